Context: an optimization exercise on an open-source flow, tuned for small area. The choices shown serve that exercise and are no tape-out recipe.
Function was checked by simulation only, so behaviour that the tests miss may differ from the original.
Order is by start time. A run may have started before the one above it ended, and the first run may already hold edits.
Some runs may be left out. An edit can pass the tests and still lose a function that they never use.
Power is estimated from default activity; no workload was simulated.

**design/flow/design.v**
```verilog
package queue_table_pkg;
    typedef logic [4-1:0] queue_idx_t;
    typedef logic [32-1:0] table_word_t;
    typedef logic [16-1:0] rb_ptr_t;
    typedef enum logic [2:0] {
        DSC_TAIL   = 3'd0,
        DSC_HEAD   = 3'd1,
        DSC_L_ADDR = 3'd2,
        DSC_H_ADDR = 3'd3,
        PKT_TAIL   = 3'd4,
        PKT_HEAD   = 3'd5,
        PKT_L_ADDR = 3'd6,
        PKT_H_ADDR = 3'd7
    } table_sel_e;
    typedef enum logic [1:0] {
        OP_NONE  = 2'd0,
        OP_READ  = 2'd1,
        OP_WRITE = 2'd2
    } port_op_e;
endpackage
`timescale 1ns/1ps
module host_access_ctrl (
    input  logic                                        pcie_clk,
    input  logic                                        pcie_reset_n,
    input  logic [16-1:0]              pcie_address_0,
    input  logic                                        pcie_write_0,
    input  logic                                        pcie_read_0,
    input  logic [511:0]                                pcie_writedata_0,
    input  logic [63:0]                                 pcie_byteenable_0,
    output logic [2*8-1:0]                 host_op_b,
    output logic [4*8-1:0] host_addr_b,
    output logic [32*8-1:0]    host_wr_data_b,
    output logic                                        read_issued
);
    localparam int BYTES_PER_WORD = 32 / 8;
    queue_table_pkg::queue_idx_t page_idx;
    queue_table_pkg::queue_idx_t rd_queue_pend;
    logic                        reg_region;
    logic                        reg_read;
    logic                        rd_pending;
    assign page_idx   = pcie_address_0[12 +: 4];
    assign reg_region = pcie_address_0[12-1:6] < 1;
    assign reg_read   = pcie_read_0 && reg_region;
    always_ff @(posedge pcie_clk) begin
        if (!pcie_reset_n) begin
            rd_pending  <= 1'b0;
            read_issued <= 1'b0;
        end else begin
            read_issued <= rd_pending && !pcie_write_0;
            if (reg_read) begin
                rd_pending <= 1'b1;
            end else if (!pcie_write_0) begin
                rd_pending <= 1'b0;
            end
        end
    end
    always_ff @(posedge pcie_clk) begin
        if (reg_read) begin
            rd_queue_pend <= page_idx;
        end
    end
    for (genvar t = 0; t < 8; t++) begin : g_tbl
        localparam queue_table_pkg::table_sel_e SEL = queue_table_pkg::table_sel_e'(t);
        localparam bit HOST_WR = (SEL != queue_table_pkg::DSC_TAIL) &&
                                 (SEL != queue_table_pkg::PKT_TAIL);
        logic word_en;
        assign word_en = &pcie_byteenable_0[t*BYTES_PER_WORD +: BYTES_PER_WORD];
        always_ff @(posedge pcie_clk) begin
            if (!pcie_reset_n) begin
                host_op_b[2*t +: 2] <= queue_table_pkg::OP_NONE;
            end else if (pcie_write_0) begin
                host_op_b[2*t +: 2] <= (HOST_WR && word_en) ? queue_table_pkg::OP_WRITE
                                                            : queue_table_pkg::OP_NONE;
            end else if (rd_pending) begin
                host_op_b[2*t +: 2] <= queue_table_pkg::OP_READ;
            end else begin
                host_op_b[2*t +: 2] <= queue_table_pkg::OP_NONE;
            end
        end
        always_ff @(posedge pcie_clk) begin
            host_addr_b[t*4 +: 4] <=
                pcie_write_0 ? page_idx : rd_queue_pend;
            host_wr_data_b[t*32 +: 32] <=
                pcie_writedata_0[t*32 +: 32];
        end
    end
endmodule
`timescale 1ns/1ps
module queue_table_bank (
    input  logic                         pcie_clk,
    input  queue_table_pkg::queue_idx_t  addr_b,
    input  queue_table_pkg::table_word_t wr_data_b,
    input  queue_table_pkg::port_op_e    op_b,
    output queue_table_pkg::table_word_t rd_data_b,
    input  queue_table_pkg::port_op_e    op_a_0,
    input  queue_table_pkg::port_op_e    op_a_1,
    input  queue_table_pkg::queue_idx_t  addr_a,
    input  queue_table_pkg::queue_idx_t  wr_addr_a,
    input  queue_table_pkg::table_word_t wr_data_a,
    output queue_table_pkg::table_word_t rd_data_a,
    output logic                         rd_valid_a
);
    queue_table_pkg::table_word_t mem [0:16-1];
    logic                         rd_a;
    logic                         wr_a;
    logic                         rd_b;
    logic                         wr_b;
    logic                         hit_a;
    logic                         hit_b;
    logic                         rd_a_q;
    logic                         byp_sel;
    queue_table_pkg::table_word_t byp_word;
    queue_table_pkg::table_word_t mem_q_a;
    queue_table_pkg::table_word_t mem_q_b;
    assign rd_a = op_a_0 == queue_table_pkg::OP_READ;
    assign wr_a = op_a_1 == queue_table_pkg::OP_WRITE;
    assign rd_b = op_b == queue_table_pkg::OP_READ;
    assign wr_b = op_b == queue_table_pkg::OP_WRITE;
    assign hit_b = rd_a && wr_b && (addr_b == addr_a);
    assign hit_a = rd_a && wr_a && (wr_addr_a == addr_a);
    always_ff @(posedge pcie_clk) begin
        if (wr_b) begin
            mem[addr_b] <= wr_data_b;
        end
        if (wr_a) begin
            mem[wr_addr_a] <= wr_data_a;
        end
    end
    always_ff @(posedge pcie_clk) begin
        if (rd_a && !hit_a && !hit_b) begin
            mem_q_a <= mem[addr_a];
        end
        byp_sel  <= hit_a || hit_b;
        byp_word <= hit_a ? wr_data_a : wr_data_b;
        rd_a_q   <= rd_a;
    end
    always_ff @(posedge pcie_clk) begin
        rd_data_a  <= byp_sel ? byp_word : mem_q_a;
        rd_valid_a <= rd_a_q;
    end
    always_ff @(posedge pcie_clk) begin
        if (rd_b) begin
            mem_q_b <= mem[addr_b];
        end
        rd_data_b <= mem_q_b;
    end
endmodule
`timescale 1ns/1ps
module queue_state_merge (
    input  logic                                          pcie_clk,
    input  logic                                          pcie_reset_n,
    input  logic                                          queue_rd_en,
    input  logic                                          tail_wr_en,
    input  queue_table_pkg::queue_idx_t                   rd_queue,
    input  queue_table_pkg::queue_idx_t                   wr_queue,
    input  queue_table_pkg::rb_ptr_t                      new_dsc_tail,
    input  queue_table_pkg::rb_ptr_t                      new_pkt_tail,
    output logic [2*8-1:0]                   eng_op_a_0,
    output logic [2*8-1:0]                   eng_op_a_1,
    output logic [4*8-1:0] eng_addr_a,
    output logic [4*8-1:0] eng_wr_addr_a,
    output logic [32*8-1:0]      eng_wr_data_a,
    input  logic [32*8-1:0]      eng_rd_data_a,
    input  logic [8-1:0]                     eng_rd_valid_a,
    input  logic [32*8-1:0]      host_rd_data_b,
    input  logic                                          read_issued,
    output logic                                          queue_ready,
    output queue_table_pkg::rb_ptr_t                      dsc_head,
    output queue_table_pkg::rb_ptr_t                      dsc_tail,
    output queue_table_pkg::rb_ptr_t                      pkt_head,
    output queue_table_pkg::rb_ptr_t                      pkt_tail,
    output logic [63:0]                                   dsc_buf_addr,
    output logic [63:0]                                   pkt_buf_addr,
    output logic [511:0]                                  pcie_readdata_0,
    output logic                                          pcie_readdatavalid_0
);
    localparam int W = 32;
    logic [1:0] rd_issued_d;
    for (genvar t = 0; t < 8; t++) begin : g_eng
        localparam queue_table_pkg::table_sel_e SEL = queue_table_pkg::table_sel_e'(t);
        localparam bit IS_TAIL = (SEL == queue_table_pkg::DSC_TAIL) ||
                                 (SEL == queue_table_pkg::PKT_TAIL);
        always_ff @(posedge pcie_clk) begin
            if (!pcie_reset_n) begin
                eng_op_a_0[2*t +: 2] <= queue_table_pkg::OP_NONE;
                eng_op_a_1[2*t +: 2] <= queue_table_pkg::OP_NONE;
            end else begin
                eng_op_a_0[2*t +: 2] <= queue_rd_en ? queue_table_pkg::OP_READ
                                                    : queue_table_pkg::OP_NONE;
                eng_op_a_1[2*t +: 2] <= (IS_TAIL && tail_wr_en) ? queue_table_pkg::OP_WRITE
                                                                : queue_table_pkg::OP_NONE;
            end
        end
        always_ff @(posedge pcie_clk) begin
            eng_addr_a[t*4 +: 4]    <= rd_queue;
            eng_wr_addr_a[t*4 +: 4] <= wr_queue;
            eng_wr_data_a[t*W +: W] <= (SEL == queue_table_pkg::PKT_TAIL) ? W'(new_pkt_tail)
                                                                         : W'(new_dsc_tail);
        end
    end
    assign queue_ready  = |eng_rd_valid_a;
    assign dsc_head     = eng_rd_data_a[queue_table_pkg::DSC_HEAD*W +: 16];
    assign dsc_tail     = eng_rd_data_a[queue_table_pkg::DSC_TAIL*W +: 16];
    assign pkt_head     = eng_rd_data_a[queue_table_pkg::PKT_HEAD*W +: 16];
    assign pkt_tail     = eng_rd_data_a[queue_table_pkg::PKT_TAIL*W +: 16];
    assign dsc_buf_addr = {eng_rd_data_a[queue_table_pkg::DSC_H_ADDR*W +: W],
                           eng_rd_data_a[queue_table_pkg::DSC_L_ADDR*W +: W]};
    assign pkt_buf_addr = {eng_rd_data_a[queue_table_pkg::PKT_H_ADDR*W +: W],
                           eng_rd_data_a[queue_table_pkg::PKT_L_ADDR*W +: W]};
    always_ff @(posedge pcie_clk) begin
        if (!pcie_reset_n) begin
            rd_issued_d          <= 2'b00;
            pcie_readdatavalid_0 <= 1'b0;
        end else begin
            rd_issued_d          <= {rd_issued_d[0], read_issued};
            pcie_readdatavalid_0 <= rd_issued_d[1];
        end
    end
    always_ff @(posedge pcie_clk) begin
        if (rd_issued_d[1]) begin
            pcie_readdata_0 <= {256'd0, host_rd_data_b};
        end
    end
endmodule
`timescale 1ns/1ps
module queue_table_top (
    input  logic                           pcie_clk,
    input  logic                           pcie_reset_n,
    input  logic [16-1:0] pcie_address_0,
    input  logic                           pcie_write_0,
    input  logic                           pcie_read_0,
    input  logic [511:0]                   pcie_writedata_0,
    input  logic [63:0]                    pcie_byteenable_0,
    output logic [511:0]                   pcie_readdata_0,
    output logic                           pcie_readdatavalid_0,
    input  logic                           queue_rd_en,
    input  logic [3:0]                     rd_queue,
    input  logic                           tail_wr_en,
    input  logic [3:0]                     wr_queue,
    input  logic [15:0]                    new_dsc_tail,
    input  logic [15:0]                    new_pkt_tail,
    output logic                           queue_ready,
    output logic [15:0]                    dsc_head,
    output logic [15:0]                    dsc_tail,
    output logic [63:0]                    dsc_buf_addr,
    output logic [15:0]                    pkt_head,
    output logic [15:0]                    pkt_tail,
    output logic [63:0]                    pkt_buf_addr
);
    localparam int N  = 8;
    localparam int W  = 32;
    localparam int QW = 4;
    logic              read_issued;
    logic [2*N-1:0]    host_op_b;
    logic [QW*N-1:0]   host_addr_b;
    logic [W*N-1:0]    host_wr_data_b;
    logic [W*N-1:0]    host_rd_data_b;
    logic [2*N-1:0]    eng_op_a_0;
    logic [2*N-1:0]    eng_op_a_1;
    logic [QW*N-1:0]   eng_addr_a;
    logic [QW*N-1:0]   eng_wr_addr_a;
    logic [W*N-1:0]    eng_wr_data_a;
    logic [W*N-1:0]    eng_rd_data_a;
    logic [N-1:0]      eng_rd_valid_a;
    host_access_ctrl host_access_ctrl_inst (
        .pcie_clk          (pcie_clk),
        .pcie_reset_n      (pcie_reset_n),
        .pcie_address_0    (pcie_address_0),
        .pcie_write_0      (pcie_write_0),
        .pcie_read_0       (pcie_read_0),
        .pcie_writedata_0  (pcie_writedata_0),
        .pcie_byteenable_0 (pcie_byteenable_0),
        .host_op_b         (host_op_b),
        .host_addr_b       (host_addr_b),
        .host_wr_data_b    (host_wr_data_b),
        .read_issued       (read_issued)
    );
    for (genvar t = 0; t < N; t++) begin : g_bank
        queue_table_bank queue_table_bank_inst (
            .pcie_clk   (pcie_clk),
            .addr_b     (host_addr_b[t*QW +: QW]),
            .wr_data_b  (host_wr_data_b[t*W +: W]),
            .op_b       (queue_table_pkg::port_op_e'(host_op_b[2*t +: 2])),
            .rd_data_b  (host_rd_data_b[t*W +: W]),
            .op_a_0     (queue_table_pkg::port_op_e'(eng_op_a_0[2*t +: 2])),
            .op_a_1     (queue_table_pkg::port_op_e'(eng_op_a_1[2*t +: 2])),
            .addr_a     (eng_addr_a[t*QW +: QW]),
            .wr_addr_a  (eng_wr_addr_a[t*QW +: QW]),
            .wr_data_a  (eng_wr_data_a[t*W +: W]),
            .rd_data_a  (eng_rd_data_a[t*W +: W]),
            .rd_valid_a (eng_rd_valid_a[t])
        );
    end
    queue_state_merge queue_state_merge_inst (
        .pcie_clk             (pcie_clk),
        .pcie_reset_n         (pcie_reset_n),
        .queue_rd_en          (queue_rd_en),
        .tail_wr_en           (tail_wr_en),
        .rd_queue             (rd_queue),
        .wr_queue             (wr_queue),
        .new_dsc_tail         (new_dsc_tail),
        .new_pkt_tail         (new_pkt_tail),
        .eng_op_a_0           (eng_op_a_0),
        .eng_op_a_1           (eng_op_a_1),
        .eng_addr_a           (eng_addr_a),
        .eng_wr_addr_a        (eng_wr_addr_a),
        .eng_wr_data_a        (eng_wr_data_a),
        .eng_rd_data_a        (eng_rd_data_a),
        .eng_rd_valid_a       (eng_rd_valid_a),
        .host_rd_data_b       (host_rd_data_b),
        .read_issued          (read_issued),
        .queue_ready          (queue_ready),
        .dsc_head             (dsc_head),
        .dsc_tail             (dsc_tail),
        .pkt_head             (pkt_head),
        .pkt_tail             (pkt_tail),
        .dsc_buf_addr         (dsc_buf_addr),
        .pkt_buf_addr         (pkt_buf_addr),
        .pcie_readdata_0      (pcie_readdata_0),
        .pcie_readdatavalid_0 (pcie_readdatavalid_0)
    );
endmodule
```
**design/flow/constraint.sdc**
```tcl
create_clock -name core_clock -period 5.0 [get_ports {pcie_clk}]
set_input_delay 1.0000 -clock core_clock [delete_from_list [all_inputs] [get_ports {pcie_clk}]]
set_output_delay 1.0000 -clock core_clock [all_outputs]
set_load 0.01 [all_outputs]
```
**design/flow/config.mk**
```make
export PLATFORM = sky130hd
export DESIGN_NAME = queue_table_top
export DESIGN_NICKNAME = queue_table_top
export VERILOG_FILES = /design/flow/design.v
export SDC_FILE = /design/flow/constraint.sdc
export NUM_CORES = 4
export LEC_CHECK = 0
export CAP_MARGIN = 20
export CORE_MARGIN = 2
export CORE_UTILIZATION = 40
export SLEW_MARGIN = 20
export SYNTH_MEMORY_MAX_BITS = 8192
```
**design/flow/run.sh**
```bash
#!/bin/bash
# synth_recipe.tcl (not shown) runs the flow's synth.tcl, then flattens the netlist and writes it again
# the make line also repeats each setting of config.mk as NAME=value (left out here)
make -C /OpenROAD-flow-scripts/flow DESIGN_CONFIG=/design/flow/config.mk WORK_HOME=/design/flow/orfs CLKGATE_MAP_FILE= SYNTH_SCRIPT=/design/flow/synth_recipe.tcl finish
```
==> results of run 1 <==
[worst reg2reg max path, cell delays in order, from the launching register on]
cell and delay [ns]:
dfxtp_1 0.68, nor2b_1 0.36, nand3_1 0.56, buf_4 0.44
nor2_4 0.76, buf_4 0.40
[flip-flops by register name, summed over array words and instances, names as in the netlist, 32 cells and up]
signal and cells:
g_bank.queue_table_bank_inst.byp_word 192, g_bank.queue_table_bank_inst.mem 3584, g_bank.queue_table_bank_inst.mem_q_a 192, g_bank.queue_table_bank_inst.mem_q_b 224
g_bank.queue_table_bank_inst.rd_data_a 192, g_bank.queue_table_bank_inst.rd_data_b 224, host_access_ctrl_inst.host_wr_data_b 224, queue_state_merge_inst.eng_wr_data_a 32
queue_state_merge_inst.pcie_readdata_0 224
[synth_stat cells (7+ instances only)]
cell and n:
a22oi_1 793, and2_1 9, buf_1 58, buf_2 227, buf_4 291, clkbuf_1 325
dfxtp_1 899, edfxtp_1 4228, mux2_2 200, mux2_4 28, mux2i_1 231, mux4_2 1549
nand2_1 386, nand2b_1 8, nand3_1 65, nand4_1 7, nor2_1 180, nor2b_1 17
o22ai_1 92
[how the worst max path moves through the flow]
stage / end / slack (ns) / cells past startpoint
2_1_floorplan: queue_state_merge_inst.pcie_readdata_0[0] / 1.62 / 0
3_3_place_gp: g_bank[3].queue_table_bank_inst.mem_q_a[18] / 1.51 / 6
3_5_place_dp: g_bank[1].queue_table_bank_inst.mem[13][20] / 1.47 / 5
4_1_cts: g_bank[1].queue_table_bank_inst.mem[13][6] / 1.42 / 5
5_1_grt: g_bank[1].queue_table_bank_inst.mem[13][6] / 1.30 / 5
6_report: g_bank[1].queue_table_bank_inst.mem[13][6] / 1.49 / 5
[report_power, final]
part           total [mW]  internal, mW  switching, mW
clock                41.2          23.6           17.6
sequential           47.2          46.6          0.624
combinational        4.62          2.02           2.59
total                93.1          72.3           20.8
[cells by family after synthesis]
logic type | Yosys count | share of synthesized area
mux | 2008 | 0.200
simple gates | 684 | 0.0140
flops | 5127 | 0.728
buf+inv | 909 | 0.0242
other cells | 1 | 0.0000188
xor+xnor | 5 | 0.000220
compound gates | 901 | 0.0334
[layout make-up]
cell class / count / area, µm² / area share
Multi-Input combinational cell: 3886 / 51500 / 0.220
Tap cell: 6655 / 8330 / 0.0356
Inverter: 5 / 18.8 / 0.0000802
Clock inverter: 252 / 3190 / 0.0136
Clock buffer: 768 / 15400 / 0.0659
Sequential cell: 5127 / 145000 / 0.620
Antenna cell: 30 / 75.1 / 0.000321
Timing Repair Buffer: 1033 / 10400 / 0.0444
[through the flow]
stage | setup slack [ns] | utilization | total power, mW
2_1_floorplan | 1.62 | - | 50.8
3_3_place_gp | 1.51 | 0.433 | 52.7
3_5_place_dp | 1.47 | 0.433 | 52.8
4_1_cts | 1.42 | 0.471 | 93.9
5_1_grt | 1.30 | 0.471 | 95.9
6_report | 1.49 | 0.471 | 93.1
[per-layer routing]
| metal | global-route usage | vias up |
|---|---|---|
| li1 | - | 41675 |
| met1 | 0.320 | 55892 |
| met2 | 0.377 | 5670 |
| met3 | 0.0435 | 1030 |
| met4 | 0.0865 | 10 |
| met5 | 0 | - |
==> results.toml, run 1 <==
[run_status]
status = "complete, no violations"

[placement]
post_dp_cell_area_um2 = 215000
io_buffer_count = 721
place.gp.congestion = 0.776
placed_cells = 16705
hpwl_um = 341000

[route]
drcViolationCount = 0
met2_length_um = 288000
wl_met3_um = 53000
highest_layer = "met5"
drt-met1-wl_um = 237000
wl_um = 602000
wl_per_cell_um = 33.9
via_per_inst = 5.87
ant_nets = 0
dr_total_vias = 104277
drt_iter0_markers = 12559
first_pass_iters = 6

[critical_path]
crit_family = "simple AND/OR/NAND/NOR gates"
crit_start = "host_access_ctrl_inst.host_addr_b[2]"
path_class = "reg -> reg"
max_stage_delay_ns = 0.74
r2r-start = "host_access_ctrl_inst.host_addr_b[2]"
critPathMaxFanout = 16
start_kind = "flop"
endpoint_kind = "flop"
crit_required_ns = 5.75
cp_slowest_cell = "nor2_4"
crit_chain = "nor2b_1, nand3_1, buf_4, nor2_4, buf_4"
worst_r2r_path_depth = 5
cp_common_cell = "buf_4"
r2r-end = "g_bank[1].queue_table_bank_inst.mem[13][6]"
arrival_ns = 4.27
rrSetupSlack_ns = 1.49
worst-path-buf-inv = 2

[pwr]
p_leak_nw = 76.3
pwr_density_cell_nw_per_um2 = 398
peakVddDrop_mv = 0.483

[sta]
finalSetupTns_ns = 0
timing.slew.headroom = 0.197
setup_viol = 0
rsz0062_at_grt = "false"
fin_crit_sh = 0.703
tightest_slew_ns = 1.20
final_max_slew_viol_count = 0
fin_skew_ns = 0.0603
hold_ws_ns = 0.326
hold_viol_final = 0
timing.fmax_mhz = 285
fin_crit_ns = 3.51

[floorplanning]
rows = 259
die-width_um = 710
core_area_um2 = 497000
die_h_um = 710
die-area_um2 = 503000
io_pins = 1344
initial_core_util = 0.401

[global_route]
grtUsageTotal = 0.235
grt_max_degree = 146
grt_pass1_vias = 107699
grt_antenna_before_repair = 60
grt_pass1_wl_um = 832000
gr-total-overflow = 0

[layout]
nNetsFinal = 11241
stdcell_area_um2 = 234000
nFillCells = 40692
synthToLayoutAreaGrowth_pct = 17.5
final_common_cell = "edfxtp_1"
final_cell_mix = "edfxtp_1 (4228), mux4_2 (1549), dfxtp_1 (886), a22oi_1 (793), clkdlybuf4s50_1 (721)"
drive_gt1_frac = 0.279
final_cells = 17756

[clocking]
clock-sinks = 5127
cts_hold_buf = 0
h-tree-depth = 6
cts_root_buf = "clkbuf_16"
clock_latency_ns = 1.09
clk_pin_slew_ns = 0.07
numCtsBuffers = 550
cts_resized = 0
cts_setup_buffers = 0
clockBufferDepth = 4
cts_tree = "built"

[synthesis]
synth.area.top_cells = "edfxtp_1 (64%), mux4_2 (18%), dfxtp_1 (9.0%)"
syn_inst = 9635
synth_edf_count = 4228
synth_top_area_cell = "edfxtp_1"
netlist_area_um2 = 199000
avgSynthCellArea_um2 = 20.7
ys.flop_type = "edfxtp_1"
ys_types = 38
yosysTopAreaCellShare = 0.638
yosysSeqAreaShare = 0.728
ys_async_sr_fraction = 0
synth_seq_cells = 5127
ys.warnings.count = 3

[run]
maxCapViolCount = 0

[min_path]
worstHoldStart = "g_bank[1].queue_table_bank_inst.mem_q_b[18]"
hold_end = "g_bank[1].queue_table_bank_inst.rd_data_b[18]"
worstHoldPathType = "reg -> reg"
hold_path_depth = 0
==> run 2, diff against run 1 <==
==> design/flow/design.v (replaced) <==
package queue_table_pkg;
    typedef logic [4-1:0] queue_idx_t;
    typedef logic [32-1:0] table_word_t;
    typedef logic [16-1:0] rb_ptr_t;
    typedef enum logic [2:0] {
        DSC_TAIL   = 3'd0,
        DSC_HEAD   = 3'd1,
        DSC_L_ADDR = 3'd2,
        DSC_H_ADDR = 3'd3,
        PKT_TAIL   = 3'd4,
        PKT_HEAD   = 3'd5,
        PKT_L_ADDR = 3'd6,
        PKT_H_ADDR = 3'd7
    } table_sel_e;
    typedef enum logic [1:0] {
        OP_NONE  = 2'd0,
        OP_READ  = 2'd1,
        OP_WRITE = 2'd2
    } port_op_e;
endpackage
`timescale 1ns/1ps
module queue_table_top (
    input  logic                           pcie_clk,
    input  logic                           pcie_reset_n,
    input  logic [16-1:0] pcie_address_0,
    input  logic                           pcie_write_0,
    input  logic                           pcie_read_0,
    input  logic [511:0]                   pcie_writedata_0,
    input  logic [63:0]                    pcie_byteenable_0,
    output logic [511:0]                   pcie_readdata_0,
    output logic                           pcie_readdatavalid_0,
    input  logic                           queue_rd_en,
    input  logic [3:0]                     rd_queue,
    input  logic                           tail_wr_en,
    input  logic [3:0]                     wr_queue,
    input  logic [15:0]                    new_dsc_tail,
    input  logic [15:0]                    new_pkt_tail,
    output logic                           queue_ready,
    output logic [15:0]                    dsc_head,
    output logic [15:0]                    dsc_tail,
    output logic [63:0]                    dsc_buf_addr,
    output logic [15:0]                    pkt_head,
    output logic [15:0]                    pkt_tail,
    output logic [63:0]                    pkt_buf_addr
);
    localparam int NQ = 16;
    localparam int O0 = 0;      
    localparam int O1 = 16;     
    localparam int O2 = 48;
    localparam int O3 = 80;
    localparam int O4 = 112;    
    localparam int O5 = 128;
    localparam int O6 = 160;
    localparam int O7 = 192;
    localparam int LW = 224;
    logic [LW-1:0] line [NQ];
    logic [3:0] wq_host;
    assign wq_host = pcie_address_0[12 +: 4];
    logic [7:0] host_we;    
    always_comb begin
        for (int t = 0; t < 8; t++)
            host_we[t] = pcie_reset_n && pcie_write_0 && (&pcie_byteenable_0[4*t +: 4]) &&
                         (t != 0) && (t != 4);
    end
    logic tail_we;
    assign tail_we = pcie_reset_n && tail_wr_en;
    for (genvar q = 0; q < NQ; q++) begin : g_q
        logic hsel, tsel;
        assign hsel = (wq_host == q);
        assign tsel = tail_we && (wr_queue == q);
        always_ff @(posedge pcie_clk) begin
            if (tsel) begin
                line[q][O0 +: 16] <= new_dsc_tail;
                line[q][O4 +: 16] <= new_pkt_tail;
            end
            if (host_we[1] && hsel) line[q][O1 +: 32] <= pcie_writedata_0[32*1 +: 32];
            if (host_we[2] && hsel) line[q][O2 +: 32] <= pcie_writedata_0[32*2 +: 32];
            if (host_we[3] && hsel) line[q][O3 +: 32] <= pcie_writedata_0[32*3 +: 32];
            if (host_we[5] && hsel) line[q][O5 +: 32] <= pcie_writedata_0[32*5 +: 32];
            if (host_we[6] && hsel) line[q][O6 +: 32] <= pcie_writedata_0[32*6 +: 32];
            if (host_we[7] && hsel) line[q][O7 +: 32] <= pcie_writedata_0[32*7 +: 32];
        end
    end
    logic [3:0]   lk_q;
    logic         lk_v1, lk_v2;
    logic [191:0] lk_a, lk_b;
    logic [LW-1:0] lk_line;
    assign lk_line = line[lk_q];
    always_ff @(posedge pcie_clk) begin
        lk_q  <= rd_queue;
        lk_v1 <= pcie_reset_n && queue_rd_en;
        lk_v2 <= lk_v1;
        queue_ready <= lk_v2;
        lk_a <= {lk_line[O7 +: 32], lk_line[O6 +: 32], lk_line[O5 +: 16], lk_line[O4 +: 16],
                 lk_line[O3 +: 32], lk_line[O2 +: 32], lk_line[O1 +: 16], lk_line[O0 +: 16]};
        lk_b <= lk_a;
    end
    assign dsc_tail     = lk_b[0   +: 16];
    assign dsc_head     = lk_b[16  +: 16];
    assign dsc_buf_addr = lk_b[32  +: 64];
    assign pkt_tail     = lk_b[96  +: 16];
    assign pkt_head     = lk_b[112 +: 16];
    assign pkt_buf_addr = lk_b[128 +: 64];
    logic          reg_read;
    logic          rd_pending;
    logic [3:0]    rd_q;
    logic [2:0]    rd_issued;
    logic [LW-1:0] rd_line;
    assign reg_read = pcie_read_0 && (pcie_address_0[12-1:6] == '0);
    always_ff @(posedge pcie_clk) begin
        if (!pcie_reset_n) begin
            rd_pending   <= 1'b0;
            rd_issued[0] <= 1'b0;
        end else begin
            rd_issued[0] <= rd_pending && !pcie_write_0;
            if (reg_read)           rd_pending <= 1'b1;
            else if (!pcie_write_0) rd_pending <= 1'b0;
        end
        rd_issued[2:1]       <= rd_issued[1:0];
        pcie_readdatavalid_0 <= rd_issued[2];
        if (reg_read) rd_q <= wq_host;
        if (rd_pending) rd_line <= line[rd_q];
    end
    assign pcie_readdata_0 = {256'd0,
                              rd_line[O7 +: 32], rd_line[O6 +: 32], rd_line[O5 +: 32],
                              16'd0, rd_line[O4 +: 16],
                              rd_line[O3 +: 32], rd_line[O2 +: 32], rd_line[O1 +: 32],
                              16'd0, rd_line[O0 +: 16]};
endmodule
==> results.toml, run 2 <==
[critical_path]
arrival_ns = 4.83
start_kind = "flop"
r2r-end = "rd_line[137]"
worst_r2r_path_depth = 6
rrSetupSlack_ns = 0.90
critPathMaxFanout = 29
crit_required_ns = 5.73
path_class = "reg -> reg"
endpoint_kind = "flop"
r2r-start = "rd_q[3]"

[layout]
nNetsFinal = 13255
synthToLayoutAreaGrowth_pct = 18.0
reg_top3 = "line x3584, rd_line x224"
largest_reg_flops = 3584
max_flop_register = "line"
drive_gt1_frac = 0.111
nFillCells = 37301
final_common_cell = "edfxtp_1"
final_cell_mix = "edfxtp_1 (3812), a22oi_1 (1390), nor2_1 (980), mux2i_1 (899), o22ai_1 (718)"
final_cells = 18851

[floorplanning]
core_area_um2 = 434000
die-width_um = 663
die_h_um = 663
die-area_um2 = 440000
rows = 242
io_pins = 1344
initial_core_util = 0.401

[clocking]
clock-sinks = 4208
h-tree-depth = 5
cts_resized = 0
clk_pin_slew_ns = 0.06
clock_latency_ns = 1.05
cts_tree = "built"
numCtsBuffers = 434
cts_root_buf = "clkbuf_16"
cts_hold_buf = 0
clockBufferDepth = 4
cts_setup_buffers = 0

[sta]
timing.fmax_mhz = 244
timing.slew.headroom = 0.132
setup_viol = 0
rsz0062_at_grt = "false"
fin_skew_ns = 0.122
final_max_slew_viol_count = 0
hold_ws_ns = 0.270
fin_crit_ns = 4.10
tightest_slew_ns = 1.30
fin_crit_sh = 0.821
finalSetupTns_ns = 0
hold_viol_final = 0
worst_slack_ns = 0.897

[synthesis]
synth_top_area_cell = "edfxtp_1"
synth_edf_count = 3812
yosysSeqAreaShare = 0.704
ys.flop_type = "edfxtp_1"
yosysTopAreaCellShare = 0.658
synth_seq_cells = 4208
yosysMostFrequentCell = "edfxtp_1"
synth.area.top_cells = "edfxtp_1 (66%), a22oi_1 (6.0%), mux2i_1 (5.2%)"
avgSynthCellArea_um2 = 14.5
ys.warnings.count = 2
syn_inst = 11951
netlist_area_um2 = 174000
synth_top_cells_by_count = "edfxtp_1 (3812), a22oi_1 (1390), nor2_1 (1097)"
ys_async_sr_fraction = 0
ys_types = 54

[global_route]
grtUsageTotal = 0.319
grt_antenna_before_repair = 167
grt_max_degree = 101
gr-total-overflow = 0
grt_pass1_vias = 118835
grt_pass1_wl_um = 976000

[route]
drcViolationCount = 0
via_per_inst = 6.70
drt_iter0_markers = 22784
dr_total_vias = 126291
first_pass_iters = 7
wl_per_cell_um = 39.0
ant_nets = 0
wl_um = 735000

[pwr]
power_mw = 77.0
p_leak_nw = 66.7
peakVddDrop_mv = 0.331
pwr_density_cell_nw_per_um2 = 375

[run_status]
status = "complete, no violations"

[min_path]
worstHoldPathType = "reg -> reg"
worstHoldStart = "lk_a[115]"
hold_path_depth = 0
hold_end = "lk_b[115]"

[placement]
placed_cells = 17914
io_buffer_count = 689
place.gp.congestion = 0.907
hpwl_um = 422000
dp_slack_ns = 0.971

[run]
maxCapViolCount = 0
[run 2: per-layer routing]
layer  global-route usage  share of wire
met5              0.00130        0.00091
met4                0.213          0.076
met3               0.0963           0.14
met2                0.465           0.42
met1                0.411           0.36
[run 2: worst max-delay path: stages, from the launching register on]
cell	delay, ns
edfxtp_1	0.71
buf_4	0.44
or2_4	0.90
buf_4	0.58
o22ai_1	0.17
a2111oi_0	0.67
a21oi_1	0.23
[run 2: per-stage QoR]
stage                      util  cell area, µm²
after floorplan               -          175000
after global placement    0.438          190000
after detailed placement  0.438          190000
after CTS                 0.472          205000
after global routing      0.473          205000
final                     0.473          205000
[run 2: report_power, final]
group          switching (mW)  internal (mW)  total (mW)
logic                    2.63           1.33        3.97
clock network            14.4           19.5        33.9
registers               0.335           38.8        39.1
[run 2: cell families after synthesis]
family                 count (synthesis)  synth area share
buffers and inverters               1301            0.0382
flip-flops                          4208             0.704
other                                  1         0.0000216
AO/OA/AOI/OAI                       3766             0.161
multiplexers                         917            0.0529
AND/OR/NAND/NOR                     1758            0.0437
[run 2: how the worst max path moves through the flow]
stage,from,endpoint,slack [ns],cells after the start
3_3_place_gp,pcie_address_0[15],line[10][149],0.99,5
5_1_grt,rd_q[3],rd_line[11],1.03,6
3_5_place_dp,pcie_address_0[15],line[10][69],0.97,5
6_report,rd_q[3],rd_line[137],0.90,6
4_1_cts,rd_q[3],rd_line[11],1.17,6
2_1_floorplan,wr_queue[0],line[0][0],0.90,2
[run 2: layout make-up]
type / count / area [µm²] / area share
tap: 5734 / 7170 / 0.0350
multi-input combinational: 6729 / 47200 / 0.230
clock inverter: 237 / 2760 / 0.0135
sequential: 4208 / 122000 / 0.597
timing repair buffer: 1209 / 13100 / 0.0637
clock buffer: 587 / 12100 / 0.0591
inverter: 35 / 139 / 0.000677
antenna: 112 / 280 / 0.00137
==> run 3, diff against run 2 <==
--- a/design/flow/design.v
+++ b/design/flow/design.v
@@ -18,6 +18,31 @@
         OP_WRITE = 2'd2
     } port_op_e;
 endpackage
+module qt_aoi3 (
+    input  logic [2:0] s,
+    input  logic [2:0] d,
+    output logic       y_n
+);
+    assign y_n = !((s[0] & d[0]) | (s[1] & d[1]) | (s[2] & d[2]));
+endmodule
+module qt_nand6 (
+    input  logic [5:0] a,
+    output logic       y
+);
+    assign y = !(&a);
+endmodule
+module qt_mux16 (
+    input  logic [15:0] s,
+    input  logic [15:0] d,
+    output logic        y
+);
+    logic [5:0] g;
+    for (genvar k = 0; k < 5; k++) begin : g_aoi
+        qt_aoi3 u_aoi (.s(s[3*k +: 3]), .d(d[3*k +: 3]), .y_n(g[k]));
+    end
+    assign g[5] = !(s[15] & d[15]);
+    qt_nand6 u_out (.a(g), .y(y));
+endmodule
 `timescale 1ns/1ps
 module queue_table_top (
     input  logic                           pcie_clk,
@@ -46,50 +71,75 @@
     localparam int NQ = 16;
     localparam int O0 = 0;      
     localparam int O1 = 16;     
-    localparam int O2 = 48;
-    localparam int O3 = 80;
+    localparam int O2 = 48;     
+    localparam int O3 = 80;     
     localparam int O4 = 112;    
-    localparam int O5 = 128;
-    localparam int O6 = 160;
-    localparam int O7 = 192;
+    localparam int O5 = 128;    
+    localparam int O6 = 160;    
+    localparam int O7 = 192;    
     localparam int LW = 224;
-    logic [LW-1:0] line [NQ];
-    logic [3:0] wq_host;
-    assign wq_host = pcie_address_0[12 +: 4];
-    logic [7:0] host_we;    
+    function automatic int tbl_of(input int b);
+        tbl_of = (b >= O1) + (b >= O2) + (b >= O3) + (b >= O4) + (b >= O5) + (b >= O6) + (b >= O7);
+    endfunction
+    function automatic bit lk_bit(input int b);
+        lk_bit = !((b >= O1 + 16 && b < O2) || (b >= O5 + 16 && b < O6));
+    endfunction
+    logic [3:0]    host_q;
+    logic [LW-1:0] wdata;
+    logic [7:0]    word_we;
+    assign host_q = pcie_address_0[12 +: 4];
+    assign wdata = {pcie_writedata_0[7*32 +: 32], pcie_writedata_0[6*32 +: 32],
+                    pcie_writedata_0[5*32 +: 32], new_pkt_tail,
+                    pcie_writedata_0[3*32 +: 32], pcie_writedata_0[2*32 +: 32],
+                    pcie_writedata_0[1*32 +: 32], new_dsc_tail};
     always_comb begin
-        for (int t = 0; t < 8; t++)
-            host_we[t] = pcie_reset_n && pcie_write_0 && (&pcie_byteenable_0[4*t +: 4]) &&
-                         (t != 0) && (t != 4);
-    end
-    logic tail_we;
-    assign tail_we = pcie_reset_n && tail_wr_en;
-    for (genvar q = 0; q < NQ; q++) begin : g_q
-        logic hsel, tsel;
-        assign hsel = (wq_host == q);
-        assign tsel = tail_we && (wr_queue == q);
-        always_ff @(posedge pcie_clk) begin
-            if (tsel) begin
-                line[q][O0 +: 16] <= new_dsc_tail;
-                line[q][O4 +: 16] <= new_pkt_tail;
-            end
-            if (host_we[1] && hsel) line[q][O1 +: 32] <= pcie_writedata_0[32*1 +: 32];
-            if (host_we[2] && hsel) line[q][O2 +: 32] <= pcie_writedata_0[32*2 +: 32];
-            if (host_we[3] && hsel) line[q][O3 +: 32] <= pcie_writedata_0[32*3 +: 32];
-            if (host_we[5] && hsel) line[q][O5 +: 32] <= pcie_writedata_0[32*5 +: 32];
-            if (host_we[6] && hsel) line[q][O6 +: 32] <= pcie_writedata_0[32*6 +: 32];
-            if (host_we[7] && hsel) line[q][O7 +: 32] <= pcie_writedata_0[32*7 +: 32];
+        for (int t = 0; t < 8; t++) begin
+            if (t == 0 || t == 4)
+                word_we[t] = pcie_reset_n && tail_wr_en;
+            else
+                word_we[t] = pcie_reset_n && pcie_write_0 && (&pcie_byteenable_0[4*t +: 4]);
         end
     end
-    logic [3:0]   lk_q;
+    logic [LW-1:0] line [NQ];
+    for (genvar q = 0; q < NQ; q++) begin : g_q
+        logic [7:0] we;
+        always_comb begin
+            for (int t = 0; t < 8; t++)
+                we[t] = word_we[t] && (((t == 0 || t == 4) ? wr_queue : host_q) == q);
+        end
+        for (genvar b = 0; b < LW; b++) begin : g_b
+            always_ff @(posedge pcie_clk)
+                if (we[tbl_of(b)]) line[q][b] <= wdata[b];
+        end
+    end
+    logic [3:0]    lk_q;        
+    logic [3:0]    rd_q;        
+    logic [15:0]   lk_sel, rd_sel;
+    logic [LW-1:0] lk_line, rd_line_d;
+    always_comb begin
+        for (int i = 0; i < NQ; i++) begin
+            lk_sel[i] = (lk_q == i);
+            rd_sel[i] = (rd_q == i);
+        end
+    end
+    for (genvar b = 0; b < LW; b++) begin : g_rd
+        logic [15:0] col;
+        for (genvar q = 0; q < NQ; q++) begin : g_col
+            assign col[q] = line[q][b];
+        end
+        if (lk_bit(b)) begin : g_lk
+            qt_mux16 u_lk (.s(lk_sel), .d(col), .y(lk_line[b]));
+        end else begin : g_nolk
+            assign lk_line[b] = 1'b0;
+        end
+        qt_mux16 u_rd (.s(rd_sel), .d(col), .y(rd_line_d[b]));
+    end
     logic         lk_v1, lk_v2;
     logic [191:0] lk_a, lk_b;
-    logic [LW-1:0] lk_line;
-    assign lk_line = line[lk_q];
     always_ff @(posedge pcie_clk) begin
-        lk_q  <= rd_queue;
-        lk_v1 <= pcie_reset_n && queue_rd_en;
-        lk_v2 <= lk_v1;
+        lk_q        <= rd_queue;
+        lk_v1       <= pcie_reset_n && queue_rd_en;
+        lk_v2       <= lk_v1;
         queue_ready <= lk_v2;
         lk_a <= {lk_line[O7 +: 32], lk_line[O6 +: 32], lk_line[O5 +: 16], lk_line[O4 +: 16],
                  lk_line[O3 +: 32], lk_line[O2 +: 32], lk_line[O1 +: 16], lk_line[O0 +: 16]};
@@ -103,7 +153,6 @@
     assign pkt_buf_addr = lk_b[128 +: 64];
     logic          reg_read;
     logic          rd_pending;
-    logic [3:0]    rd_q;
     logic [2:0]    rd_issued;
     logic [LW-1:0] rd_line;
     assign reg_read = pcie_read_0 && (pcie_address_0[12-1:6] == '0);
@@ -118,8 +167,11 @@
         end
         rd_issued[2:1]       <= rd_issued[1:0];
         pcie_readdatavalid_0 <= rd_issued[2];
-        if (reg_read) rd_q <= wq_host;
-        if (rd_pending) rd_line <= line[rd_q];
+        if (reg_read) rd_q <= host_q;
+    end
+    for (genvar b = 0; b < LW; b++) begin : g_hold
+        always_ff @(posedge pcie_clk)
+            if (rd_pending) rd_line[b] <= rd_line_d[b];
     end
     assign pcie_readdata_0 = {256'd0,
                               rd_line[O7 +: 32], rd_line[O6 +: 32], rd_line[O5 +: 32],
--- a/design/flow/config.mk
+++ b/design/flow/config.mk
@@ -8,5 +8,7 @@
 export CAP_MARGIN = 20
 export CORE_MARGIN = 2
 export CORE_UTILIZATION = 40
+export CTS_BUF_LIST = sky130_fd_sc_hd__clkbuf_8
 export SLEW_MARGIN = 20
+export SYNTH_HIERARCHICAL = 1
 export SYNTH_MEMORY_MAX_BITS = 8192
==> results.toml, run 3 <==
[synthesis]
synth-adder-area-share = 0
ys_async_sr_fraction = 0
ys.flop_type = "edfxtp_1"
yosysMostFrequentCell = "edfxtp_1"
synth_compound_area_frac = 0.135
yosysTopAreaCellShare = 0.743
synth.area.top_cells = "edfxtp_1 (74%), a222oi_1 (14%), dfxtp_1 (5.1%)"
ys_types = 26
netlist_area_um2 = 154000
synth_comb_area_leader = "compound AO/OA/AOI/OAI gates"
synthSimpleGateAreaFrac = 0.0550
yosysSeqAreaShare = 0.795
avgSynthCellArea_um2 = 19.1
synth_edf_count = 3812
synth_seq_cells = 4208
synth_mux_area_frac = 0
ys.warnings.count = 8
syn_inst = 8044
synth_top_area_cell = "edfxtp_1"
synth_xor_area_frac = 0
synth_top_cells_by_count = "edfxtp_1 (3812), a222oi_1 (2080), nand2_1 (421)"

[layout]
reg_top3 = "line x3584, rd_line x224"
synthToLayoutAreaGrowth_pct = 19.5
final_cells = 15369
nFillCells = 31803
final_common_cell = "edfxtp_1"
nNetsFinal = 10314
drive_gt1_frac = 0.131
max_flop_register = "line"
largest_reg_flops = 3584
post-route-util = 0.481
final_cell_mix = "edfxtp_1 (3812), a222oi_1 (2080), clkbuf_8 (748), clkdlybuf4s50_1 (689), nand2_1 (421)"

[clocking]
clock-sinks = 4208
numCtsBuffers = 676
clock_latency_ns = 1.26
h-tree-depth = 6
cts_tree = "built"
clockBufferDepth = 4
cts_root_buf = "clkbuf_8"
cts_hold_buf = 0
cts_resized = 0
cts_setup_buffers = 0
clk_pin_slew_ns = 0.06

[critical_path]
worst_r2r_path_depth = 7
r2r-start = "lk_q[2]"
arrival_ns = 2.59
r2r-end = "lk_a[75]"
critPathMaxFanout = 1
path_class = "reg -> out"
start_kind = "flop"
crit_chain = "clkdlybuf4s50_1"
max_stage_delay_ns = 0.67
crit_required_ns = 4.00
crit_family = "flip-flops"
worst-path-buf-inv = 1
cp_slowest_cell = "dfxtp_1"
rrSetupSlack_ns = 1.43
endpoint_kind = "output pin"

[pwr]
p_sw_mw = 16.1
pwr_density_cell_nw_per_um2 = 387
sequentialPowerShare = 0.550
power_frac_comb = 0.037
internal_power_mw = 55.1
p_leak_nw = 57.3
clock_power_share = 0.413
p_sw_frac = 0.227
peakVddDrop_mv = 0.285
power_mw = 71.2

[route]
highest_layer = "met5"
drcViolationCount = 0
ant_nets = 0
first_pass_iters = 13
drt-met1-wl_um = 191000
met2_length_um = 262000
via_per_inst = 6.79
wl_met3_um = 75000
dr_total_vias = 104295
wl_per_cell_um = 36.9
wl_um = 567000
drt_iter0_markers = 24385

[sta]
rsz0062_at_grt = "false"
timing.fmax_mhz = 279
final_max_slew_viol_count = 0
setup_viol = 0
hold_ws_ns = 0.292
tightest_slew_ns = 1.26
fin_skew_ns = 0.0804
fin_crit_ns = 3.59
hold_viol_final = 0
timing.slew.headroom = 0.162
fin_crit_sh = 0.718

[min_path]
hold_end = "lk_b[128]"
hold_path_depth = 0
worstHoldStart = "lk_a[128]"
worstHoldPathType = "reg -> reg"

[placement]
io_buffer_count = 689
placed_cells = 14036
hpwl_um = 296000
place.gp.congestion = 0.797

[floorplanning]
die_h_um = 624
initial_core_util = 0.402
rows = 227
core_area_um2 = 383000
die-width_um = 624
die-area_um2 = 390000
io_pins = 1344

[global_route]
gr-total-overflow = 0
grt_max_degree = 128
grtUsageTotal = 0.277
grt_pass1_vias = 103074
grt_antenna_before_repair = 147
grt_pass1_wl_um = 768000

[run]
maxCapViolCount = 0

[run_status]
status = "complete, no violations"
## run 3: cell count changes after synthesis, moves of 416 or more
cell,previous run,this run
nor2_1,1097,31
clkbuf_1,504,10
a222oi_1,0,2080
a22oi_1,1390,0
and4_1,0,416
mux2i_1,899,0
o22ai_1,718,0
## run 3: kinds of logic after synthesis
group,Yosys count
flops,4208
compound gates,2081
buf+inv,314
other cells,1
simple gates,1440
## run 3: power groups by stage
stage	Clock, mW	Sequential, mW	Combinational, mW
floorplan	0	39.8	0.982
global placement	0	39.9	2.50
detailed placement	0	39.9	2.56
CTS	29.8	39.2	2.57
global route	31.3	39.2	2.72
finish	29.4	39.2	2.60
## run 3: final cells by class
class	count	area, µm²	share of cell area
diodes	83	208	0.00113
well taps	5038	6300	0.0343
clock inverters	502	3190	0.0173
repair buffers	981	10300	0.0559
multi-input cells	3809	31300	0.170
flip-flops and latches	4208	122000	0.665
clock buffers	748	10300	0.0559
## run 3: worst max path at each step
stage	slack, ns	end	startpoint	cells past startpoint
after floorplan	-1.34	rd_line[100]	rd_q[3]	3
after global placement	0.90	line[2][41]	pcie_address_0[12]	4
after detailed placement	0.81	line[4][29]	pcie_address_0[13]	4
after CTS	1.39	pkt_tail[0]	lk_b[96]	1
after global routing	1.33	pkt_tail[0]	lk_b[96]	1
final	1.41	pkt_tail[0]	lk_b[96]	1
## run 3: stage by stage
step / TNS [ns] / instance area (µm²) / setup slack, ns
2_1_floorplan: -359.12 / 155000 / -1.34
3_3_place_gp: 0 / 170000 / 0.897
3_5_place_dp: 0 / 170000 / 0.810
4_1_cts: 0 / 184000 / 1.39
5_1_grt: 0 / 184000 / 1.33
6_report: 0 / 184000 / 1.41
## run 3: modules after synthesis (local to each module, per instance)
module | flip-flops and latches | times used
qt_aoi3 | 0 | 2080
qt_mux16 | 0 | 416
qt_nand6 | 0 | 416
queue_table_top | 4208 | 1
## run 3: per-layer routing
metal  vias up  GRT usage
li1      41186          -
met1     52390      0.341
met3      1670     0.0684
met5         -          0
met4        74      0.187
met2      8975      0.435
## run 3: worst reg2reg max path: cells and delay by family, from the launching register on
kind | cells | cell delay (ns)
buffers and inverters | 2 | 1.71
flip-flops | 1 | 0.46
AND/OR/NAND/NOR | 4 | 1.02
AO/OA/AOI/OAI | 1 | 0.29
==> run 4, diff against run 3 <==
--- a/design/flow/design.v
+++ b/design/flow/design.v
@@ -42,6 +42,36 @@
     end
     assign g[5] = !(s[15] & d[15]);
     qt_nand6 u_out (.a(g), .y(y));
+endmodule
+module qt_nand7 (
+    input  logic [6:0] a,
+    output logic       y
+);
+    assign y = !(&a);
+endmodule
+module qt_mux16h (
+    input  logic [15:0] s,
+    input  logic [15:0] d,
+    input  logic        hold,
+    input  logic        q,
+    output logic        y
+);
+    logic [6:0] g;
+    for (genvar k = 0; k < 5; k++) begin : g_aoi
+        qt_aoi3 u_aoi (.s(s[3*k +: 3]), .d(d[3*k +: 3]), .y_n(g[k]));
+    end
+    assign g[5] = !(s[15] & d[15]);
+    assign g[6] = !(hold & q);
+    qt_nand7 u_out (.a(g), .y(y));
+endmodule
+module qt_hold (
+    input  logic we,
+    input  logic we_n,
+    input  logic wd,
+    input  logic q,
+    output logic d
+);
+    assign d = (we & wd) | (we_n & q);
 endmodule
 `timescale 1ns/1ps
 module queue_table_top (
@@ -108,18 +138,22 @@
                 we[t] = word_we[t] && (((t == 0 || t == 4) ? wr_queue : host_q) == q);
         end
         for (genvar b = 0; b < LW; b++) begin : g_b
+            logic nxt;
+            qt_hold u_hold (.we(we[tbl_of(b)]), .we_n(!we[tbl_of(b)]), .wd(wdata[b]),
+                            .q(line[q][b]), .d(nxt));
             always_ff @(posedge pcie_clk)
-                if (we[tbl_of(b)]) line[q][b] <= wdata[b];
+                line[q][b] <= nxt;
         end
     end
     logic [3:0]    lk_q;        
     logic [3:0]    rd_q;        
+    logic          rd_pending;  
     logic [15:0]   lk_sel, rd_sel;
-    logic [LW-1:0] lk_line, rd_line_d;
+    logic [LW-1:0] lk_line, rd_line_d, rd_line;
     always_comb begin
         for (int i = 0; i < NQ; i++) begin
             lk_sel[i] = (lk_q == i);
-            rd_sel[i] = (rd_q == i);
+            rd_sel[i] = rd_pending && (rd_q == i);
         end
     end
     for (genvar b = 0; b < LW; b++) begin : g_rd
@@ -132,7 +166,7 @@
         end else begin : g_nolk
             assign lk_line[b] = 1'b0;
         end
-        qt_mux16 u_rd (.s(rd_sel), .d(col), .y(rd_line_d[b]));
+        qt_mux16h u_rd (.s(rd_sel), .d(col), .hold(!rd_pending), .q(rd_line[b]), .y(rd_line_d[b]));
     end
     logic         lk_v1, lk_v2;
     logic [191:0] lk_a, lk_b;
@@ -152,9 +186,7 @@
     assign pkt_head     = lk_b[112 +: 16];
     assign pkt_buf_addr = lk_b[128 +: 64];
     logic          reg_read;
-    logic          rd_pending;
     logic [2:0]    rd_issued;
-    logic [LW-1:0] rd_line;
     assign reg_read = pcie_read_0 && (pcie_address_0[12-1:6] == '0);
     always_ff @(posedge pcie_clk) begin
         if (!pcie_reset_n) begin
@@ -171,7 +203,7 @@
     end
     for (genvar b = 0; b < LW; b++) begin : g_hold
         always_ff @(posedge pcie_clk)
-            if (rd_pending) rd_line[b] <= rd_line_d[b];
+            rd_line[b] <= rd_line_d[b];
     end
     assign pcie_readdata_0 = {256'd0,
                               rd_line[O7 +: 32], rd_line[O6 +: 32], rd_line[O5 +: 32],
==> design/flow/flow/run.sh (new file) <==
#!/bin/bash
# Standard ORFS layout (standard.sh, standard synthesis unchanged) with two knobs
# passed through the environment:
#  - port buffers use the smallest buffer cell
#  - clock tree built from larger sink clusters, without dummy loads
set -euo pipefail
export BUFFER_PORTS_ARGS="-buffer_cell sky130_fd_sc_hd__buf_1"
export CTS_ARGS="-sink_clustering_enable -repair_clock_nets -buf_list sky130_fd_sc_hd__clkbuf_8 -sink_clustering_size 16 -sink_clustering_max_diameter 45 -dont_use_dummy_load"
bash standard.sh > standard.log 2>&1
==> design/flow/standard.sh (new file) <==
#!/bin/bash
# synth_recipe.tcl (not shown) runs the flow's synth.tcl, then flattens the netlist and writes it again
# the make line also repeats each setting of config.mk as NAME=value (left out here)
make -C /OpenROAD-flow-scripts/flow DESIGN_CONFIG=/design/flow/config.mk WORK_HOME=/design/flow/orfs CLKGATE_MAP_FILE= SYNTH_SCRIPT=/design/flow/synth_recipe.tcl "${@:-finish}"
removed: design/flow/run.sh
==> results.toml, run 4 <==
[run_status]
status = "complete, no violations"

[layout]
largest_reg_flops = 3584
final_common_cell = "dfxtp_1"
nNetsFinal = 14202
synthToLayoutAreaGrowth_pct = 13.4
max_flop_register = "line"
nFillCells = 34483
reg_top3 = "line x3584, rd_line x224"
final_cell_mix = "dfxtp_1 (4201), a22o_1 (3584), a222oi_1 (2080), buf_1 (688), nand2_1 (645)"
stdcell_area_um2 = 170000
post-route-util = 0.455
drive_gt1_frac = 0.0865

[sta]
fin_crit_sh = 0.678
final_max_slew_viol_count = 0
rsz0062_at_grt = "false"
tightest_slew_ns = 1.37
finalSetupTns_ns = 0
hold_viol_final = 0
timing.slew.headroom = 0.0856
fin_crit_ns = 3.39
setup_viol = 0
worst_slack_ns = 1.61
timing.fmax_mhz = 295
fin_skew_ns = 0.155

[route]
wl_um = 722000
first_pass_iters = 14
wl_per_cell_um = 38.8
drcViolationCount = 0
ant_nets = 0
via_per_inst = 7.53
dr_total_vias = 140183
drt_iter0_markers = 31155

[global_route]
grt_max_degree = 125
grt_pass1_wl_um = 992000
grt_antenna_before_repair = 111
grt_pass1_vias = 130956
gr-total-overflow = 0
grtUsageTotal = 0.357

[synthesis]
netlist_area_um2 = 149000
yosysSeqAreaShare = 0.564
ys_types = 36
syn_inst = 12039
avgSynthCellArea_um2 = 12.4
yosysTopAreaCellShare = 0.563
synth_top_area_cell = "dfxtp_1"
ys.warnings.count = 9
ys_async_sr_fraction = 0
synth_top_cells_by_count = "dfxtp_1 (4204), a22o_1 (3584), a222oi_1 (2080)"
yosysMostFrequentCell = "dfxtp_1"
synth.area.top_cells = "dfxtp_1 (56%), a22o_1 (21%), a222oi_1 (14%)"
ys.flop_type = "dfxtp_1"
synth_edf_count = 4
synth_seq_cells = 4208

[clocking]
clock-sinks = 4208
h-tree-depth = 5
cts_root_buf = "clkbuf_8"
clock_latency_ns = 1.23
cts_tree = "built"
cts_resized = 0
clk_pin_slew_ns = 0.08
clockBufferDepth = 4
numCtsBuffers = 479

[placement]
dp_slack_ns = 0.714
hpwl_um = 365000
io_buffer_count = 689
place.gp.congestion = 0.819
post_dp_cell_area_um2 = 163000

[critical_path]
r2r-start = "rd_q[3]"
arrival_ns = 4.45
path_class = "reg -> reg"
r2r-end = "rd_line[147]"
worst_r2r_path_depth = 6
endpoint_kind = "flop"
rrSetupSlack_ns = 1.61
crit_required_ns = 6.06
start_kind = "flop"
critPathMaxFanout = 96

[min_path]
worstHoldStart = "pcie_read_0"
hold_end = "rd_pending"
hold_path_depth = 2
worstHoldPathType = "in -> reg"

[floorplanning]
rows = 224
initial_core_util = 0.402
die-width_um = 615
die_h_um = 615
io_pins = 1344
core_area_um2 = 372000
die-area_um2 = 379000

[pwr]
p_leak_nw = 59.8
peakVddDrop_mv = 0.283
pwr_density_cell_nw_per_um2 = 355

[run]
maxCapViolCount = 0
## run 4: cell types whose count changed in the layout (fill, tap and decap cells not counted), moves of 99 or more
cell | before | now
a22o_1 | 0 | 3584
buf_1 | 0 | 688
buf_4 | 196 | 319
clkbuf_8 | 748 | 479
clkdlybuf4s50_1 | 689 | 0
clkinv_1 | 114 | 0
dfxtp_1 | 392 | 4201
edfxtp_1 | 3812 | 4
inv_1 | 235 | 0
nand2_1 | 421 | 645
nand3_1 | 416 | 194
nand3_2 | 0 | 99
nand4_1 | 8 | 232
## run 4: per-stage QoR
step	hold WS (ns)	total power, mW	instances
3_5_place_dp	0.312	40.3	18049
5_1_grt	0.0718	61.8	18576
3_3_place_gp	0.310	40.2	18046
4_1_cts	0.0361	60.1	18533
2_1_floorplan	0.310	38.8	12326
6_report	0.118	60.1	18605
## run 4: layout make-up
| class | count | area, µm² | share of cell area |
|---|---|---|---|
| flip-flops and latches | 4208 | 84300 | 0.497 |
| multi-input cells | 7764 | 65300 | 0.385 |
| repair buffers | 1110 | 6970 | 0.0411 |
| clock buffers | 479 | 6590 | 0.0389 |
| well taps | 4972 | 6220 | 0.0367 |
| diodes | 71 | 178 | 0.00105 |
| inverters | 1 | 11.3 | 0.0000664 |
## run 4: how the worst max path moves through the flow
stage                             from            to  depth (start not counted)
finish                         rd_q[3]  rd_line[147]                          6
global route                   rd_q[3]  rd_line[152]                          6
CTS                            rd_q[3]  rd_line[147]                          6
detailed placement  pcie_address_0[14]   line[1][72]                          6
global placement    pcie_address_0[14]   line[1][60]                          6
floorplan                      rd_q[1]    rd_line[0]                          3
## run 4: cell families after synthesis
logic type / share of synthesized area
compound gates: 0.349
buf+inv: 0.0165
simple gates: 0.0701
flops: 0.564
other cells: 0.0000251
## run 4: worst max-delay path, stage by stage (launching register included)
cell      delay [ns]
edfxtp_1        0.89
nand2b_1        0.41
nor3_4          0.59
buf_12          0.64
a222oi_1        0.33
and4_1          0.27
nand4_1         0.08
## run 4: per-module statistics from Yosys, one instance, submodules excluded
module | cells inside | cell area (µm²) | flops+latches | copies in the design
qt_nand7 | 2 | 15.0 | 0 | 224
qt_mux16 | 1 | 3.75 | 0 | 192
queue_table_top | 4903 | 88800 | 4208 | 1
qt_aoi3 | 1 | 10.0 | 0 | 2080
qt_hold | 1 | 8.76 | 0 | 3584
qt_mux16h | 2 | 7.51 | 0 | 224
qt_nand6 | 2 | 13.8 | 0 | 192
## run 4: where the power goes
group	leakage, nW	switching [mW]	internal, mW	total [mW]
combinational	22.2	1.85	1.34	3.19
sequential	34.2	1.31	35.3	36.6
clock	3.44	11.9	8.40	20.3
total	59.8	15.1	45.0	60.1
## run 4: timing repair
item / CTS / global route
hold buffers: 5 / 0
endpoints found under the hold margin: 5 / 0
setup buffers: 0 / 0
## run 4: per-layer routing
metal  vias to the layer above  share of wire  global-route usage
li1                      56178              -                   -
met1                     68608           0.38               0.472
met2                     12670           0.40               0.502
met3                      2659           0.16               0.127
met4                        68          0.063               0.202
met5                         -        0.00062             0.00429
==> run 5, diff against run 4 <==
==> design/flow/config.mk (replaced) <==
export PLATFORM = sky130hd
export DESIGN_NAME = queue_table_top
export DESIGN_NICKNAME = queue_table_top
export VERILOG_FILES = /design/flow/design.v
export SDC_FILE = /design/flow/constraint.sdc
export NUM_CORES = 4
export LEC_CHECK = 0
export CAP_MARGIN = 10
export CORE_MARGIN = 2
export CORE_UTILIZATION = 45
export CTS_BUF_LIST = sky130_fd_sc_hd__clkbuf_8
export SLEW_MARGIN = 10
export SYNTH_HIERARCHICAL = 1
export SYNTH_MEMORY_MAX_BITS = 8192
==> results.toml, run 5 <==
[synthesis]
ys_async_sr_fraction = 0
yosysTopAreaCellShare = 0.563
synth_top_area_cell = "dfxtp_1"
avgSynthCellArea_um2 = 12.4
yosysSeqAreaShare = 0.564
netlist_area_um2 = 149000
synth_edf_count = 4
syn_inst = 12039
ys_types = 36
yosysMostFrequentCell = "dfxtp_1"
ys.warnings.count = 9
synth.area.top_cells = "dfxtp_1 (56%), a22o_1 (21%), a222oi_1 (14%)"
synth_top_cells_by_count = "dfxtp_1 (4204), a22o_1 (3584), a222oi_1 (2080)"
ys.flop_type = "dfxtp_1"
synth_seq_cells = 4208

[placement]
hpwl_um = 369000
place.gp.congestion = 0.845
io_buffer_count = 689

[critical_path]
cp_slowest_cell = "nor2_4"
critPathMaxFanout = 20
crit_family = "simple AND/OR/NAND/NOR gates"
crit_chain = "nand3b_1, nor2_4, buf_4, a222oi_1, and4_1, nand4_1"
path_class = "reg -> reg"
start_kind = "flop"
worst-path-buf-inv = 1
crit_required_ns = 6.09
max_stage_delay_ns = 1.00
endpoint_kind = "flop"
arrival_ns = 4.60

[floorplanning]
die_h_um = 580
initial_core_util = 0.452
die-width_um = 580
die-area_um2 = 337000
io_pins = 1344
rows = 211
core_area_um2 = 331000

[sta]
hold_ws_ns = 0.0517
final_max_slew_viol_count = 0
hold_viol_final = 0
fin_crit_ns = 3.52
fin_skew_ns = 0.147
rsz0062_at_grt = "false"
fin_crit_sh = 0.703
timing.slew.headroom = 0.123
tightest_slew_ns = 1.32
setup_viol = 0
timing.fmax_mhz = 284
finalSetupTns_ns = 0

[global_route]
grt_antenna_before_repair = 124
gr-total-overflow = 0
grt_pass1_wl_um = 1030000
grt_max_degree = 119
grt_pass1_vias = 141410
grtUsageTotal = 0.411

[run_status]
status = "complete, no violations"

[route]
via_per_inst = 8.11
wl_per_cell_um = 41.2
drt_iter0_markers = 32356
wl_um = 740000
dr_total_vias = 145745
ant_nets = 0
drcViolationCount = 0
first_pass_iters = 17

[pwr]
p_leak_nw = 59.7
peakVddDrop_mv = 0.235
pwr_density_cell_nw_per_um2 = 357

[clocking]
cts_root_buf = "clkbuf_8"
cts_setup_buffers = 0
cts_tree = "built"
clk_pin_slew_ns = 0.07
h-tree-depth = 5
clock_latency_ns = 1.29
cts_hold_buf = 4
clockBufferDepth = 4
clock-sinks = 4208
numCtsBuffers = 482
cts_resized = 0

[layout]
drive_gt1_frac = 0.0833
nNetsFinal = 14174
max_flop_register = "line"
reg_top3 = "line x3584, rd_line x224"
nFillCells = 28969
final_common_cell = "dfxtp_1"
final_cell_mix = "dfxtp_1 (4201), a22o_1 (3584), a222oi_1 (2080), buf_1 (685), nand2_1 (645)"
synthToLayoutAreaGrowth_pct = 12.7
largest_reg_flops = 3584

[min_path]
worstHoldPathType = "in -> reg"

[run]
maxCapViolCount = 0
run 5: changes by cell type in the layout (fill, tap and decap cells not counted), moves of 8 or more:
cell,change
nand3_1,+20
buf_12,+8
nand3_2,-19
buf_4,-36
nor2_4,-12
nor2_2,+12
run 5: layout make-up:
cell class,count,area [µm²],area share
clock buffer,482,6630,0.0394
tap,4366,5460,0.0324
inverter,1,11.3,0.0000668
sequential,4208,84300,0.500
timing repair buffer,1079,6810,0.0404
antenna,69,173,0.00102
multi-input combinational,7764,65100,0.386
run 5: kinds of logic (layout without fill, tap and decap cells):
| group | Yosys count | count (layout) | share of synthesized area |
|---|---|---|---|
| flops | 4208 | 4208 | 0.564 |
| other cells | 1 | 357 | 0.0000251 |
| compound gates | 5665 | 5665 | 0.349 |
| simple gates | 1811 | 1811 | 0.0701 |
| buf+inv | 354 | 1562 | 0.0165 |
run 5: path summary, 6_finish.rpt:
kind               start           end  slack, ns  cells after the start
max reg2reg   rd_pending  rd_line[209]       1.48                      6
max           rd_pending  rd_line[209]       1.48                      6
min reg2reg     lk_a[76]      lk_b[76]       0.20                      0
min          pcie_read_0    rd_pending       0.05                      2
run 5: routing by layer:
metal,vias to the layer above,GRT usage,share of wire
li1,56150,-,-
met1,71235,0.517,0.35
met2,14650,0.583,0.41
met3,3616,0.158,0.17
met4,94,0.270,0.074
met5,-,0.00156,0.00082
run 5: modules after synthesis (local to each module, per instance):
| module | times used | cells | flops+latches | area [µm²] |
|---|---|---|---|---|
| qt_aoi3 | 2080 | 1 | 0 | 10.0 |
| qt_mux16h | 224 | 2 | 0 | 7.51 |
| qt_mux16 | 192 | 1 | 0 | 3.75 |
| qt_nand7 | 224 | 2 | 0 | 15.0 |
| qt_hold | 3584 | 1 | 0 | 8.76 |
| queue_table_top | 1 | 4903 | 4208 | 88800 |
| qt_nand6 | 192 | 2 | 0 | 13.8 |
run 5: worst register-to-register path: stages, from the launching register on:
cell and delay (ns):
dfxtp_1 0.94, nand3b_1 0.34, nor2_4 1.00, buf_4 0.59, a222oi_1 0.16, and4_1 0.26
nand4_1 0.09
run 5: stage by stage:
step           cell area [µm²]   util  setup WS (ns)  std cells  power, mW
6_report                168000  0.510           1.48      17969       60.1
5_1_grt                 168000  0.509           1.49      17928       61.7
4_1_cts                 168000  0.509           1.58      17899       59.9
3_5_place_dp            162000  0.489           1.24      17413       40.3
3_3_place_gp            162000  0.489           1.37      17412       40.1
2_1_floorplan           151000      -          -1.37      12326       38.8
run 5: where the power goes:
part           total, mW  leakage, nW  internal (mW)  switching (mW)
clock network       20.3         3.47           8.46            11.9
logic               3.20         22.1           1.33            1.86
registers           36.6         34.2           35.3            1.34
==> run 6, diff against run 5 <==
==> design/flow/flow/run.sh (replaced) <==
#!/bin/bash
# Standard ORFS layout (standard.sh, standard synthesis unchanged) with two knobs
# passed through the environment:
#  - port buffers use the smallest buffer cell
#  - clock tree built from larger sink clusters, without dummy loads
set -euo pipefail
export BUFFER_PORTS_ARGS="-buffer_cell sky130_fd_sc_hd__buf_1"
export CTS_ARGS="-sink_clustering_enable -repair_clock_nets -buf_list sky130_fd_sc_hd__clkbuf_8 -sink_clustering_size 14 -sink_clustering_max_diameter 80 -dont_use_dummy_load"
bash standard.sh > standard.log 2>&1
==> design/flow/config.mk (replaced) <==
export PLATFORM = sky130hd
export DESIGN_NAME = queue_table_top
export DESIGN_NICKNAME = queue_table_top
export VERILOG_FILES = /design/flow/design.v
export SDC_FILE = /design/flow/constraint.sdc
export NUM_CORES = 4
export LEC_CHECK = 0
export CAP_MARGIN = 20
export CORE_MARGIN = 2
export CORE_UTILIZATION = 40
export CTS_BUF_LIST = sky130_fd_sc_hd__clkbuf_8
export SLEW_MARGIN = 20
export SYNTH_HIERARCHICAL = 1
export SYNTH_MEMORY_MAX_BITS = 8192
==> results.toml, run 6 <==
[layout]
synthToLayoutAreaGrowth_pct = 12.2
final_common_cell = "dfxtp_1"
drive_gt1_frac = 0.0776
reg_top3 = "line x3584, rd_line x224"
stdcell_area_um2 = 168000
nNetsFinal = 14073
max_flop_register = "line"
final_cells = 18462
nFillCells = 34585
final_cell_mix = "dfxtp_1 (4201), a22o_1 (3584), a222oi_1 (2080), buf_1 (688), nand2_1 (645)"
largest_reg_flops = 3584

[route]
drcViolationCount = 0
dr_total_vias = 139521
drt_iter0_markers = 31195
via_per_inst = 7.56
first_pass_iters = 15
wl_um = 722000
ant_nets = 0
wl_per_cell_um = 39.1

[global_route]
gr-total-overflow = 0
grt_max_degree = 125
grt_pass1_wl_um = 990000
grt_pass1_vias = 129968
grt_antenna_before_repair = 115
grtUsageTotal = 0.357

[placement]
post_dp_cell_area_um2 = 163000
dp_slack_ns = 0.714
place.gp.congestion = 0.819
hpwl_um = 365000
io_buffer_count = 689
placed_cells = 18049

[floorplanning]
die-area_um2 = 379000
initial_core_util = 0.402
die-width_um = 615
core_area_um2 = 372000
rows = 224
die_h_um = 615
io_pins = 1344

[synthesis]
ys_async_sr_fraction = 0
ys.flop_type = "dfxtp_1"
yosysMostFrequentCell = "dfxtp_1"
synth_edf_count = 4
synth_top_area_cell = "dfxtp_1"
syn_inst = 12039
synth_seq_cells = 4208
synth_top_cells_by_count = "dfxtp_1 (4204), a22o_1 (3584), a222oi_1 (2080)"
yosysSeqAreaShare = 0.564
netlist_area_um2 = 149000
synth.area.top_cells = "dfxtp_1 (56%), a22o_1 (21%), a222oi_1 (14%)"
avgSynthCellArea_um2 = 12.4
ys_types = 36
yosysTopAreaCellShare = 0.563
ys.warnings.count = 9

[sta]
hold_viol_final = 0
fin_crit_ns = 3.30
setup_viol = 0
fin_crit_sh = 0.661
timing.slew.headroom = 0.177
final_max_slew_viol_count = 0
timing.fmax_mhz = 303
worst_slack_ns = 1.70
fin_skew_ns = 0.106
rsz0062_at_grt = "false"
tightest_slew_ns = 1.23

[critical_path]
max_stage_delay_ns = 0.89
crit_required_ns = 6.07
arrival_ns = 4.37
cp_slowest_cell = "edfxtp_1"
crit_chain = "nand2b_1, nor3_4, buf_12, a222oi_1, and4_1, nand4_1"
critPathMaxFanout = 96
path_class = "reg -> reg"
start_kind = "flop"
endpoint_kind = "flop"

[clocking]
clockBufferDepth = 4
clk_pin_slew_ns = 0.10
cts_resized = 0
cts_root_buf = "clkbuf_8"
numCtsBuffers = 348
h-tree-depth = 5
clock-sinks = 4208
cts_hold_buf = 6
clock_latency_ns = 1.17
cts_tree = "built"
cts_setup_buffers = 0

[pwr]
p_leak_nw = 58.9
pwr_density_cell_nw_per_um2 = 342
peakVddDrop_mv = 0.207
power_mw = 57.4

[run]
maxCapViolCount = 0

[run_status]
status = "complete, no violations"

[min_path]
worstHoldPathType = "in -> reg"
[run 6: cell counts after synthesis]
Identical to the previous run, type by type.
[run 6: Yosys stat by module, one instance, submodules excluded]
module	flops+latches	cells	cell area, µm²
qt_aoi3	0	1	10.0
qt_hold	0	1	8.76
qt_mux16	0	1	3.75
qt_mux16h	0	2	7.51
qt_nand6	0	2	13.8
qt_nand7	0	2	15.0
queue_table_top	4208	4903	88800
[run 6: cell type report]
cell class / instances / area, µm² / area share
diodes: 57 / 143 / 0.000851
clock buffers: 348 / 4790 / 0.0286
inverters: 1 / 11.3 / 0.0000671
multi-input cells: 7764 / 65300 / 0.389
flip-flops and latches: 4208 / 84300 / 0.503
well taps: 4972 / 6220 / 0.0371
repair buffers: 1112 / 7000 / 0.0417
[run 6: layer usage]
| metal | track usage | vias to the layer above | share of wire |
|---|---|---|---|
| met5 | 0.00379 | - | 0.0010 |
| met2 | 0.504 | 12691 | 0.40 |
| met3 | 0.122 | 2576 | 0.16 |
| met1 | 0.474 | 68242 | 0.38 |
| met4 | 0.198 | 86 | 0.062 |
| li1 | - | 55926 | - |
[run 6: through the flow]
step / setup TNS, ns / utilization / hold slack (ns)
final: 0 / 0.451 / 0.180
after global routing: 0 / 0.450 / 0.176
after CTS: 0 / 0.450 / 0.107
after detailed placement: 0 / 0.437 / 0.312
after global placement: 0 / 0.437 / 0.310
after floorplan: -365.41 / - / 0.310
[run 6: path summary, 6_finish.rpt]
path	start	slack, ns	endpoint	cells after the start
max	rd_q[3]	1.70	rd_line[147]	6
min	pcie_address_0[8]	0.18	rd_pending	3
max reg2reg	rd_q[3]	1.70	rd_line[147]	6
min reg2reg	lk_a[144]	0.28	lk_b[144]	0
[run 6: power by group]
group          switching (mW)  internal, mW  leakage (nW)
Sequential               1.31          35.3          34.2
Combinational            1.85          1.34          22.3
Clock                    11.5          6.22          2.50
[run 6: kinds of logic (layout without fill, tap and decap cells)]
group,Yosys count,after routing,share of synthesized area
buffers and inverters,354,1461,0.0165
AO/OA/AOI/OAI,5665,5665,0.349
flip-flops,4208,4208,0.564
other,1,345,0.0000251
AND/OR/NAND/NOR,1811,1811,0.0701
[run 6: worst max-delay path, delay by kind of cell (launching register included)]
| kind | cells | cell delay (ns) |
|---|---|---|
| compound gates | 1 | 0.31 |
| flops | 1 | 0.89 |
| simple gates | 4 | 1.31 |
| buf+inv | 1 | 0.62 |

[what the ideal ports hide]
In the flow no input, the clock included, has a driving cell. The finished layouts below were timed again as built, in two steps. Step 1: set_driving_cell puts a clkbuf_16 on pcie_clk and a buf_2 on each other input, an assumption about the parent block. Step 2 moves the port delays by t, midway between the first and last clock arrival at a register: inputs arrive t later, outputs are due t later. That takes back most of the time a late clock gives input paths. Three values: no drivers, after step 1, after step 2; two values: the first two.
run	shift t [ns]	slack for setup (ns)	hold WS [ns]	worst register clock-pin slew, ns	pins driven straight from the clock port
run 1	1.191	1.487 / 1.487 / 1.487	0.326 / 0.246 / 0.326	0.07 / 0.07	1
run 2	1.122	0.897 / 0.897 / 0.793	0.270 / 0.270 / 0.270	0.08 / 0.08	1
run 3	1.333	1.410 / 1.304 / 0.617	0.292 / 0.275 / 0.292	0.07 / 0.07	1
run 4	1.256	1.610 / 1.610 / 0.574	0.118 / 0.026 / 0.272	0.11 / 0.11	1
run 5	1.329	1.484 / 1.484 / 0.914	0.052 / -0.049 / 0.202	0.10 / 0.10	1
run 6	1.242	1.697 / 1.672 / 0.605	0.180 / 0.086 / 0.279	0.11 / 0.11	1
After both steps every run listed still meets setup and hold. For run 6, which loses most, drivers alone change the setup slack by -0.025 ns; drivers and shift together by -1.092 ns.
